What follows belongs to an exercise in optimizing a design on an open flow for small area; a production flow would make more cautious choices.
Only simulation tests tie the RTL to the original design; equivalence was not proved.
Order is by start time. A run may have started before the one above it ended, and the first run may already hold edits.
Not every run is shown, and edits may drop behaviour that the tests do not exercise.
Power is estimated from default activity; no workload was simulated.

<file path="flow/config.mk">
export PLATFORM = sky130hd
export DESIGN_NAME = int_core
export DESIGN_NICKNAME = int_core
export VERILOG_FILES = /design/flow/design.v
export SDC_FILE = /design/flow/constraint.sdc
export NUM_CORES = 4
export LEC_CHECK = 0
export CAP_MARGIN = 20
export CORE_MARGIN = 2
export CORE_UTILIZATION = 40
export SLEW_MARGIN = 20
</file>
<file path="flow/constraint.sdc">
create_clock -name core_clock -period 5.5 [get_ports {clk}]
set_input_delay 1.1000 -clock core_clock [delete_from_list [all_inputs] [get_ports {clk}]]
set_output_delay 1.1000 -clock core_clock [all_outputs]
set_load 0.01 [all_outputs]
</file>
<file path="flow/design.v">
package isa_pkg;
    typedef enum logic [5:0] {
        OP_SPECIAL = 6'h00,
        OP_ADDIU   = 6'h09,
        OP_SLTI    = 6'h0a,
        OP_SLTIU   = 6'h0b,
        OP_ANDI    = 6'h0c,
        OP_ORI     = 6'h0d,
        OP_XORI    = 6'h0e,
        OP_LUI     = 6'h0f
    } opcode_e;
    typedef enum logic [5:0] {
        FN_SLL  = 6'h00,
        FN_SRL  = 6'h02,
        FN_SRA  = 6'h03,
        FN_SLLV = 6'h04,
        FN_SRLV = 6'h06,
        FN_SRAV = 6'h07,
        FN_ADDU = 6'h21,
        FN_SUBU = 6'h23,
        FN_AND  = 6'h24,
        FN_OR   = 6'h25,
        FN_XOR  = 6'h26,
        FN_NOR  = 6'h27,
        FN_SLT  = 6'h2a,
        FN_SLTU = 6'h2b
    } funct_e;
    localparam int OPCODE_MSB = 31;
    localparam int OPCODE_LSB = 26;
    localparam int RS_MSB     = 25;
    localparam int RS_LSB     = 21;
    localparam int RT_MSB     = 20;
    localparam int RT_LSB     = 16;
    localparam int RD_MSB     = 15;
    localparam int RD_LSB     = 11;
    localparam int SHAMT_MSB  = 10;
    localparam int SHAMT_LSB  = 6;
    localparam int IMM_MSB    = 15;    
    localparam int IMM_LSB    = 0;
    localparam int FUNCT_MSB  = 5;
    localparam int FUNCT_LSB  = 0;
endpackage
package core_pkg;
    typedef enum logic [3:0] {
        ALU_ADD  = 4'h0,
        ALU_SUB  = 4'h1,
        ALU_AND  = 4'h2,
        ALU_OR   = 4'h3,
        ALU_XOR  = 4'h4,
        ALU_NOR  = 4'h5,
        ALU_SLT  = 4'h6,
        ALU_SLTU = 4'h7,
        ALU_SLL  = 4'h8,
        ALU_SRL  = 4'h9,
        ALU_SRA  = 4'ha,
        ALU_LUI  = 4'hb
    } alu_op_e;
    typedef enum logic [1:0] {
        OPA_RS  = 2'd0,
        OPA_RT  = 2'd1,
        OPA_FWD = 2'd2,    
        OPA_IMM = 2'd3
    } opa_sel_e;
    typedef enum logic [2:0] {
        OPB_RT    = 3'd0,
        OPB_RS    = 3'd1,    
        OPB_IMM   = 3'd2,
        OPB_SHAMT = 3'd3,
        OPB_FWD   = 3'd4
    } opb_sel_e;
endpackage
import isa_pkg::*;
import core_pkg::*;
module inst_decoder (
    input  logic                      clk,
    input  logic                      rst,
    input  logic                      inst_valid_i,
    input  logic [32-1:0]   inst_data_i,
    output logic                      dec_valid_o,
    output core_pkg::alu_op_e         alu_op_o,
    output core_pkg::opa_sel_e        opa_sel_o,
    output core_pkg::opb_sel_e        opb_sel_o,
    output logic [32-1:0]     imm_o,
    output logic [5-1:0]  shamt_o,
    output logic [5-1:0]  wb_addr_o,
    output logic                      wb_en_o,
    output logic                      illegal_o
);
    logic [5:0]                         opcode;
    logic [5:0]                         funct;
    logic [5-1:0]  rs;
    logic [5-1:0]  rt;
    logic [5-1:0]  rd;
    logic [5-1:0]  dst;
    logic                      fwd_ok;
    logic                      rs_hit;
    logic                      rt_hit;
    logic                      legal;
    logic                      imm_sext;
    logic                      dst_rd;
    core_pkg::alu_op_e                   alu_op_d;
    core_pkg::opa_sel_e                  opa_d;
    core_pkg::opb_sel_e                  opb_d;
    assign opcode = inst_data_i[OPCODE_MSB:OPCODE_LSB];
    assign funct  = inst_data_i[FUNCT_MSB:FUNCT_LSB];
    assign rs     = inst_data_i[RS_MSB:RS_LSB];
    assign rt     = inst_data_i[RT_MSB:RT_LSB];
    assign rd     = inst_data_i[RD_MSB:RD_LSB];
    assign fwd_ok = dec_valid_o && wb_en_o;
    assign rs_hit = fwd_ok && (rs == wb_addr_o);
    assign rt_hit = fwd_ok && (rt == wb_addr_o);
    always_comb begin
        legal    = 1'b1;
        imm_sext = 1'b0;
        dst_rd   = 1'b0;
        alu_op_d = ALU_ADD;
        opa_d    = rs_hit ? OPA_FWD : OPA_RS;
        opb_d    = OPB_IMM;
        case (opcode)
            OP_SPECIAL: begin
                dst_rd = 1'b1;
                opb_d  = rt_hit ? OPB_FWD : OPB_RT;
                case (funct)
                    FN_ADDU: alu_op_d = ALU_ADD;
                    FN_SUBU: alu_op_d = ALU_SUB;
                    FN_AND:  alu_op_d = ALU_AND;
                    FN_OR:   alu_op_d = ALU_OR;
                    FN_XOR:  alu_op_d = ALU_XOR;
                    FN_NOR:  alu_op_d = ALU_NOR;
                    FN_SLT:  alu_op_d = ALU_SLT;
                    FN_SLTU: alu_op_d = ALU_SLTU;
                    FN_SLL, FN_SRL, FN_SRA: begin
                        opa_d = rt_hit ? OPA_FWD : OPA_RT;    
                        opb_d = OPB_SHAMT;
                        alu_op_d = (funct == FN_SLL) ? ALU_SLL :
                                   (funct == FN_SRL) ? ALU_SRL : ALU_SRA;
                    end
                    FN_SLLV, FN_SRLV, FN_SRAV: begin
                        opa_d = rt_hit ? OPA_FWD : OPA_RT;
                        opb_d = rs_hit ? OPB_FWD : OPB_RS;    
                        alu_op_d = (funct == FN_SLLV) ? ALU_SLL :
                                   (funct == FN_SRLV) ? ALU_SRL : ALU_SRA;
                    end
                    default: legal = 1'b0;
                endcase
            end
            OP_ADDIU: begin
                alu_op_d = ALU_ADD;
                imm_sext = 1'b1;
            end
            OP_SLTI: begin
                alu_op_d = ALU_SLT;
                imm_sext = 1'b1;
            end
            OP_SLTIU: begin
                alu_op_d = ALU_SLTU;
                imm_sext = 1'b1;    
            end
            OP_ANDI: alu_op_d = ALU_AND;
            OP_ORI:  alu_op_d = ALU_OR;
            OP_XORI: alu_op_d = ALU_XOR;
            OP_LUI: begin
                alu_op_d = ALU_LUI;
                opa_d    = OPA_IMM;
            end
            default: legal = 1'b0;
        endcase
    end
    assign dst = dst_rd ? rd : rt;
    always_ff @(posedge clk) begin
        if (rst) begin
            dec_valid_o <= 1'b0;
            alu_op_o    <= ALU_ADD;
            opa_sel_o   <= OPA_RS;
            opb_sel_o   <= OPB_RT;
            imm_o       <= '0;
            shamt_o     <= '0;
            wb_addr_o   <= '0;
            wb_en_o     <= 1'b0;
            illegal_o   <= 1'b0;
        end else begin
            dec_valid_o <= inst_valid_i;
            if (inst_valid_i) begin
                alu_op_o  <= alu_op_d;
                opa_sel_o <= opa_d;
                opb_sel_o <= opb_d;
                imm_o     <= {{(32-16){imm_sext & inst_data_i[IMM_MSB]}},
                              inst_data_i[IMM_MSB:IMM_LSB]};
                shamt_o   <= inst_data_i[SHAMT_MSB:SHAMT_LSB];
                wb_addr_o <= dst;
                wb_en_o   <= legal && (dst != '0);    
                illegal_o <= ~legal;
            end
        end
    end
endmodule
module reg_file (
    input  logic                      clk,
    input  logic                      rst,
    input  logic                      rd_en_i,
    input  logic [5-1:0]  rs_addr_i,
    input  logic [5-1:0]  rt_addr_i,
    output logic [32-1:0]     rs_data_o,
    output logic [32-1:0]     rt_data_o,
    input  logic                      we_i,
    input  logic [5-1:0]  waddr_i,
    input  logic [32-1:0]     wdata_i
);
    logic [32-1:0]  regs [32];
    logic                   wr_ok;
    assign wr_ok = we_i && (waddr_i != '0);    
    always_ff @(posedge clk) begin
        if (rst) begin
            for (int i = 0; i < 32; i++) begin
                regs[i] <= '0;
            end
            rs_data_o <= '0;
            rt_data_o <= '0;
        end else begin
            if (wr_ok) begin
                regs[waddr_i] <= wdata_i;
            end
            if (rd_en_i) begin
                rs_data_o <= (wr_ok && waddr_i == rs_addr_i) ? wdata_i : regs[rs_addr_i];
                rt_data_o <= (wr_ok && waddr_i == rt_addr_i) ? wdata_i : regs[rt_addr_i];
            end
        end
    end
endmodule
import core_pkg::*;
module alu_exec (
    input  logic                      clk,
    input  logic                      rst,
    input  logic                      dec_valid_i,
    input  core_pkg::alu_op_e         alu_op_i,
    input  core_pkg::opa_sel_e        opa_sel_i,
    input  core_pkg::opb_sel_e        opb_sel_i,
    input  logic [32-1:0]     imm_i,
    input  logic [5-1:0]  shamt_i,
    input  logic [5-1:0]  wb_addr_i,
    input  logic                      wb_en_i,
    input  logic                      illegal_i,
    input  logic [32-1:0]     rs_data_i,
    input  logic [32-1:0]     rt_data_i,
    output logic                      wb_valid_o,
    output logic [5-1:0]  wb_addr_o,
    output logic [32-1:0]     wb_data_o,
    output logic                      illegal_o
);
    logic [32-1:0]     opa;
    logic [32-1:0]     opb;
    logic [32-1:0]     res;
    logic [5-1:0]  sh;
    always_comb begin
        case (opa_sel_i)
            OPA_RS:  opa = rs_data_i;
            OPA_RT:  opa = rt_data_i;
            OPA_FWD: opa = wb_data_o;    
            OPA_IMM: opa = imm_i;
            default: opa = rs_data_i;
        endcase
    end
    always_comb begin
        case (opb_sel_i)
            OPB_RT:    opb = rt_data_i;
            OPB_RS:    opb = rs_data_i;
            OPB_IMM:   opb = imm_i;
            OPB_SHAMT: opb = {{(32-5){1'b0}}, shamt_i};
            OPB_FWD:   opb = wb_data_o;
            default:   opb = rt_data_i;
        endcase
    end
    assign sh = opb[5-1:0];
    always_comb begin
        case (alu_op_i)
            ALU_ADD:  res = opa + opb;
            ALU_SUB:  res = opa - opb;
            ALU_AND:  res = opa & opb;
            ALU_OR:   res = opa | opb;
            ALU_XOR:  res = opa ^ opb;
            ALU_NOR:  res = ~(opa | opb);
            ALU_SLT:  res = {{(32-1){1'b0}}, $signed(opa) < $signed(opb)};
            ALU_SLTU: res = {{(32-1){1'b0}}, opa < opb};
            ALU_SLL:  res = opa << sh;
            ALU_SRL:  res = opa >> sh;
            ALU_SRA:  res = $unsigned($signed(opa) >>> sh);
            ALU_LUI:  res = {opa[32/2-1:0], {(32/2){1'b0}}};
            default:  res = '0;
        endcase
    end
    always_ff @(posedge clk) begin
        if (rst) begin
            wb_valid_o <= 1'b0;
            wb_addr_o  <= '0;
            wb_data_o  <= '0;
            illegal_o  <= 1'b0;
        end else begin
            wb_valid_o <= dec_valid_i && wb_en_i;
            illegal_o  <= dec_valid_i && illegal_i;
            if (dec_valid_i) begin
                wb_addr_o <= wb_addr_i;
                wb_data_o <= res;
            end
        end
    end
endmodule
import isa_pkg::*;
import core_pkg::*;
module int_core (
    input  logic                      clk,
    input  logic                      rst,
    input  logic                      inst_valid_i,
    input  logic [32-1:0]   inst_data_i,
    output logic                      wb_valid_o,
    output logic [5-1:0]  wb_addr_o,
    output logic [32-1:0]     wb_data_o,
    output logic                      illegal_o
);
    logic                      dec_valid;
    core_pkg::alu_op_e                   alu_op;
    core_pkg::opa_sel_e                  opa_sel;
    core_pkg::opb_sel_e                  opb_sel;
    logic [32-1:0]     imm;
    logic [5-1:0]  shamt;
    logic [5-1:0]  dec_wb_addr;
    logic                      dec_wb_en;
    logic                      dec_illegal;
    logic [32-1:0]     rs_data;
    logic [32-1:0]     rt_data;
    inst_decoder u_dec (
        .clk          (clk),
        .rst          (rst),
        .inst_valid_i (inst_valid_i),
        .inst_data_i  (inst_data_i),
        .dec_valid_o  (dec_valid),
        .alu_op_o     (alu_op),
        .opa_sel_o    (opa_sel),
        .opb_sel_o    (opb_sel),
        .imm_o        (imm),
        .shamt_o      (shamt),
        .wb_addr_o    (dec_wb_addr),
        .wb_en_o      (dec_wb_en),
        .illegal_o    (dec_illegal)
    );
    reg_file u_rf (
        .clk       (clk),
        .rst       (rst),
        .rd_en_i   (inst_valid_i),
        .rs_addr_i (inst_data_i[RS_MSB:RS_LSB]),
        .rt_addr_i (inst_data_i[RT_MSB:RT_LSB]),
        .rs_data_o (rs_data),
        .rt_data_o (rt_data),
        .we_i      (wb_valid_o),
        .waddr_i   (wb_addr_o),
        .wdata_i   (wb_data_o)
    );
    alu_exec u_exec (
        .clk         (clk),
        .rst         (rst),
        .dec_valid_i (dec_valid),
        .alu_op_i    (alu_op),
        .opa_sel_i   (opa_sel),
        .opb_sel_i   (opb_sel),
        .imm_i       (imm),
        .shamt_i     (shamt),
        .wb_addr_i   (dec_wb_addr),
        .wb_en_i     (dec_wb_en),
        .illegal_i   (dec_illegal),
        .rs_data_i   (rs_data),
        .rt_data_i   (rt_data),
        .wb_valid_o  (wb_valid_o),
        .wb_addr_o   (wb_addr_o),
        .wb_data_o   (wb_data_o),
        .illegal_o   (illegal_o)
    );
endmodule
</file>
<file path="flow/run.sh">
#!/bin/bash
# synth_recipe.tcl (not shown) runs the flow's synth.tcl, then flattens the netlist and writes it again
# the make line also repeats each setting of config.mk as NAME=value (left out here)
make -C /OpenROAD-flow-scripts/flow DESIGN_CONFIG=/design/flow/config.mk WORK_HOME=/design/flow/orfs CLKGATE_MAP_FILE= SYNTH_SCRIPT=/design/flow/synth_recipe.tcl finish
</file>
==> results.sh, run 1 <==
export IMPL_status="no timing/DRC/antenna violations"
export IMPL_gp_congestion=1.03
export IMPL_ir_worst_vdd_uv=313
export IMPL_drc=0
export IMPL_period_share=0.914
export IMPL_synth_edf_count=1024
export IMPL_dp_slack_ns=0.575
export IMPL_initial_utilization=0.403
export IMPL_synth_ff_type="edfxtp_1"
export IMPL_p_leak_nw=28.4
export IMPL_ant_nets=0
export IMPL_synth_async_reset_ratio=0
export IMPL_wl_per_cell_um=33.7
export IMPL_die_area_um2=181000
export IMPL_clkTransAtPathRegs_ns=0.07
export IMPL_relSlewSlack=0.215
export IMPL_cts_made_buffers=132
export IMPL_hold_viol=0
export IMPL_yosysUniqueCellTypes=87
export IMPL_track_usage=0.295
export IMPL_core_um2=176000
export IMPL_finClkSkew_ns=0.0282
export IMPL_endpoint_kind="flip-flop"
export IMPL_ys_seq_area_frac=0.472
export IMPL_worst_path_buf_inv=2
export IMPL_grt_pass1_vias=50900
export IMPL_io_buffers=73
export IMPL_gr_usage_met3=0.0573
export IMPL_regArea_um2=33500
export IMPL_ctsRootBufferMaster="clkbuf_16"
export IMPL_worstRegToRegCells=16
export IMPL_power_total_mw=23.0
export IMPL_yosys_top_cells_count="edfxtp_1 (1024), and2_1 (943), mux4_2 (678)"
export IMPL_busiest_layer="met2"
export IMPL_yosysTopAreaCellShare=0.433
export IMPL_synth_top_area_cell="edfxtp_1"
export IMPL_cts_hold_buf=0
export IMPL_die_y_um=425
export IMPL_netlist_area_um2=71000
export IMPL_synth_most_common_cell="edfxtp_1"
export IMPL_cp_data_arrival_time_ns=5.70
export IMPL_post_cts_buffers=0
export IMPL_vias_per_cell=6.43
export IMPL_clock_fmax_ghz=0.199
export IMPL_synth_ff_latch_count=1161
export IMPL_rows=154
export IMPL_vias=51200
export IMPL_cp_max_fo=14
export IMPL_cts_tree="built"
export IMPL_required_ns=6.18
export IMPL_cpPeakStageDelay_ns=0.51
export IMPL_min_path_type="flip-flop to flip-flop"
export IMPL_htreeDepth=4
export IMPL_num_fill_cells=15700
export IMPL_cts_resized_gates=0
export IMPL_crit_path_start_kind="flip-flop"
export IMPL_nets=5656
export IMPL_drive_gt1_frac=0.223
export IMPL_holdPathStages=2
export IMPL_fp_dieW_um=425
export IMPL_cts_sinks=1161
export IMPL_areaGrowthSynthToFinish_pct=12.1
export IMPL_pwr_density_cell_nw_per_um2=289
export IMPL_rsz0062_at_grt="no"
export IMPL_postSynthAreaPerCell_um2=12.7
export IMPL_maxCapViolations=0
export IMPL_yosys_warnings=3
export IMPL_synthTopCellsByArea="edfxtp_1 (43%), mux4_2 (22%), and2_1 (8.3%)"
export IMPL_period_needed_ns=5.03
export IMPL_hpwl_mm=177
export IMPL_ios=74
export IMPL_cp_depth=16
export IMPL_grt_max_degree=85
export IMPL_clk_latency_ns=0.81
export IMPL_syn_inst=5607
export IMPL_setup_ws_ns=0.474
export IMPL_setup_viol=0
export IMPL_antenna_found_initial=14
export IMPL_tightest_slew_ns=1.17
export IMPL_tns_ns=0
export IMPL_use_met2=0.481
export IMPL_multiInputGateArea_um2=35200
export IMPL_drtIter0Drc=6731
export IMPL_critPathSlowestCell="a31oi_1"
export IMPL_critPathKind="flip-flop to flip-flop"
export IMPL_grt_ovfl_total=0
export IMPL_drv_slew=0
export IMPL_wl_mm=268
export IMPL_dr_pass1_iters=6
export IMPL_cts_buffer_depth=3
export IMPL_path_delay_family="compound AO/OA/AOI/OAI gates"
export IMPL_use_met1=0.376
export IMPL_path_cells="or2_0 -> a221oi_2 -> nand2_1 -> buf_4 -> ha_1 -> fa_1 -> o21bai_1 -> o2111ai_1 -> a31oi_1 -> a31oi_1 -> buf_4 -> o21bai_1 -> a211oi_1 -> a211oi_1 -> o221ai_1 -> a2bb2oi_1"
export IMPL_grt_pass1_wl_mm=380
metrics by stage:
step / area, um2 / util / instances / hold WS, ns
4_1_cts: 79500 / 0.451 / 7959 / 0.451
6_report: 79500 / 0.451 / 7963 / 0.450
3_5_place_dp: 75100 / 0.426 / 7721 / 0.434
3_3_place_gp: 75100 / 0.426 / 7721 / 0.452
5_1_grt: 79500 / 0.451 / 7960 / 0.487
2_1_floorplan: 71100 / - / 5638 / 0.419
tightest hold or removal path: cells and delay by family (launching register included):
kind	cells	cell delay, ns
flops	1	0.31
simple gates	2	0.10
cell families (layout without fill, tap and decap cells):
logic type      count (synthesis)  in the layout  synth area share
buf+inv                       695            677            0.0385
fa+ha+maj                     105            105            0.0187
mux                           884            884             0.245
xor+xnor                       32             32           0.00395
simple gates                 1870           1870             0.143
compound gates                859            859            0.0789
other cells                     1             35         0.0000528
flops                        1161           1161             0.472
metal layers:
| layer | vias up | wire [um] |
|---|---|---|
| li1 | 21200 | - |
| met1 | 26300 | 100000 |
| met2 | 2929 | 128000 |
| met3 | 683 | 24900 |
| met4 | 12 | 15000 |
| met5 | - | 77 |
where the power goes:
part	switching, mW	internal [mW]	total (mW)
Combinational	2.30	1.46	3.76
Clock	3.87	5.26	9.14
Sequential	0.237	9.89	10.1
cell usage in the layout, fill, tap and decap left out, types with 23 or more instances in the layout:
cell type        synthesis  final
clkdlybuf4s50_1          0     61
edfxtp_1              1024   1024
a21oi_1                270    268
or2_2                   35     35
ha_1                   103    103
buf_4                   14    232
o211ai_1                48     48
and2_1                 943    944
xnor2_1                 23     23
clkinv_1                 4     23
clkbuf_1               454     32
conb_1                   1     32
dfxtp_1                137    132
nor2b_1                 33     32
buf_12                   1     33
nor2_1                 370    338
nand2_1                162    162
nand3_1                129    129
a211oi_1                93     92
nor3_1                  98     98
mux4_2                 678    678
o21ai_0                153    151
inv_1                   97     95
mux2i_1                194    194
nor2_4                   2     33
clkbuf_16                0    134
registers in the layout (all words and copies together), names as in the netlist, 5 cells and up:
signal / flops
u_dec.wb_addr_o: 5
u_exec.wb_addr_o: 5
u_rf.regs: 1024
u_rf.rt_data_o: 32
u_rf.rs_data_o: 32
u_dec.imm_o: 13
u_exec.wb_data_o: 32
final timing paths:
check	start	to	slack (ns)
min	u_dec.illegal_o$_SDFFE_PP0P_	u_exec.illegal_o$_SDFF_PP0_	0.45
max reg2reg	u_dec.opb_sel_o[0]$_SDFFE_PP0P_	u_exec.wb_data_o[20]$_SDFFE_PP0P_	0.47
min reg2reg	u_dec.illegal_o$_SDFFE_PP0P_	u_exec.illegal_o$_SDFF_PP0_	0.45
max	u_dec.opb_sel_o[0]$_SDFFE_PP0P_	u_exec.wb_data_o[20]$_SDFFE_PP0P_	0.47
cell type report:
cell class | instances | share of cell area
tap | 2340 | 0.0368
inverter | 102 | 0.00484
timing repair buffer | 337 | 0.0396
multi-input combinational | 3782 | 0.442
clock inverter | 67 | 0.0106
antenna | 3 | 0.0000944
clock buffer | 171 | 0.0445
sequential | 1161 | 0.421
==> run 2: changes to the inputs <==
==> flow/design.v (replaced) <==
package isa_pkg;
    localparam logic [5:0] OP_SPECIAL = 6'h00;
    localparam int OPCODE_MSB = 31;
    localparam int OPCODE_LSB = 26;
    localparam int RS_MSB     = 25;
    localparam int RS_LSB     = 21;
    localparam int RT_MSB     = 20;
    localparam int RT_LSB     = 16;
    localparam int RD_MSB     = 15;
    localparam int RD_LSB     = 11;
    localparam int SHAMT_MSB  = 10;
    localparam int SHAMT_LSB  = 6;
    localparam int IMM_MSB    = 15;    
    localparam int IMM_LSB    = 0;
    localparam int FUNCT_MSB  = 5;
    localparam int FUNCT_LSB  = 0;
endpackage
package core_pkg;
    localparam logic [3:0] F_ORI = 4'b1101;
endpackage
import isa_pkg::*;
import core_pkg::*;
module inst_decoder (
    input  logic [32-1:0]   inst_i,
    output logic                      legal_o,
    output logic                      special_o,    
    output logic                      a_zero_o,     
    output logic                      a_shamt_o,    
    output logic [32-1:0]     imm_o,        
    output logic                      shift_o,
    output logic [3:0]                f_o,          
    output logic [5-1:0]  dst_o
);
    logic [5:0] opcode;
    logic [5:0] funct;
    logic       lui;
    assign opcode    = inst_i[OPCODE_MSB:OPCODE_LSB];
    assign funct     = inst_i[FUNCT_MSB:FUNCT_LSB];
    assign special_o = (opcode == OP_SPECIAL);
    always_comb begin
        if (special_o) begin
            case (funct)
                6'h00, 6'h02, 6'h03, 6'h04, 6'h06, 6'h07,
                6'h21, 6'h23, 6'h24, 6'h25, 6'h26, 6'h27,
                6'h2a, 6'h2b: legal_o = 1'b1;
                default:      legal_o = 1'b0;
            endcase
        end else begin
            legal_o = (opcode[5:3] == 3'b001) && (opcode[2:0] != 3'b000);
        end
    end
    assign lui       = ~special_o & (opcode[2:0] == 3'b111);
    assign shift_o   = special_o & ~funct[5];
    assign a_shamt_o = shift_o & ~funct[2];
    assign a_zero_o  = a_shamt_o | lui;
    assign f_o       = special_o ? funct[3:0] : (lui ? F_ORI : opcode[3:0]);
    assign dst_o     = special_o ? inst_i[RD_MSB:RD_LSB] : inst_i[RT_MSB:RT_LSB];
    assign imm_o = lui ? {inst_i[IMM_MSB:IMM_LSB], 16'h0000}
                       : {{16{~opcode[2] & inst_i[IMM_MSB]}}, inst_i[IMM_MSB:IMM_LSB]};
endmodule
module reg_file (
    input  logic                      clk,
    input  logic                      rst,
    input  logic                      a_ext_i,      
    input  logic                      a_reg_i,      
    input  logic [5-1:0]  a_addr_i,
    input  logic [5-1:0]  a_ext_data_i,
    output logic [32-1:0]     a_data_o,
    input  logic                      b_ext_i,      
    input  logic [5-1:0]  b_addr_i,
    input  logic [32-1:0]     b_ext_data_i,
    output logic [32-1:0]     b_data_o,
    input  logic                      we_i,
    input  logic [5-1:0]  waddr_i,
    input  logic [32-1:0]     wdata_i
);
    localparam int NR = 32;
    localparam int W  = 32;
    logic [NR-1:1][W-1:0] regs;
    logic [NR-1:1]        a_sel;
    logic [NR-1:1]        b_sel;
    logic [NR-1:1]        w_en;
    always_comb begin
        for (int i = 1; i < NR; i++) begin
            a_sel[i] = a_reg_i && (a_addr_i == i);
            b_sel[i] = !b_ext_i && (b_addr_i == i);
            w_en[i]  = rst || (we_i && (waddr_i == i));
        end
    end
    for (genvar i = 1; i < NR; i++) begin : g_reg
        always_ff @(posedge clk) begin
            if (w_en[i]) regs[i] <= wdata_i;
        end
    end
    for (genvar k = 0; k < W; k++) begin : g_rd
        logic [NR-1:1] col;
        for (genvar i = 1; i < NR; i++) begin : g_col
            assign col[i] = regs[i][k];
        end
        if (k < 5) begin : g_a_ext
            rf_rd_bit #(.N(NR)) u_a (
                .sel_i ({a_sel, a_ext_i}),
                .d_i   ({col, a_ext_data_i[k]}),
                .y_o   (a_data_o[k])
            );
        end else begin : g_a
            rf_rd_bit #(.N(NR-1)) u_a (
                .sel_i (a_sel),
                .d_i   (col),
                .y_o   (a_data_o[k])
            );
        end
        rf_rd_bit #(.N(NR)) u_b (
            .sel_i ({b_sel, b_ext_i}),
            .d_i   ({col, b_ext_data_i[k]}),
            .y_o   (b_data_o[k])
        );
    end
endmodule
module rf_rd_bit #(
    parameter int N = 32
) (
    input  logic [N-1:0] sel_i,
    input  logic [N-1:0] d_i,
    output logic         y_o
);
    localparam int NG = (N + 2) / 3;
    logic [NG-1:0] grp_n;
    for (genvar g = 0; g < NG; g++) begin : g_grp
        if (3 * g + 2 < N) begin : g_3
            rf_aoi222 u_aoi (
                .a_i (sel_i[3*g+2:3*g]),
                .b_i (d_i[3*g+2:3*g]),
                .y_o (grp_n[g])
            );
        end else begin : g_rest
            assign grp_n[g] = ~|(sel_i[N-1:3*g] & d_i[N-1:3*g]);
        end
    end
    assign y_o = ~&grp_n;
endmodule
module rf_aoi222 (
    input  logic [2:0] a_i,
    input  logic [2:0] b_i,
    output logic       y_o
);
    assign y_o = ~|(a_i & b_i);
endmodule
module alu_exec (
    input  logic [32-1:0]     a_i,
    input  logic [32-1:0]     b_i,
    input  logic                      shift_i,
    input  logic [3:0]                f_i,
    input  logic                      kill_i,
    output logic [32-1:0]     res_o
);
    localparam int W = 32;
    logic                     sub;
    logic                     slt;
    logic                     sel_add;
    logic                     sel_slt;
    logic                     sel_logic;
    logic                     sel_shl;
    logic                     sel_shr;
    logic [W-1:0]             bx;
    logic [W-1:0]             g;
    logic [W-1:0]             p;
    logic [W:0]               c;
    logic [W-1:0]             sum;
    logic                     lt;
    logic [W-1:0]             lg;
    logic [W-1:0]             x;
    logic [W-1:0]             y;
    logic [W-1:0]             y_rev;
    logic                     fill;
    assign sub       = f_i[1] & ~f_i[2];
    assign slt       = f_i[3] & ~f_i[2] & f_i[1];
    assign sel_shl   = ~kill_i & shift_i & ~f_i[1];
    assign sel_shr   = ~kill_i & shift_i & f_i[1];
    assign sel_logic = ~kill_i & ~shift_i & f_i[2];
    assign sel_slt   = ~kill_i & ~shift_i & slt;
    assign sel_add   = ~kill_i & ~shift_i & ~f_i[2] & ~slt;
    assign bx = b_i ^ {W{sub}};
    assign g  = a_i & bx;
    assign p  = a_i ^ bx;
    always_comb begin
        logic [W:0] gg;
        logic [W:0] pp;
        gg = {g, sub};
        pp = {p, 1'b0};
        for (int l = 0; (2 << l) <= W + 1; l++) begin
            for (int i = (2 << l) - 1; i <= W; i += (2 << l)) begin
                gg[i] = gg[i] | (pp[i] & gg[i - (1 << l)]);
                pp[i] = pp[i] & pp[i - (1 << l)];
            end
        end
        for (int l = 4; l >= 0; l--) begin
            for (int i = 3 * (1 << l) - 1; i <= W; i += (2 << l)) begin
                gg[i] = gg[i] | (pp[i] & gg[i - (1 << l)]);
                pp[i] = pp[i] & pp[i - (1 << l)];
            end
        end
        c = gg;    
    end
    assign sum = p ^ c[W-1:0];
    assign lt  = f_i[0] ? ~c[W] :
                 (a_i[W-1] ^ b_i[W-1]) ? a_i[W-1] : sum[W-1];
    always_comb begin
        case (f_i[1:0])
            2'b00:   lg = g;
            2'b01:   lg = g | p;
            2'b10:   lg = p;
            default: lg = ~(g | p);
        endcase
    end
    assign fill = f_i[0] & b_i[W-1];
    always_comb begin
        for (int i = 0; i < W; i++) x[i] = sel_shl ? b_i[W-1-i] : b_i[i];
        y = x;
        for (int s = 0; s < 5; s++) begin
            if (a_i[s]) y = (y >> (1 << s)) | ~({W{1'b1}} >> (1 << s)) & {W{fill}};
        end
        for (int i = 0; i < W; i++) y_rev[i] = y[W-1-i];
    end
    assign res_o = ({W{sel_add}}   & sum)
                 | ({W{sel_logic}} & lg)
                 | ({W{sel_shr}}   & y)
                 | ({W{sel_shl}}   & y_rev)
                 | {{(W-1){1'b0}}, sel_slt & lt};
endmodule
import isa_pkg::*;
module int_core (
    input  logic                      clk,
    input  logic                      rst,
    input  logic                      inst_valid_i,
    input  logic [32-1:0]   inst_data_i,
    output logic                      wb_valid_o,
    output logic [5-1:0]  wb_addr_o,
    output logic [32-1:0]     wb_data_o,
    output logic                      illegal_o
);
    logic                      legal;
    logic                      special;
    logic                      a_zero;
    logic                      a_shamt;
    logic [32-1:0]     imm;
    logic                      shift;
    logic [3:0]                f;
    logic [5-1:0]  dst;
    logic [5-1:0]  rs;
    logic [5-1:0]  rt;
    logic [32-1:0]     rf_a;
    logic [32-1:0]     rf_b;
    logic                      fwd_a;
    logic                      fwd_b;
    logic                      ex_wb;
    logic                      ex_ill;
    logic                      ex_shift;
    logic [3:0]                ex_f;
    logic [5-1:0]  ex_dst;
    logic [32-1:0]     ex_a;
    logic [32-1:0]     ex_b;
    logic [32-1:0]     res;
    assign rs = inst_data_i[RS_MSB:RS_LSB];
    assign rt = inst_data_i[RT_MSB:RT_LSB];
    inst_decoder u_dec (
        .inst_i    (inst_data_i),
        .legal_o   (legal),
        .special_o (special),
        .a_zero_o  (a_zero),
        .a_shamt_o (a_shamt),
        .imm_o     (imm),
        .shift_o   (shift),
        .f_o       (f),
        .dst_o     (dst)
    );
    reg_file u_rf (
        .clk          (clk),
        .rst          (rst),
        .a_ext_i      (a_shamt),
        .a_reg_i      (!a_zero),
        .a_addr_i     (rs),
        .a_ext_data_i (inst_data_i[SHAMT_MSB:SHAMT_LSB]),
        .a_data_o     (rf_a),
        .b_ext_i      (!special),
        .b_addr_i     (rt),
        .b_ext_data_i (imm),
        .b_data_o     (rf_b),
        .we_i         (ex_wb),
        .waddr_i      (ex_dst),
        .wdata_i      (res)
    );
    assign fwd_a = ex_wb && !a_zero && (rs == ex_dst);
    assign fwd_b = ex_wb && special && (rt == ex_dst);
    always_ff @(posedge clk) begin
        ex_wb    <= inst_valid_i && !rst && legal && (dst != '0);
        ex_ill   <= inst_valid_i && !rst && !legal;
        ex_shift <= shift;
        ex_f     <= f;
        ex_dst   <= dst;
        ex_a     <= fwd_a ? res : rf_a;
        ex_b     <= fwd_b ? res : rf_b;
    end
    alu_exec u_exec (
        .a_i     (ex_a),
        .b_i     (ex_b),
        .shift_i (ex_shift),
        .f_i     (ex_f),
        .kill_i  (rst),
        .res_o   (res)
    );
    always_ff @(posedge clk) begin
        wb_valid_o <= ex_wb && !rst;
        illegal_o  <= ex_ill && !rst;
        wb_addr_o  <= ex_dst;
        wb_data_o  <= res;
    end
endmodule
--- a/flow/config.mk
+++ b/flow/config.mk
@@ -10,2 +10,3 @@
 export CORE_UTILIZATION = 40
 export SLEW_MARGIN = 20
+export SYNTH_HIERARCHICAL = 1
==> run 2 against run 1 <==
Net effect:
- setup slack worse by 0.28 ns
- highest routed layer unchanged
- clock-buffer cell count down 10
- critical path depth up 4
- total power down 0.87%
- largest cell class is now flip-flops and latches
==> results.sh, run 2 <==
export IMPL_hold_viol=0
export IMPL_ctsRootBufferMaster="clkbuf_16"
export IMPL_setup_viol=0
export IMPL_r2r_start="ex_f[2]$_DFF_P_"
export IMPL_ys_seq_area_frac=0.653
export IMPL_setup_ws_ns=0.194
export IMPL_synth_edf_count=992
export IMPL_nets=3791
export IMPL_grt_ovfl_total=0
export IMPL_finalNonFillerCells=5407
export IMPL_dr_pass1_iters=15
export IMPL_die_y_um=355
export IMPL_period_share=0.965
export IMPL_syn_inst=3207
export IMPL_cts_made_buffers=113
export IMPL_ios=74
export IMPL_crit_start="ex_f[2]$_DFF_P_"
export IMPL_post_cts_buffers=0
export IMPL_core_um2=122000
export IMPL_synth_ff_latch_count=1107
export IMPL_tns_ns=0
export IMPL_place_inst=5186
export IMPL_num_fill_cells=10300
export IMPL_cts_sinks=1107
export IMPL_period_needed_ns=5.31
export IMPL_relSlewSlack=0.0459
export IMPL_gp_congestion=1.01
export IMPL_synth_most_common_cell="edfxtp_1"
export IMPL_clock_fmax_ghz=0.188
export IMPL_required_ns=5.96
export IMPL_yosysUniqueCellTypes=85
export IMPL_largest_register="u_rf.regs"
export IMPL_synth_top_area_cell="edfxtp_1"
export IMPL_drive_gt1_frac=0.217
export IMPL_fp_dieW_um=355
export IMPL_p_leak_nw=21.5
export IMPL_cp_data_arrival_time_ns=5.77
export IMPL_initial_utilization=0.403
export IMPL_min_path_type="flip-flop to flip-flop"
export IMPL_cts_buffer_depth=3
export IMPL_worstSetupEndpoint="u_rf.regs[832]$_DFFE_PP_"
export IMPL_grt_pass1_wl_mm=307
export IMPL_synthTopCellsByArea="edfxtp_1 (61%), a222oi_1 (13%), dfxtp_1 (4.7%)"
export IMPL_drv_slew=0
export IMPL_synth_ff_type="edfxtp_1"
export IMPL_final_common_cell="edfxtp_1"
export IMPL_clk_latency_ns=0.73
export IMPL_io_buffers=73
export IMPL_htreeDepth=3
export IMPL_cts_hold_buf=0
export IMPL_rows=128
export IMPL_vias_per_cell=7.50
export IMPL_drc=0
export IMPL_yosys_top_cells_count="edfxtp_1 (992), a222oi_1 (642), nand2_1 (192)"
export IMPL_track_usage=0.352
export IMPL_ant_nets=0
export IMPL_r2r_end="u_rf.regs[832]$_DFFE_PP_"
export IMPL_synth_async_reset_ratio=0
export IMPL_pwr_density_cell_nw_per_um2=383
export IMPL_areaGrowthSynthToFinish_pct=21.1
export IMPL_worstRegToRegCells=20
export IMPL_largest_reg_flops=992
export IMPL_hpwl_mm=149
export IMPL_r2r_setup_slack_ns=0.19
export IMPL_die_area_um2=126000
export IMPL_clkTransAtPathRegs_ns=0.06
export IMPL_status="no timing/DRC/antenna violations"
export IMPL_antenna_found_initial=9
export IMPL_cts_tree="built"
export IMPL_grt_max_degree=87
export IMPL_finClkSkew_ns=0.0306
export IMPL_ir_worst_vdd_uv=285
export IMPL_power_total_mw=22.8
export IMPL_endpoint_kind="flip-flop"
export IMPL_drtIter0Drc=11500
export IMPL_wl_mm=229
export IMPL_critPathKind="flip-flop to flip-flop"
export IMPL_tightest_slew_ns=1.43
export IMPL_cp_max_fo=31
export IMPL_cts_resized_gates=0
export IMPL_crit_path_start_kind="flip-flop"
export IMPL_dp_slack_ns=0.0905
export IMPL_netlist_area_um2=49200
export IMPL_yosys_warnings=10
export IMPL_final_cell_mix="edfxtp_1 (992), a222oi_1 (642), buf_4 (303)"
export IMPL_maxCapViolations=0
export IMPL_vias=40600
export IMPL_wl_per_cell_um=42.4
export IMPL_grt_pass1_vias=38300
export IMPL_yosysTopAreaCellShare=0.606
export IMPL_postSynthAreaPerCell_um2=15.3
## run 2: cell types whose count changed after synthesis, sizes merged, moves of 88 or more
cell,previous run,this run
clkbuf,454,53
mux2i,194,69
a21oi,270,58
nor2,372,130
o21ai,166,78
a222oi,3,642
nand3,129,11
mux4,679,33
buf,139,32
nor3,98,9
and2,944,18
nand4,19,136
## run 2: cells by family (layout without fill, tap and decap cells)
logic type                 count (synthesis)  count (layout)  synth area share
xor gates and xnor gates                  55              55           0.00980
and+or+nand+nor                          596             596            0.0666
buffers and inverters                    192             761            0.0164
adders and majority gates                 80              80            0.0228
AOI/OAI and AO/OA                       1006            1006             0.184
other                                      0               6                 0
DFF                                     1107            1107             0.653
muxes                                    171             171            0.0478
## run 2: worst min path at each step
stage,cells past startpoint,slack (ns),start,end
after floorplan,0,0.39,ex_dst[1]$_DFF_P_,wb_addr_o[1]$_DFF_P_
after CTS,1,0.61,ex_dst[0]$_DFF_P_,wb_addr_o[0]$_DFF_P_
after detailed placement,1,0.61,ex_dst[0]$_DFF_P_,wb_addr_o[0]$_DFF_P_
final,2,0.64,u_rf.regs[986]$_DFFE_PP_,ex_a[26]$_DFF_P_
after global routing,1,0.63,ex_dst[0]$_DFF_P_,wb_addr_o[0]$_DFF_P_
after global placement,2,0.60,u_rf.regs[985]$_DFFE_PP_,ex_a[25]$_DFF_P_
## run 2: metal layers
layer,GRT usage,part of all wire,vias to the layer above
met5,0,0.00031,-
met4,0.232,0.084,12
met3,0.154,0.17,1036
met2,0.505,0.41,4274
met1,0.431,0.33,19800
li1,-,-,15500
## run 2: cell type report
class,instances,area [um2],area share
Antenna cell,6,15.0,0.000252
Clock buffer,161,3220,0.0541
Tap cell,1625,2030,0.0341
Clock inverter,54,440,0.00740
Sequential cell,1107,32100,0.539
Timing Repair Buffer,439,4270,0.0718
Multi-Input combinational cell,1908,17100,0.287
Inverter,107,403,0.00677
## run 2: per-module statistics from Yosys (local to each module, per instance), excerpt
module / flip-flops and latches / cells / cell area (um2)
alu_exec: 0 / 850 / 6160
inst_decoder: 0 / 77 / 450
rf_aoi222: 0 / 1 / 10.0
reg_file: 992 / 1135 / 30600
int_core: 115 / 212 / 3430
## run 2: where the power goes
group	internal (mW)	switching, mW	total [mW]
clock network	4.27	3.38	7.65
registers	10.8	0.899	11.7
logic	1.18	2.32	3.50
total	16.2	6.60	22.8
## run 2: worst max-delay path, cell delays in order, from the launching register on
cell,delay [ns]
dfxtp_1,0.31
nand2b_2,0.21
buf_12,0.18
xnor2_1,0.24
inv_1,0.07
ha_1,0.31
nand2_1,0.09
or3_4,0.42
nor4_4,0.27
a211oi_2,0.09
o31a_1,0.32
a21oi_2,0.24
a221oi_2,0.11
a211o_1,0.30
fa_1,0.56
nand2_1,0.06
a211oi_1,0.23
a2111oi_0,0.10
a221o_1,0.30
a221o_2,0.41
buf_8,0.20
## run 2: stage by stage
step / hold slack, ns / utilization / area, um2
2_1_floorplan: 0.390 / - / 49200
3_3_place_gp: 0.605 / 0.457 / 55600
3_5_place_dp: 0.612 / 0.458 / 55800
4_1_cts: 0.612 / 0.488 / 59500
5_1_grt: 0.634 / 0.488 / 59500
6_report: 0.639 / 0.489 / 59500
==> run 3: changes to the inputs <==
--- a/flow/design.v
+++ b/flow/design.v
@@ -163,5 +163,4 @@
     logic                     sel_shl;
     logic                     sel_shr;
-    logic [W-1:0]             bx;
     logic [W-1:0]             g;
     logic [W-1:0]             p;
@@ -170,8 +169,5 @@
     logic                     lt;
     logic [W-1:0]             lg;
-    logic [W-1:0]             x;
     logic [W-1:0]             y;
-    logic [W-1:0]             y_rev;
-    logic                     fill;
     assign sub       = f_i[1] & ~f_i[2];
     assign slt       = f_i[3] & ~f_i[2] & f_i[1];
@@ -181,26 +177,17 @@
     assign sel_slt   = ~kill_i & ~shift_i & slt;
     assign sel_add   = ~kill_i & ~shift_i & ~f_i[2] & ~slt;
-    assign bx = b_i ^ {W{sub}};
-    assign g  = a_i & bx;
-    assign p  = a_i ^ bx;
-    always_comb begin
-        logic [W:0] gg;
-        logic [W:0] pp;
-        gg = {g, sub};
-        pp = {p, 1'b0};
-        for (int l = 0; (2 << l) <= W + 1; l++) begin
-            for (int i = (2 << l) - 1; i <= W; i += (2 << l)) begin
-                gg[i] = gg[i] | (pp[i] & gg[i - (1 << l)]);
-                pp[i] = pp[i] & pp[i - (1 << l)];
-            end
-        end
-        for (int l = 4; l >= 0; l--) begin
-            for (int i = 3 * (1 << l) - 1; i <= W; i += (2 << l)) begin
-                gg[i] = gg[i] | (pp[i] & gg[i - (1 << l)]);
-                pp[i] = pp[i] & pp[i - (1 << l)];
-            end
-        end
-        c = gg;    
-    end
+    alu_pg u_pg (
+        .a_i   (a_i),
+        .b_i   (b_i),
+        .sub_i (sub),
+        .g_o   (g),
+        .p_o   (p)
+    );
+    alu_carry u_carry (
+        .g_i  (g),
+        .p_i  (p),
+        .ci_i (sub),
+        .c_o  (c)
+    );
     assign sum = p ^ c[W-1:0];
     assign lt  = f_i[0] ? ~c[W] :
@@ -214,18 +201,95 @@
         endcase
     end
-    assign fill = f_i[0] & b_i[W-1];
+    alu_shift u_shift (
+        .d_i    (b_i),
+        .amt_i  (a_i[5-1:0]),
+        .left_i (sel_shl),
+        .fill_i (f_i[0] & b_i[W-1]),
+        .y_o    (y)
+    );
+    always_comb begin
+        for (int i = 0; i < W; i++) begin
+            res_o[i] = (sel_add   & sum[i])
+                     | (sel_logic & lg[i])
+                     | (sel_shr   & y[i])
+                     | (sel_shl   & y[W-1-i]);
+        end
+        res_o[0] = res_o[0] | (sel_slt & lt);
+    end
+endmodule
+module alu_pg (
+    input  logic [32-1:0] a_i,
+    input  logic [32-1:0] b_i,
+    input  logic                  sub_i,
+    output logic [32-1:0] g_o,
+    output logic [32-1:0] p_o
+);
+    logic [32-1:0] bx;
+    assign bx  = b_i ^ {32{sub_i}};
+    assign g_o = a_i & bx;
+    assign p_o = a_i ^ bx;
+endmodule
+module alu_carry (
+    input  logic [32-1:0] g_i,
+    input  logic [32-1:0] p_i,
+    input  logic                  ci_i,
+    output logic [32:0]   c_o
+);
+    localparam int W = 32;
     always_comb begin
-        for (int i = 0; i < W; i++) x[i] = sel_shl ? b_i[W-1-i] : b_i[i];
-        y = x;
-        for (int s = 0; s < 5; s++) begin
-            if (a_i[s]) y = (y >> (1 << s)) | ~({W{1'b1}} >> (1 << s)) & {W{fill}};
+        logic [W:0] gg;
+        logic [W:0] pp;
+        logic [W:0] gn;
+        logic [W:0] pn;
+        gg = {g_i, ci_i};
+        pp = {p_i, 1'b0};
+        for (int l = 0; (1 << l) <= W; l++) begin
+            gn = gg;
+            pn = pp;
+            for (int i = 0; i <= W; i++) begin
+                if ((i >> l) & 1) begin
+                    gn[i] = gg[i] | (pp[i] & gg[((i >> l) << l) - 1]);
+                    pn[i] = pp[i] & pp[((i >> l) << l) - 1];
+                end
+            end
+            gg = gn;
+            pp = pn;
         end
-        for (int i = 0; i < W; i++) y_rev[i] = y[W-1-i];
+        c_o = gg;
     end
-    assign res_o = ({W{sel_add}}   & sum)
-                 | ({W{sel_logic}} & lg)
-                 | ({W{sel_shr}}   & y)
-                 | ({W{sel_shl}}   & y_rev)
-                 | {{(W-1){1'b0}}, sel_slt & lt};
+endmodule
+module alu_shift (
+    input  logic [32-1:0]     d_i,
+    input  logic [5-1:0]  amt_i,
+    input  logic                      left_i,
+    input  logic                      fill_i,
+    output logic [32-1:0]     y_o
+);
+    localparam int W = 32;
+    localparam int S = 5;
+    logic [W-1:0] lvl [S+1];
+    for (genvar i = 0; i < W; i++) begin : g_in
+        alu_mux2i u_m (.a0_i(d_i[i]), .a1_i(d_i[W-1-i]), .s_i(left_i), .y_o(lvl[0][i]));
+    end
+    for (genvar s = 0; s < S; s++) begin : g_stage
+        logic fill;
+        assign fill = (s % 2 == 0) ? ~fill_i : fill_i;
+        for (genvar i = 0; i < W; i++) begin : g_bit
+            if (i + (1 << s) < W) begin : g_mid
+                alu_mux2i u_m (.a0_i(lvl[s][i]), .a1_i(lvl[s][i + (1 << s)]), .s_i(amt_i[s]), .y_o(lvl[s+1][i]));
+            end else begin : g_top
+                alu_mux2i u_m (.a0_i(lvl[s][i]), .a1_i(fill), .s_i(amt_i[s]), .y_o(lvl[s+1][i]));
+            end
+        end
+    end
+    assign y_o = lvl[S];
+endmodule
+module alu_mux2i (
+    input  logic a0_i,
+    input  logic a1_i,
+    input  logic s_i,
+    output logic y_o
+);
+    assign y_o = ~(s_i ? a1_i : a0_i);
 endmodule
 import isa_pkg::*;
==> run 3 against run 2 <==
Net effect:
- final area down 2.1%
- fmax increased by 11%
- sequential cell count did not move
- total power up 2.9%
- setup slack gained 0.53 ns
- clock skew increased by 0.0084 ns
- critical endpoint is now ex_a[16]$_DFF_P_
==> results.sh, run 3 <==
export IMPL_drtIter0Drc=12000
export IMPL_ctsRootBufferMaster="clkbuf_16"
export IMPL_critPathSlowestCell="a222oi_1"
export IMPL_nets=3531
export IMPL_tightest_slew_ns=1.31
export IMPL_grt_pass1_wl_mm=286
export IMPL_areaGrowthSynthToFinish_pct=20.3
export IMPL_setup_viol=0
export IMPL_cts_resized_gates=0
export IMPL_htreeDepth=3
export IMPL_critPathKind="primary input to flip-flop"
export IMPL_grt_max_degree=69
export IMPL_io_buffers=73
export IMPL_final_common_cell="edfxtp_1"
export IMPL_grt_ovfl_total=0
export IMPL_synth_top_area_cell="edfxtp_1"
export IMPL_multiInputGateArea_um2=16700
export IMPL_tns_ns=0
export IMPL_drv_slew=0
export IMPL_synth_ff_latch_count=1107
export IMPL_yosysUniqueCellTypes=84
export IMPL_cp_data_arrival_time_ns=5.43
export IMPL_dr_pass1_iters=13
export IMPL_syn_inst=3036
export IMPL_cpPeakStageDelay_ns=0.61
export IMPL_wl_mm=210
export IMPL_pwr_density_cell_nw_per_um2=403
export IMPL_path_cells="clkdlybuf4s50_1 -> or3_1 -> or4_1 -> nor3_4 -> or2_1 -> inv_1 -> nand4bb_1 -> buf_12 -> nor2_4 -> buf_16 -> a222oi_1 -> nand4_1 -> a2111o_1 -> mux2_2"
export IMPL_drive_gt1_frac=0.216
export IMPL_cts_made_buffers=115
export IMPL_die_area_um2=124000
export IMPL_fp_dieW_um=352
export IMPL_netlist_area_um2=48500
export IMPL_post_cts_buffers=0
export IMPL_rsz0062_at_grt="no"
export IMPL_die_y_um=352
export IMPL_antenna_found_initial=11
export IMPL_grt_pass1_vias=36000
export IMPL_relSlewSlack=0.125
export IMPL_cts_buffer_depth=3
export IMPL_yosys_top_cells_count="edfxtp_1 (992), a222oi_1 (672), mux2i_1 (194)"
export IMPL_core_um2=120000
export IMPL_period_needed_ns=4.78
export IMPL_clkTransAtPathRegs_ns=0.06
export IMPL_synth_most_common_cell="edfxtp_1"
export IMPL_yosys_warnings=13
export IMPL_synthTopCellsByArea="edfxtp_1 (61%), a222oi_1 (14%), dfxtp_1 (4.8%)"
export IMPL_num_fill_cells=10200
export IMPL_yosysTopAreaCellShare=0.615
export IMPL_synth_async_reset_ratio=0
export IMPL_ant_nets=0
export IMPL_synth_edf_count=992
export IMPL_wl_per_cell_um=40.6
export IMPL_finClkSkew_ns=0.0390
export IMPL_regArea_um2=32100
export IMPL_vias_per_cell=7.42
export IMPL_track_usage=0.326
export IMPL_crit_path_start_kind="primary input"
export IMPL_cts_hold_buf=0
export IMPL_p_leak_nw=20.7
export IMPL_required_ns=6.15
export IMPL_ir_worst_vdd_uv=306
export IMPL_initial_utilization=0.404
export IMPL_cts_sinks=1107
export IMPL_clock_fmax_ghz=0.209
export IMPL_ios=74
export IMPL_rows=127
export IMPL_hpwl_mm=139
export IMPL_maxCapViolations=0
export IMPL_status="no timing/DRC/antenna violations"
export IMPL_ys_seq_area_frac=0.662
export IMPL_final_cell_mix="edfxtp_1 (992), a222oi_1 (672), buf_4 (263)"
export IMPL_endpoint_kind="flip-flop"
export IMPL_clk_latency_ns=0.78
export IMPL_cp_max_fo=18
export IMPL_place_inst=4954
export IMPL_finalNonFillerCells=5182
export IMPL_largest_register="u_rf.regs"
export IMPL_drc=0
export IMPL_synth_ff_type="edfxtp_1"
export IMPL_period_share=0.869
export IMPL_cts_tree="built"
export IMPL_vias=38400
export IMPL_min_path_type="flip-flop to flip-flop"
export IMPL_postSynthAreaPerCell_um2=16.0
export IMPL_gp_congestion=1.04
export IMPL_largest_reg_flops=992
export IMPL_hold_viol=0
-- run 3: cells by family (layout without fill, tap and decap cells) --
group / Yosys count / after routing / synth area share
AO/OA/AOI/OAI: 954 / 954 / 0.181
XOR/XNOR: 71 / 71 / 0.0128
adder cells (fa/ha/maj): 33 / 33 / 0.00847
buffers and inverters: 73 / 603 / 0.00924
flip-flops: 1107 / 1107 / 0.662
multiplexers: 289 / 289 / 0.0649
other: 0 / 4 / 0
AND/OR/NAND/NOR: 509 / 509 / 0.0612
-- run 3: power breakdown --
part	switching, mW	leakage (nW)	internal [mW]	total (mW)
Sequential	0.897	11.1	10.9	11.8
Clock	3.46	1.90	4.63	8.09
Combinational	2.35	7.72	1.23	3.58
Total	6.72	20.7	16.8	23.5
-- run 3: routing by layer --
metal | track usage | share of wire | vias to the layer above
met2 | 0.444 | 0.40 | 4001
met3 | 0.155 | 0.19 | 653
met4 | 0.143 | 0.050 | 16
met1 | 0.438 | 0.36 | 18800
li1 | - | - | 15000
met5 | 0.00346 | 0.00049 | -
-- run 3: through the flow --
| stage | util | power, mW | setup WS [ns] | hold WS, ns | instance area [um2] |
|---|---|---|---|---|---|
| after floorplan | - | 13.5 | 0.644 | 0.390 | 48500 |
| after global placement | 0.450 | 15.3 | 0.0835 | 0.427 | 53900 |
| after detailed placement | 0.452 | 15.4 | 0.0925 | 0.429 | 54200 |
| after CTS | 0.484 | 23.4 | 0.896 | 0.436 | 58100 |
| after global routing | 0.486 | 24.1 | 0.598 | 0.467 | 58300 |
| final | 0.486 | 23.5 | 0.722 | 0.443 | 58300 |
-- run 3: cell type report --
type                    instances  share of cell area
flip-flops and latches       1107               0.551
well taps                    1612              0.0346
diodes                          4            0.000172
repair buffers                367              0.0587
inverters                      17             0.00112
clock buffers                 155              0.0535
multi-input cells            1856               0.287
clock inverters                64              0.0138
-- run 3: worst paths after layout --
check                  startpoint                  endpoint  slack (ns)  cells past startpoint
hold / removal     ex_ill$_DFF_P_         illegal_o$_DFF_P_        0.44                      1
setup / recovery  inst_data_i[26]          ex_a[16]$_DFF_P_        0.72                     14
setup reg to reg  ex_f[1]$_DFF_P_  u_rf.regs[592]$_DFFE_PP_        1.02                     14
hold reg to reg    ex_ill$_DFF_P_         illegal_o$_DFF_P_        0.44                      1
-- run 3: modules after synthesis, one instance, submodules excluded, a selection --
module	flops+latches	cells
alu_carry	0	119
alu_mux2i	0	1
alu_pg	0	68
alu_shift	0	1
inst_decoder	0	77
int_core	115	212
reg_file	992	1135
-- run 3: worst max-delay path: cells and delay by family --
kind	cells	cell delay [ns]
compound gates	2	1.03
mux	1	0.30
buf+inv	4	1.07
simple gates	7	1.90
==> run 4: changes to the inputs <==
--- a/flow/design.v
+++ b/flow/design.v
@@ -68,4 +68,5 @@
     output logic [32-1:0]     a_data_o,
     input  logic                      b_ext_i,      
+    input  logic                      b_reg_i,      
     input  logic [5-1:0]  b_addr_i,
     input  logic [32-1:0]     b_ext_data_i,
@@ -84,5 +85,5 @@
         for (int i = 1; i < NR; i++) begin
             a_sel[i] = a_reg_i && (a_addr_i == i);
-            b_sel[i] = !b_ext_i && (b_addr_i == i);
+            b_sel[i] = b_reg_i && (b_addr_i == i);
             w_en[i]  = rst || (we_i && (waddr_i == i));
         end
@@ -168,5 +169,8 @@
     logic [W-1:0]             sum;
     logic                     lt;
-    logic [W-1:0]             lg;
+    logic                     sel_g;
+    logic                     sel_p;
+    logic                     sel_nor;
+    logic [W-1:0]             res_r;
     logic [W-1:0]             y;
     assign sub       = f_i[1] & ~f_i[2];
@@ -193,12 +197,4 @@
     assign lt  = f_i[0] ? ~c[W] :
                  (a_i[W-1] ^ b_i[W-1]) ? a_i[W-1] : sum[W-1];
-    always_comb begin
-        case (f_i[1:0])
-            2'b00:   lg = g;
-            2'b01:   lg = g | p;
-            2'b10:   lg = p;
-            default: lg = ~(g | p);
-        endcase
-    end
     alu_shift u_shift (
         .d_i    (b_i),
@@ -208,12 +204,23 @@
         .y_o    (y)
     );
-    always_comb begin
-        for (int i = 0; i < W; i++) begin
-            res_o[i] = (sel_add   & sum[i])
-                     | (sel_logic & lg[i])
-                     | (sel_shr   & y[i])
-                     | (sel_shl   & y[W-1-i]);
-        end
-        res_o[0] = res_o[0] | (sel_slt & lt);
+    assign sel_g   = sel_logic & ~f_i[1];                  
+    assign sel_p   = sel_logic & (f_i[1:0] != 2'b00) & (f_i[1:0] != 2'b11);   
+    assign sel_nor = sel_logic & (f_i[1:0] == 2'b11);
+    assign res_o = res_r | {{(W-1){1'b0}}, sel_slt & lt};
+    for (genvar i = 0; i < W; i++) begin : g_res
+        alu_res_bit u_res (
+            .sel_sum_i (sel_add),
+            .sum_i     (sum[i]),
+            .sel_g_i   (sel_g),
+            .g_i       (g[i]),
+            .sel_p_i   (sel_p),
+            .p_i       (p[i]),
+            .sel_nor_i (sel_nor),
+            .sel_shr_i (sel_shr),
+            .shr_i     (y[i]),
+            .sel_shl_i (sel_shl),
+            .shl_i     (y[W-1-i]),
+            .res_o     (res_r[i])
+        );
     end
 endmodule
@@ -240,19 +247,17 @@
         logic [W:0] gg;
         logic [W:0] pp;
-        logic [W:0] gn;
-        logic [W:0] pn;
         gg = {g_i, ci_i};
         pp = {p_i, 1'b0};
-        for (int l = 0; (1 << l) <= W; l++) begin
-            gn = gg;
-            pn = pp;
-            for (int i = 0; i <= W; i++) begin
-                if ((i >> l) & 1) begin
-                    gn[i] = gg[i] | (pp[i] & gg[((i >> l) << l) - 1]);
-                    pn[i] = pp[i] & pp[((i >> l) << l) - 1];
-                end
+        for (int l = 0; (2 << l) <= W + 1; l++) begin
+            for (int i = (2 << l) - 1; i <= W; i += (2 << l)) begin
+                gg[i] = gg[i] | (pp[i] & gg[i - (1 << l)]);
+                pp[i] = pp[i] & pp[i - (1 << l)];
+            end
+        end
+        for (int l = 4; l >= 0; l--) begin
+            for (int i = 3 * (1 << l) - 1; i <= W; i += (2 << l)) begin
+                gg[i] = gg[i] | (pp[i] & gg[i - (1 << l)]);
+                pp[i] = pp[i] & pp[i - (1 << l)];
             end
-            gg = gn;
-            pp = pn;
         end
         c_o = gg;
@@ -293,4 +298,26 @@
     assign y_o = ~(s_i ? a1_i : a0_i);
 endmodule
+module alu_res_bit (
+    input  logic sel_sum_i,
+    input  logic sum_i,
+    input  logic sel_g_i,
+    input  logic g_i,
+    input  logic sel_p_i,
+    input  logic p_i,
+    input  logic sel_nor_i,
+    input  logic sel_shr_i,
+    input  logic shr_i,
+    input  logic sel_shl_i,
+    input  logic shl_i,
+    output logic res_o
+);
+    logic n1;
+    logic n2;
+    logic nor_gp;
+    assign nor_gp = ~(g_i | p_i);
+    rf_aoi222 u_a1 (.a_i({sel_sum_i, sel_g_i, sel_p_i}), .b_i({sum_i, g_i, p_i}),       .y_o(n1));
+    rf_aoi222 u_a2 (.a_i({sel_nor_i, sel_shr_i, sel_shl_i}), .b_i({nor_gp, shr_i, shl_i}), .y_o(n2));
+    assign res_o = ~(n1 & n2);
+endmodule
 import isa_pkg::*;
 module int_core (
@@ -343,9 +370,10 @@
         .rst          (rst),
         .a_ext_i      (a_shamt),
-        .a_reg_i      (!a_zero),
+        .a_reg_i      (!a_zero && !fwd_a),
         .a_addr_i     (rs),
         .a_ext_data_i (inst_data_i[SHAMT_MSB:SHAMT_LSB]),
         .a_data_o     (rf_a),
         .b_ext_i      (!special),
+        .b_reg_i      (special && !fwd_b),
         .b_addr_i     (rt),
         .b_ext_data_i (imm),
@@ -363,6 +391,6 @@
         ex_f     <= f;
         ex_dst   <= dst;
-        ex_a     <= fwd_a ? res : rf_a;
-        ex_b     <= fwd_b ? res : rf_b;
+        ex_a     <= rf_a | ({32{fwd_a}} & res);    
+        ex_b     <= rf_b | ({32{fwd_b}} & res);
     end
     alu_exec u_exec (
--- a/flow/config.mk
+++ b/flow/config.mk
@@ -8,5 +8,7 @@
 export CAP_MARGIN = 20
 export CORE_MARGIN = 2
-export CORE_UTILIZATION = 40
+export CORE_UTILIZATION = 45
+export CTS_CLUSTER_DIAMETER = 120
+export CTS_CLUSTER_SIZE = 24
 export SLEW_MARGIN = 20
 export SYNTH_HIERARCHICAL = 1
==> run 4 against run 3 <==
Net effect:
- combinational power down 2%
- worst hold slack better by 0.020 ns
- core utilization up 3.1 points
- largest cell class unchanged
==> results.sh, run 4 <==
export IMPL_ant_nets=0
export IMPL_holdWs_ns=0.463
export IMPL_tightest_slew_ns=1.30
export IMPL_path_delay_family="simple AND/OR/NAND/NOR gates"
export IMPL_synth_async_reset_ratio=0
export IMPL_largest_register="u_rf.regs"
export IMPL_areaGrowthSynthToFinish_pct=13.9
export IMPL_post_cts_buffers=0
export IMPL_pwr_density_cell_nw_per_um2=374
export IMPL_use_met1=0.515
export IMPL_maxCapViolations=0
export IMPL_cts_sinks=1107
export IMPL_fin_util=0.516
export IMPL_critPathKind="primary input to flip-flop"
export IMPL_cts_resized_gates=0
export IMPL_htreeDepth=2
export IMPL_ir_worst_vdd_uv=264
export IMPL_synth_most_common_cell="edfxtp_1"
export IMPL_yosys_top_cells_count="edfxtp_1 (992), a222oi_1 (704), mux2i_1 (192)"
export IMPL_endpoint_kind="flip-flop"
export IMPL_cp_depth=13
export IMPL_yosys_warnings=12
export IMPL_period_needed_ns=5.25
export IMPL_holdPathStages=1
export IMPL_nets=3349
export IMPL_die_area_um2=109000
export IMPL_hold_viol=0
export IMPL_multiInputGateArea_um2=15800
export IMPL_relSlewSlack=0.136
export IMPL_ys_seq_area_frac=0.672
export IMPL_period_share=0.954
export IMPL_gr_usage_met3=0.178
export IMPL_cp_max_fo=24
export IMPL_worstRegToRegCells=14
export IMPL_netlist_area_um2=47700
export IMPL_largest_reg_flops=992
export IMPL_num_fill_cells=8622
export IMPL_drive_gt1_frac=0.145
export IMPL_fp_dieW_um=330
export IMPL_yosysTopAreaCellShare=0.624
export IMPL_initial_utilization=0.453
export IMPL_busiest_layer="met2"
export IMPL_vias_per_cell=8.27
export IMPL_path_cells="clkdlybuf4s50_1 -> or3_1 -> or4_1 -> nor3_4 -> or2_1 -> a21oi_1 -> or4b_1 -> nor2_4 -> buf_4 -> a222oi_1 -> nand4_1 -> a2111o_1 -> a41o_1"
export IMPL_design_area_um2=54300
export IMPL_track_usage=0.401
export IMPL_io_buffers=73
export IMPL_wl_mm=223
export IMPL_cpPeakStageDelay_ns=0.89
export IMPL_drv_slew=0
export IMPL_rows=119
export IMPL_clk_latency_ns=0.76
export IMPL_clkTransAtPathRegs_ns=0.10
export IMPL_die_y_um=330
export IMPL_syn_inst=2963
export IMPL_postSynthAreaPerCell_um2=16.1
export IMPL_dr_pass1_iters=15
export IMPL_required_ns=6.12
export IMPL_cp_data_arrival_time_ns=5.87
export IMPL_setup_viol=0
export IMPL_cts_tree="built"
export IMPL_antenna_found_initial=18
export IMPL_ctsRootBufferMaster="clkbuf_16"
export IMPL_gp_congestion=0.968
export IMPL_synth_ff_latch_count=1107
export IMPL_hpwl_mm=146
export IMPL_rsz0062_at_grt="no"
export IMPL_cts_buffer_depth=3
export IMPL_regArea_um2=32100
export IMPL_cts_made_buffers=54
export IMPL_synthTopCellsByArea="edfxtp_1 (62%), a222oi_1 (15%), dfxtp_1 (4.8%)"
export IMPL_core_um2=105000
export IMPL_grt_pass1_vias=36900
export IMPL_final_common_cell="edfxtp_1"
export IMPL_p_leak_nw=19.3
export IMPL_finClkSkew_ns=0.0646
export IMPL_synth_edf_count=992
export IMPL_dpl_cell_area_um2=52600
export IMPL_drtIter0Drc=11800
export IMPL_synth_top_area_cell="edfxtp_1"
export IMPL_crit_path_start_kind="primary input"
export IMPL_clock_fmax_ghz=0.191
export IMPL_synth_ff_type="edfxtp_1"
export IMPL_vias=39100
export IMPL_grt_pass1_wl_mm=301
export IMPL_drc=0
export IMPL_yosysUniqueCellTypes=63
export IMPL_grt_max_degree=41
export IMPL_wl_per_cell_um=47.2
export IMPL_cts_hold_buf=0
export IMPL_use_met2=0.563
export IMPL_tns_ns=0
export IMPL_critPathSlowestCell="a222oi_1"
export IMPL_worst_path_buf_inv=2
export IMPL_ios=74
export IMPL_grt_ovfl_total=0
export IMPL_min_path_type="flip-flop to flip-flop"
export IMPL_status="no timing/DRC/antenna violations"
export IMPL_final_cell_mix="edfxtp_1 (992), a222oi_1 (704), buf_4 (243)"
[run 4: layout make-up]
type                            count  area share
Clock buffer                       94      0.0276
Clock inverter                      7     0.00233
Sequential cell                  1107       0.591
Inverter                           15     0.00106
Antenna cell                        6    0.000276
Multi-Input combinational cell   1767       0.290
Tap cell                         1391      0.0320
Timing Repair Buffer              337      0.0559
[run 4: worst paths after layout]
kind,from,slack (ns),to
max,inst_data_i[26],0.25,ex_a[18]$_DFF_P_
min reg2reg,ex_ill$_DFF_P_,0.46,illegal_o$_DFF_P_
min,ex_ill$_DFF_P_,0.46,illegal_o$_DFF_P_
max reg2reg,ex_f[1]$_DFF_P_,0.72,ex_b[31]$_DFF_P_
[run 4: kinds of logic after synthesis]
| kind of cell | Yosys count | synth area share |
|---|---|---|
| DFF | 1107 | 0.672 |
| xor gates and xnor gates | 75 | 0.0138 |
| adders and majority gates | 32 | 0.00839 |
| AOI/OAI and AO/OA | 959 | 0.193 |
| muxes | 192 | 0.0403 |
| buffers and inverters | 89 | 0.0118 |
| and+or+nand+nor | 509 | 0.0601 |
[run 4: power by group]
group / switching, mW / leakage [nW] / total, mW / internal (mW)
registers: 0.987 / 11.1 / 12.1 / 11.1
logic: 2.40 / 7.39 / 3.51 / 1.10
clock network: 2.81 / 0.768 / 4.72 / 1.91
[run 4: per-stage QoR]
| step | std cells | power (mW) | setup slack, ns |
|---|---|---|---|
| after detailed placement | 4611 | 15.5 | -0.283 |
| after floorplan | 2963 | 13.7 | 0.190 |
| after global placement | 4605 | 15.5 | -0.235 |
| final | 4724 | 20.3 | 0.253 |
| after CTS | 4712 | 20.1 | 0.455 |
| after global routing | 4718 | 20.8 | 0.219 |
[run 4: routing by layer]
layer / part of all wire / routed length [um]
met1: 0.35 / 76900
met2: 0.41 / 90900
met3: 0.17 / 38800
met4: 0.071 / 15900
met5: 0.0014 / 305
[run 4: per-module statistics from Yosys (local to each module, per instance), excerpt]
module        cell area, um2  cells inside  times used
int_core                3280           225           1
alu_carry                704           122           1
inst_decoder             450            77           1
alu_exec                 623            82           1
alu_mux2i               10.0             1         192
reg_file               30600          1135           1
rf_aoi222               10.0             1         704
alu_res_bit             7.51             2          32
alu_pg                   752            68           1
alu_shift               3.75             1           1
==> run 5: changes to the inputs <==
==> flow/flow/run.sh (new file) <==
#!/bin/bash
# Own layout flow: the standard flow (standard.sh) with two knobs ORFS
# reads from the environment:
#  - port buffers use the smallest buffer cell instead of the default pick;
#  - clock tree: larger sink clusters and no dummy loads.
# Every input and output port is still buffered, and the clock tree is built
# by TritonCTS as usual. make's full output goes to flow_make.log here; each
# ORFS step also keeps its own log under orfs/logs/.
set -euo pipefail
export BUFFER_PORTS_ARGS="-buffer_cell sky130_fd_sc_hd__buf_1"
export CTS_ARGS="-sink_clustering_enable -repair_clock_nets -sink_clustering_size 24 -sink_clustering_max_diameter 120 -dont_use_dummy_load"
bash standard.sh > flow_make.log 2>&1
==> flow/standard.sh (new file) <==
#!/bin/bash
# synth_recipe.tcl (not shown) runs the flow's synth.tcl, then flattens the netlist and writes it again
# the make line also repeats each setting of config.mk as NAME=value (left out here)
make -C /OpenROAD-flow-scripts/flow DESIGN_CONFIG=/design/flow/config.mk WORK_HOME=/design/flow/orfs CLKGATE_MAP_FILE= SYNTH_SCRIPT=/design/flow/synth_recipe.tcl "${@:-finish}"
--- a/flow/config.mk
+++ b/flow/config.mk
@@ -6,9 +6,7 @@
 export NUM_CORES = 4
 export LEC_CHECK = 0
-export CAP_MARGIN = 20
+export CAP_MARGIN = 5
 export CORE_MARGIN = 2
 export CORE_UTILIZATION = 45
-export CTS_CLUSTER_DIAMETER = 120
-export CTS_CLUSTER_SIZE = 24
-export SLEW_MARGIN = 20
+export SLEW_MARGIN = 5
 export SYNTH_HIERARCHICAL = 1
removed: flow/run.sh
==> run 5 against run 4 <==
Net effect:
- largest cell class unchanged
- critical path type unchanged
- critical path depth did not move
- sequential power barely moved
- die area did not move
- critical endpoint is now ex_a[26]$_DFF_P_
- wire length rose by 0.64%
- first-iteration DRC count rose by 13%
- combinational power fell by 5%
- the layout now fails its checks (max-capacitance violations, max-slew violations)
- sequential cell count did not move
- clock skew rose by 0.025 ns
- cell count fell by 2.7%
- core utilization fell by 1.5 points
- final area fell by 2.9%
- highest routed layer unchanged
- worst hold slack improved by 0.016 ns
==> results.sh, run 5 <==
export IMPL_rows=119
export IMPL_cp_depth=13
export IMPL_nets=3265
export IMPL_relSlewSlack=-0.0337
export IMPL_setup_viol=0
export IMPL_ctsRootBufferMaster="clkbuf_16"
export IMPL_cts_made_buffers=53
export IMPL_cts_sinks=1107
export IMPL_final_common_cell="edfxtp_1"
export IMPL_synth_most_common_cell="edfxtp_1"
export IMPL_path_delay_family="simple AND/OR/NAND/NOR gates"
export IMPL_drc=0
export IMPL_period_share=0.943
export IMPL_grt_pass1_vias=36500
export IMPL_tns_ns=0
export IMPL_hold_viol=0
export IMPL_dr_pass1_iters=15
export IMPL_synth_edf_count=992
export IMPL_fin_util=0.501
export IMPL_io_buffers=73
export IMPL_netlist_area_um2=47700
export IMPL_initial_utilization=0.453
export IMPL_clock_fmax_ghz=0.193
export IMPL_min_path_type="flip-flop to flip-flop"
export IMPL_finClkSkew_ns=0.0894
export IMPL_p_leak_nw=18.5
export IMPL_ios=74
export IMPL_largest_register="u_rf.regs"
export IMPL_yosysTopAreaCellShare=0.624
export IMPL_r2r_setup_slack_ns=0.71
export IMPL_die_y_um=330
export IMPL_fp_dieW_um=330
export IMPL_final_cell_mix="edfxtp_1 (992), a222oi_1 (704), mux2i_1 (192)"
export IMPL_ys_seq_area_frac=0.672
export IMPL_required_ns=6.15
export IMPL_cts_hold_buf=0
export IMPL_die_area_um2=109000
export IMPL_clkTransAtPathRegs_ns=0.10
export IMPL_grt_pass1_wl_mm=298
export IMPL_tightest_slew_ns=1.55
export IMPL_drive_gt1_frac=0.123
export IMPL_period_needed_ns=5.19
export IMPL_cts_tree="built"
export IMPL_areaGrowthSynthToFinish_pct=10.6
export IMPL_hpwl_mm=134
export IMPL_vias_per_cell=8.54
export IMPL_htreeDepth=2
export IMPL_drtIter0Drc=13400
export IMPL_crit_path_start_kind="primary input"
export IMPL_vias=39200
export IMPL_post_cts_buffers=0
export IMPL_ir_worst_vdd_uv=253
export IMPL_worst_path_buf_inv=2
export IMPL_wl_mm=224
export IMPL_synthTopCellsByArea="edfxtp_1 (62%), a222oi_1 (15%), dfxtp_1 (4.8%)"
export IMPL_critPathSlowestCell="nor2_4"
export IMPL_worstRegToRegCells=10
export IMPL_critPathKind="primary input to flip-flop"
export IMPL_ant_nets=0
export IMPL_rsz0062_at_grt="no"
export IMPL_grt_max_degree=65
export IMPL_cp_max_fo=20
export IMPL_synth_ff_type="edfxtp_1"
export IMPL_synth_async_reset_ratio=0
export IMPL_multiInputGateArea_um2=15800
export IMPL_yosys_warnings=12
export IMPL_endpoint_kind="flip-flop"
export IMPL_cp_data_arrival_time_ns=5.83
export IMPL_gp_congestion=1.01
export IMPL_num_fill_cells=8625
export IMPL_core_um2=105000
export IMPL_synth_ff_latch_count=1107
export IMPL_wl_per_cell_um=48.8
export IMPL_cts_buffer_depth=3
export IMPL_synth_top_area_cell="edfxtp_1"
export IMPL_antenna_found_initial=12
export IMPL_failed_checks="max-capacitance violations, max-slew violations"
export IMPL_grt_ovfl_total=0
export IMPL_track_usage=0.400
export IMPL_cts_resized_gates=0
export IMPL_yosys_top_cells_count="edfxtp_1 (992), a222oi_1 (704), mux2i_1 (192)"
export IMPL_pwr_density_cell_nw_per_um2=373
export IMPL_drv_slew=22
export IMPL_regArea_um2=32100
export IMPL_status="failed layout checks"
export IMPL_syn_inst=2963
export IMPL_maxCapViolations=1
export IMPL_largest_reg_flops=992
export IMPL_path_cells="buf_1 -> or3_1 -> or4_1 -> nor3_4 -> or2_1 -> a21oi_1 -> nand4b_1 -> nor2_4 -> buf_4 -> a222oi_1 -> nand4_1 -> a2111o_1 -> a41o_1"
export IMPL_postSynthAreaPerCell_um2=16.1
export IMPL_yosysUniqueCellTypes=63
export IMPL_clk_latency_ns=0.73
export IMPL_holdPathStages=1
export IMPL_cpPeakStageDelay_ns=1.18
==> run 5: per-stage QoR <==
step	instances	power [mW]	area, um2	hold WS, ns	worst slack [ns]
4_1_cts	4587	19.4	52800	0.480	0.751
2_1_floorplan	2963	13.7	47700	0.396	0.190
3_3_place_gp	4534	15.2	51400	0.430	0.193
3_5_place_dp	4534	15.3	51400	0.464	0.0500
6_report	4595	19.7	52800	0.479	0.315
5_1_grt	4587	20.1	52800	0.491	0.470
==> run 5: where the power goes <==
| group | total [mW] | switching, mW | internal, mW |
|---|---|---|---|
| clock | 4.33 | 2.61 | 1.72 |
| combinational | 3.35 | 2.36 | 0.986 |
| sequential | 12.0 | 0.939 | 11.1 |
| total | 19.7 | 5.91 | 13.8 |
==> run 5: cell families after synthesis <==
logic type,Yosys count,share of synthesized area
flip-flops,1107,0.672
AO/OA/AOI/OAI,959,0.193
AND/OR/NAND/NOR,509,0.0601
multiplexers,192,0.0403
buffers and inverters,89,0.0118
XOR/XNOR,75,0.0138
adder cells (fa/ha/maj),32,0.00839
==> run 5: layer usage <==
layer	global-route usage	part of all wire
met2	0.533	0.39
met1	0.518	0.34
met4	0.263	0.083
met5	0.0135	0.0012
met3	0.185	0.19
==> run 5: worst paths after layout <==
check	endpoint	from
max	ex_a[26]$_DFF_P_	inst_data_i[26]
min	illegal_o$_DFF_P_	ex_ill$_DFF_P_
max reg2reg	ex_a[26]$_DFF_P_	ex_dst[1]$_DFF_P_
min reg2reg	illegal_o$_DFF_P_	ex_ill$_DFF_P_
==> run 5: per-module statistics from Yosys (local to each module, per instance), a selection <==
module	cells	copies in the design	flops+latches
alu_mux2i	1	192	0
alu_res_bit	2	32	0
alu_shift	1	1	0
alu_exec	82	1	0
alu_pg	68	1	0
rf_aoi222	1	704	0
inst_decoder	77	1	0
alu_carry	122	1	0
int_core	225	1	115
reg_file	1135	1	992
==> run 5: cell type report <==
class                   count  area share
diodes                      8    0.000379
clock buffers              53      0.0251
inverters                  15     0.00109
multi-input cells        1767       0.299
flip-flops and latches   1107       0.608
well taps                1391      0.0330
repair buffers            254      0.0333
==> run 6: changes to the inputs <==
--- a/flow/config.mk
+++ b/flow/config.mk
@@ -6,7 +6,7 @@
 export NUM_CORES = 4
 export LEC_CHECK = 0
-export CAP_MARGIN = 5
+export CAP_MARGIN = 20
 export CORE_MARGIN = 2
 export CORE_UTILIZATION = 45
-export SLEW_MARGIN = 5
+export SLEW_MARGIN = 20
 export SYNTH_HIERARCHICAL = 1
==> run 6 against run 5 <==
Net effect:
- now clean on timing, DRC and antenna
- largest power group unchanged
- global-route usage down 0.18 points
- non-clock buffer count rose by 7
- final area increased by 0.35%
- die area unchanged
- fmax grew 4.6%
- worst hold slack lost 0.014 ns
- sequential share of layout area down 0.21 points
- total power down 0.10%
- largest cell class unchanged
==> results.sh, run 6 <==
export IMPL_cts_hold_buf=0
export IMPL_yosys_top_cells_count="edfxtp_1 (992), a222oi_1 (704), mux2i_1 (192)"
export IMPL_r2r_start="ex_f[1]$_DFF_P_"
export IMPL_wl_mm=223
export IMPL_io_buffers=73
export IMPL_largest_reg_flops=992
export IMPL_hpwl_mm=134
export IMPL_finClkSkew_ns=0.0889
export IMPL_drc=0
export IMPL_hold_viol=0
export IMPL_crit_path_start_kind="primary input"
export IMPL_rsz0062_at_grt="no"
export IMPL_critPathSlowestCell="or4_1"
export IMPL_holdWs_ns=0.465
export IMPL_ant_nets=0
export IMPL_antenna_found_initial=11
export IMPL_critPathKind="primary input to flip-flop"
export IMPL_dp_slack_ns=0.0909
export IMPL_cp_max_fo=13
export IMPL_cp_data_arrival_time_ns=5.55
export IMPL_cpPeakStageDelay_ns=0.71
export IMPL_whs_endpoint="illegal_o$_DFF_P_"
export IMPL_power_total_mw=19.7
export IMPL_die_y_um=330
export IMPL_worst_path_buf_inv=3
export IMPL_path_delay_family="simple AND/OR/NAND/NOR gates"
export IMPL_synth_edf_count=992
export IMPL_tns_ns=0
export IMPL_synth_most_common_cell="edfxtp_1"
export IMPL_design_area_um2=53000
export IMPL_synth_ff_latch_count=1107
export IMPL_gp_congestion=1.01
export IMPL_areaGrowthSynthToFinish_pct=11.0
export IMPL_netlist_area_um2=47700
export IMPL_drv_slew=0
export IMPL_vias_per_cell=8.56
export IMPL_wl_met1_mm=75.8
export IMPL_r2r_end="ex_a[0]$_DFF_P_"
export IMPL_wl_met2_mm=87.2
export IMPL_final_common_cell="edfxtp_1"
export IMPL_period_needed_ns=4.96
export IMPL_synth_async_reset_ratio=0
export IMPL_path_cells="buf_1 -> or3_1 -> or4_1 -> nor3_4 -> or2_1 -> a21oi_1 -> nand4b_1 -> nor2_4 -> buf_16 -> buf_4 -> a222oi_1 -> nand4_1 -> a2111o_1 -> a41o_1"
export IMPL_synth_ff_type="edfxtp_1"
export IMPL_p_leak_nw=18.6
export IMPL_grt_pass1_wl_mm=297
export IMPL_cts_sinks=1107
export IMPL_clk_latency_ns=0.73
export IMPL_track_usage=0.398
export IMPL_dpl_cell_area_um2=51500
export IMPL_clock_fmax_ghz=0.202
export IMPL_grt_max_degree=65
export IMPL_postSynthAreaPerCell_um2=16.1
export IMPL_top_layer_used="met5"
export IMPL_grt_pass1_vias=36100
export IMPL_cts_tree="built"
export IMPL_ctsRootBufferMaster="clkbuf_16"
export IMPL_drtIter0Drc=14100
export IMPL_relSlewSlack=0.111
export IMPL_largest_register="u_rf.regs"
export IMPL_crit_start="inst_data_i[26]"
export IMPL_synthTopCellsByArea="edfxtp_1 (62%), a222oi_1 (15%), dfxtp_1 (4.8%)"
export IMPL_fp_dieW_um=330
export IMPL_num_fill_cells=8591
export IMPL_dr_pass1_iters=22
export IMPL_cts_buffer_depth=3
export IMPL_maxCapViolations=0
export IMPL_htreeDepth=2
export IMPL_yosysTopAreaCellShare=0.624
export IMPL_setup_ws_ns=0.544
export IMPL_endpoint_kind="flip-flop"
export IMPL_r2r_setup_slack_ns=0.73
export IMPL_min_path_type="flip-flop to flip-flop"
export IMPL_status="no timing/DRC/antenna violations"
export IMPL_required_ns=6.10
export IMPL_rows=119
export IMPL_final_cell_mix="edfxtp_1 (992), a222oi_1 (704), mux2i_1 (192)"
export IMPL_ys_seq_area_frac=0.672
export IMPL_ir_worst_vdd_uv=298
export IMPL_cts_made_buffers=53
export IMPL_initial_utilization=0.453
export IMPL_synth_top_area_cell="edfxtp_1"
export IMPL_wl_per_cell_um=48.5
export IMPL_core_um2=105000
export IMPL_period_share=0.901
export IMPL_tightest_slew_ns=1.33
export IMPL_drive_gt1_frac=0.125
export IMPL_cts_resized_gates=0
export IMPL_syn_inst=2963
export IMPL_grt_ovfl_total=0
export IMPL_holdCritStartpoint="ex_ill$_DFF_P_"
export IMPL_worstRegToRegCells=14
export IMPL_ios=74
export IMPL_clkTransAtPathRegs_ns=0.10
export IMPL_post_cts_buffers=0
export IMPL_nets=3272
export IMPL_wl_met3_mm=43.0
export IMPL_vias=39400
export IMPL_yosysUniqueCellTypes=63
export IMPL_die_area_um2=109000
export IMPL_yosys_warnings=12
export IMPL_pwr_density_cell_nw_per_um2=371
export IMPL_holdPathStages=1
export IMPL_setup_viol=0
==> run 6: kinds of logic (layout without fill, tap and decap cells) <==
| logic type | Yosys count | in the layout | synth area share |
|---|---|---|---|
| other cells | 0 | 12 | 0 |
| xor+xnor | 75 | 75 | 0.0138 |
| compound gates | 959 | 959 | 0.193 |
| buf+inv | 89 | 329 | 0.0118 |
| mux | 192 | 192 | 0.0403 |
| fa+ha+maj | 32 | 32 | 0.00839 |
| simple gates | 509 | 509 | 0.0601 |
| flops | 1107 | 1107 | 0.672 |
==> run 6: area by class of cell <==
type / instances / area [um2] / area share
diodes: 12 / 30.0 / 0.000567
repair buffers: 261 / 1920 / 0.0363
multi-input cells: 1767 / 15800 / 0.298
clock buffers: 53 / 1330 / 0.0250
well taps: 1391 / 1740 / 0.0329
flip-flops and latches: 1107 / 32100 / 0.606
inverters: 15 / 57.6 / 0.00109
==> run 6: power breakdown <==
| part | switching (mW) | internal, mW |
|---|---|---|
| Clock | 2.59 | 1.72 |
| Sequential | 0.935 | 11.1 |
| Combinational | 2.36 | 0.991 |
| Total | 5.89 | 13.8 |
==> run 6: stage by stage <==
step | util | instances
after floorplan | - | 2963
after global placement | 0.489 | 4534
after detailed placement | 0.490 | 4538
after CTS | 0.502 | 4591
after global routing | 0.503 | 4594
final | 0.503 | 4606
==> run 6: worst max-delay path by stage <==
stage	cells after the start	slack, ns	to
final	14	0.54	ex_a[26]$_DFF_P_
after global routing	14	0.52	ex_a[26]$_DFF_P_
after CTS	13	0.80	ex_a[26]$_DFF_P_
after detailed placement	13	0.09	ex_a[26]$_DFF_P_
after global placement	13	0.19	ex_a[26]$_DFF_P_
after floorplan	14	0.19	ex_b[0]$_DFF_P_
==> run 6: per-layer routing <==
layer | vias up | GRT usage
met3 | 1056 | 0.189
met5 | - | 0.00217
met4 | 18 | 0.242
met1 | 19200 | 0.520
met2 | 4838 | 0.533
li1 | 14300 | -
==> run 6: modules after synthesis (local to each module, per instance), a selection <==
| module | cells | flops+latches |
|---|---|---|
| reg_file | 1135 | 992 |
| int_core | 225 | 115 |
| alu_pg | 68 | 0 |
| alu_carry | 122 | 0 |
| alu_exec | 82 | 0 |
| inst_decoder | 77 | 0 |
| alu_mux2i | 1 | 0 |
| rf_aoi222 | 1 | 0 |
| alu_res_bit | 2 | 0 |
| alu_shift | 1 | 0 |
==> run 7: changes to the inputs <==
--- a/flow/config.mk
+++ b/flow/config.mk
@@ -9,4 +9,5 @@
 export CORE_MARGIN = 2
 export CORE_UTILIZATION = 45
+export PLACE_DENSITY = 0.72
 export SLEW_MARGIN = 20
 export SYNTH_HIERARCHICAL = 1
==> run 7 against run 6 <==
Net effect:
- global-route usage fell by 4.1 points
- final area fell by 0.65%
- clock power barely moved
- wire length fell by 10%
- sequential share of layout area rose by 0.39 points
- still clean on timing, DRC and antenna
- clock-buffer cell count did not move
- fmax rose by 0.10%
- setup slack improved by 0.0051 ns
- via count fell by 2.1%
==> results.sh, run 7 <==
export IMPL_synthTopCellsByArea="edfxtp_1 (62%), a222oi_1 (15%), dfxtp_1 (4.8%)"
export IMPL_fp_dieW_um=330
export IMPL_vias=38600
export IMPL_grt_pass1_vias=36500
export IMPL_cp_data_arrival_time_ns=5.50
export IMPL_period_share=0.900
export IMPL_areaGrowthSynthToFinish_pct=10.3
export IMPL_antenna_found_initial=10
export IMPL_syn_inst=2963
export IMPL_critPathSlowestCell="nor2_4"
export IMPL_yosysTopAreaCellShare=0.624
export IMPL_htreeDepth=2
export IMPL_min_path_type="flip-flop to flip-flop"
export IMPL_tightest_slew_ns=1.30
export IMPL_yosys_warnings=12
export IMPL_synth_async_reset_ratio=0
export IMPL_maxCapViolations=0
export IMPL_wl_per_cell_um=43.8
export IMPL_power_total_mw=19.6
export IMPL_grt_ovfl_total=0
export IMPL_drv_slew=0
export IMPL_cp_max_fo=21
export IMPL_synth_ff_type="edfxtp_1"
export IMPL_tns_ns=0
export IMPL_grt_pass1_wl_mm=273
export IMPL_ios=74
export IMPL_grt_max_degree=65
export IMPL_synth_top_area_cell="edfxtp_1"
export IMPL_dr_pass1_iters=23
export IMPL_initial_utilization=0.453
export IMPL_dp_slack_ns=0.151
export IMPL_ant_nets=0
export IMPL_p_leak_nw=18.4
export IMPL_wl_mm=200
export IMPL_critPathKind="primary input to flip-flop"
export IMPL_wl_met2_mm=80.7
export IMPL_ctsRootBufferMaster="clkbuf_16"
export IMPL_gp_congestion=1.01
export IMPL_die_y_um=330
export IMPL_largest_reg_flops=992
export IMPL_cts_hold_buf=0
export IMPL_synth_adder_area_share=0.00839
export IMPL_vias_per_cell=8.44
export IMPL_synth_ff_latch_count=1107
export IMPL_clkTransAtPathRegs_ns=0.09
export IMPL_period_needed_ns=4.95
export IMPL_clock_fmax_ghz=0.202
export IMPL_status="no timing/DRC/antenna violations"
export IMPL_top_layer_used="met5"
export IMPL_ys_seq_area_frac=0.672
export IMPL_synth_mux_area_fraction=0.0403
export IMPL_post_cts_buffers=0
export IMPL_clk_latency_ns=0.73
export IMPL_yosysUniqueCellTypes=63
export IMPL_final_cell_mix="edfxtp_1 (992), a222oi_1 (704), mux2i_1 (192)"
export IMPL_synth_edf_count=992
export IMPL_endpoint_kind="flip-flop"
export IMPL_ir_worst_vdd_uv=280
export IMPL_synth_xor_xnor_area_share=0.0138
export IMPL_die_area_um2=109000
export IMPL_setup_viol=0
export IMPL_path_delay_family="simple AND/OR/NAND/NOR gates"
export IMPL_hold_viol=0
export IMPL_cts_sinks=1107
export IMPL_required_ns=6.05
export IMPL_rsz0062_at_grt="no"
export IMPL_worst_path_buf_inv=3
export IMPL_synth_most_common_cell="edfxtp_1"
export IMPL_cts_buffer_depth=3
export IMPL_crit_path_start_kind="primary input"
export IMPL_track_usage=0.357
export IMPL_setup_ws_ns=0.549
export IMPL_wl_met1_mm=62.9
export IMPL_synth_compound_area_frac=0.193
export IMPL_num_fill_cells=8637
export IMPL_largest_register="u_rf.regs"
export IMPL_synth_simple_area_share=0.0601
export IMPL_yosys_top_cells_count="edfxtp_1 (992), a222oi_1 (704), mux2i_1 (192)"
export IMPL_postSynthAreaPerCell_um2=16.1
export IMPL_cts_resized_gates=0
export IMPL_relSlewSlack=0.136
export IMPL_wl_met3_mm=39.5
export IMPL_pwr_density_cell_nw_per_um2=373
export IMPL_synth_comb_area_leader="compound AO/OA/AOI/OAI gates"
export IMPL_io_buffers=73
export IMPL_drive_gt1_frac=0.117
export IMPL_path_cells="buf_1 -> or3_1 -> or4_1 -> clkinv_2 -> inv_1 -> a21oi_1 -> nand4_1 -> nor2_4 -> a222oi_1 -> nand4_1 -> or4_4 -> a41o_1"
export IMPL_core_um2=105000
export IMPL_drtIter0Drc=14000
export IMPL_cts_tree="built"
export IMPL_cts_made_buffers=53
export IMPL_cp_common_cell="nand4_1"
export IMPL_netlist_area_um2=47700
export IMPL_cpPeakStageDelay_ns=1.07
export IMPL_finClkSkew_ns=0.106
export IMPL_drc=0
export IMPL_hpwl_mm=125
export IMPL_final_common_cell="edfxtp_1"
export IMPL_rows=119
export IMPL_nets=3245
-- run 7: final cells by class --
class	instances	area, um2	share of cell area
antenna	5	12.5	0.000238
clock buffer	53	1330	0.0252
multi-input combinational	1767	15800	0.300
tap	1391	1740	0.0331
inverter	15	57.6	0.00109
sequential	1107	32100	0.610
timing repair buffer	234	1600	0.0305
-- run 7: metal layers --
| layer | GRT usage | up-vias |
|---|---|---|
| li1 | - | 14300 |
| met1 | 0.438 | 18400 |
| met2 | 0.506 | 4676 |
| met3 | 0.171 | 1226 |
| met4 | 0.220 | 12 |
| met5 | 0.00652 | - |
-- run 7: worst paths after layout --
check	slack (ns)	to	cells past startpoint	from
max	0.55	ex_b[11]$_DFF_P_	12	inst_data_i[26]
min reg2reg	0.44	illegal_o$_DFF_P_	1	ex_ill$_DFF_P_
min	0.44	illegal_o$_DFF_P_	1	ex_ill$_DFF_P_
max reg2reg	0.96	ex_a[24]$_DFF_P_	10	ex_dst[4]$_DFF_P_
-- run 7: report_power, final --
group	leakage, nW	internal (mW)	switching (mW)
Sequential	11.1	11.1	0.992
Clock	0.653	1.72	2.55
Combinational	6.63	0.983	2.30
Total	18.4	13.8	5.85
-- run 7: worst reg2reg max path, delay by kind of cell (launching register included) --
| family | cells | cell delay, ns |
|---|---|---|
| AND/OR/NAND/NOR | 4 | 1.92 |
| flip-flops | 1 | 0.91 |
| AO/OA/AOI/OAI | 4 | 0.91 |
| buffers and inverters | 1 | 0.39 |
| XOR/XNOR | 1 | 0.30 |
-- run 7: kinds of logic after synthesis --
kind of cell | count (synthesis)
AOI/OAI and AO/OA | 959
xor gates and xnor gates | 75
adders and majority gates | 32
buffers and inverters | 89
DFF | 1107
muxes | 192
and+or+nand+nor | 509
-- run 7: through the flow --
stage                      util  instance area [um2]  hold WS (ns)  std cells
after floorplan               -                47700         0.396       2963
after global placement    0.487                51200         0.422       4512
after global routing      0.500                52600         0.468       4567
after detailed placement  0.487                51300         0.426       4514
after CTS                 0.500                52600         0.443       4567
final                     0.500                52600         0.438       4572
-- run 7: modules after synthesis, one instance, submodules excluded, excerpt --
module	flops+latches	area (um2)	times used	cells inside
alu_shift	0	3.75	1	1
rf_aoi222	0	10.0	704	1
alu_res_bit	0	7.51	32	2
reg_file	992	30600	1	1135
int_core	115	3280	1	225
inst_decoder	0	450	1	77
alu_exec	0	623	1	82
alu_carry	0	704	1	122
alu_mux2i	0	10.0	192	1
alu_pg	0	752	1	68
==> run 8: changes to the inputs <==
--- a/flow/design.v
+++ b/flow/design.v
@@ -17,5 +17,6 @@
 endpackage
 package core_pkg;
-    localparam logic [3:0] F_ORI = 4'b1101;
+    localparam logic [3:0] F_SLL = 4'b0000;
+    localparam logic [4:0] LUI_SHAMT = 5'd16;
 endpackage
 import isa_pkg::*;
@@ -25,6 +26,6 @@
     output logic                      legal_o,
     output logic                      special_o,    
-    output logic                      a_zero_o,     
     output logic                      a_shamt_o,    
+    output logic [5-1:0]  shamt_o,      
     output logic [32-1:0]     imm_o,        
     output logic                      shift_o,
@@ -51,11 +52,10 @@
     end
     assign lui       = ~special_o & (opcode[2:0] == 3'b111);
-    assign shift_o   = special_o & ~funct[5];
-    assign a_shamt_o = shift_o & ~funct[2];
-    assign a_zero_o  = a_shamt_o | lui;
-    assign f_o       = special_o ? funct[3:0] : (lui ? F_ORI : opcode[3:0]);
+    assign shift_o   = (special_o & ~funct[5]) | lui;
+    assign a_shamt_o = (special_o & ~funct[5] & ~funct[2]) | lui;
+    assign shamt_o   = lui ? LUI_SHAMT : inst_i[SHAMT_MSB:SHAMT_LSB];
+    assign f_o       = special_o ? funct[3:0] : (lui ? F_SLL : opcode[3:0]);
     assign dst_o     = special_o ? inst_i[RD_MSB:RD_LSB] : inst_i[RT_MSB:RT_LSB];
-    assign imm_o = lui ? {inst_i[IMM_MSB:IMM_LSB], 16'h0000}
-                       : {{16{~opcode[2] & inst_i[IMM_MSB]}}, inst_i[IMM_MSB:IMM_LSB]};
+    assign imm_o = {{16{~opcode[2] & inst_i[IMM_MSB]}}, inst_i[IMM_MSB:IMM_LSB]};
 endmodule
 module reg_file (
@@ -333,6 +333,6 @@
     logic                      legal;
     logic                      special;
-    logic                      a_zero;
     logic                      a_shamt;
+    logic [5-1:0]  shamt;
     logic [32-1:0]     imm;
     logic                      shift;
@@ -345,4 +345,6 @@
     logic                      fwd_a;
     logic                      fwd_b;
+    logic [32-1:0]     a_in;
+    logic [32-1:0]     b_in;
     logic                      ex_wb;
     logic                      ex_ill;
@@ -359,6 +361,6 @@
         .legal_o   (legal),
         .special_o (special),
-        .a_zero_o  (a_zero),
         .a_shamt_o (a_shamt),
+        .shamt_o   (shamt),
         .imm_o     (imm),
         .shift_o   (shift),
@@ -370,7 +372,7 @@
         .rst          (rst),
         .a_ext_i      (a_shamt),
-        .a_reg_i      (!a_zero && !fwd_a),
+        .a_reg_i      (!a_shamt && !fwd_a),
         .a_addr_i     (rs),
-        .a_ext_data_i (inst_data_i[SHAMT_MSB:SHAMT_LSB]),
+        .a_ext_data_i (shamt),
         .a_data_o     (rf_a),
         .b_ext_i      (!special),
@@ -383,6 +385,8 @@
         .wdata_i      (res)
     );
-    assign fwd_a = ex_wb && !a_zero && (rs == ex_dst);
+    assign fwd_a = ex_wb && !a_shamt && (rs == ex_dst);
     assign fwd_b = ex_wb && special && (rt == ex_dst);
+    op_merge u_merge_a (.rf_i(rf_a), .fwd_i(fwd_a), .res_i(res), .op_o(a_in));
+    op_merge u_merge_b (.rf_i(rf_b), .fwd_i(fwd_b), .res_i(res), .op_o(b_in));
     always_ff @(posedge clk) begin
         ex_wb    <= inst_valid_i && !rst && legal && (dst != '0);
@@ -391,6 +395,6 @@
         ex_f     <= f;
         ex_dst   <= dst;
-        ex_a     <= rf_a | ({32{fwd_a}} & res);    
-        ex_b     <= rf_b | ({32{fwd_b}} & res);
+        ex_a     <= a_in;
+        ex_b     <= b_in;
     end
     alu_exec u_exec (
@@ -409,2 +413,10 @@
     end
 endmodule
+module op_merge (
+    input  logic [32-1:0] rf_i,
+    input  logic                  fwd_i,
+    input  logic [32-1:0] res_i,
+    output logic [32-1:0] op_o
+);
+    assign op_o = rf_i | ({32{fwd_i}} & res_i);
+endmodule
--- a/flow/config.mk
+++ b/flow/config.mk
@@ -9,5 +9,4 @@
 export CORE_MARGIN = 2
 export CORE_UTILIZATION = 45
-export PLACE_DENSITY = 0.72
 export SLEW_MARGIN = 20
 export SYNTH_HIERARCHICAL = 1
==> run 8 against run 7 <==
Net effect:
- sequential cell count unchanged
- worst hold slack improved by 0.014 ns
- non-clock buffer count increased by 8
- cell count decreased by 0.46%
- sequential share of layout area increased by 0.11 points
- synthesized area decreased by 0.30%
- wire length increased by 6.7%
- register-to-register slack got worse by 0.21 ns
- highest routed layer unchanged
- via count decreased by 1.8%
- still clean
- clock-buffer cell count increased by 1
==> results.sh, run 8 <==
export IMPL_cts_made_buffers=54
export IMPL_largest_register="u_rf.regs"
export IMPL_power_total_mw=20.1
export IMPL_core_um2=105000
export IMPL_yosys_top_cells_count="edfxtp_1 (992), a222oi_1 (705), mux2i_1 (192)"
export IMPL_final_common_cell="edfxtp_1"
export IMPL_areaGrowthSynthToFinish_pct=10.4
export IMPL_design_area_um2=52500
export IMPL_nets=3221
export IMPL_endpoint_kind="flip-flop"
export IMPL_rsz0062_at_grt="no"
export IMPL_ys_seq_area_frac=0.674
export IMPL_ios=74
export IMPL_clkTransAtPathRegs_ns=0.10
export IMPL_clock_fmax_ghz=0.194
export IMPL_vias=37900
export IMPL_cts_hold_buf=0
export IMPL_num_fill_cells=8776
export IMPL_relSlewSlack=0.138
export IMPL_cts_sinks=1107
export IMPL_place_inst=4487
export IMPL_post_cts_buffers=0
export IMPL_synth_ff_latch_count=1107
export IMPL_grt_pass1_wl_mm=285
export IMPL_synthTopCellsByArea="edfxtp_1 (63%), a222oi_1 (15%), dfxtp_1 (4.8%)"
export IMPL_cts_resized_gates=0
export IMPL_netlist_area_um2=47600
export IMPL_critPathKind="primary input to flip-flop"
export IMPL_finalNonFillerCells=4551
export IMPL_crit_path_start_kind="primary input"
export IMPL_die_area_um2=108000
export IMPL_multiInputGateArea_um2=15500
export IMPL_cp_data_arrival_time_ns=5.72
export IMPL_dpl_cell_area_um2=51100
export IMPL_regArea_um2=32100
export IMPL_setup_viol=0
export IMPL_grt_max_degree=43
export IMPL_track_usage=0.382
export IMPL_syn_inst=2941
export IMPL_hpwl_mm=133
export IMPL_min_path_type="flip-flop to flip-flop"
export IMPL_synth_edf_count=992
export IMPL_drtIter0Drc=11700
export IMPL_finClkSkew_ns=0.0625
export IMPL_gp_congestion=1.01
export IMPL_grt_pass1_vias=35300
export IMPL_maxCapViolations=0
export IMPL_synth_ff_type="edfxtp_1"
export IMPL_ctsRootBufferMaster="clkbuf_16"
export IMPL_cp_max_fo=21
export IMPL_hold_viol=0
export IMPL_yosys_warnings=12
export IMPL_fp_dieW_um=329
export IMPL_pwr_density_cell_nw_per_um2=382
export IMPL_drv_slew=0
export IMPL_postSynthAreaPerCell_um2=16.2
export IMPL_p_leak_nw=18.4
export IMPL_tightest_slew_ns=1.29
export IMPL_yosysUniqueCellTypes=67
export IMPL_synth_top_area_cell="edfxtp_1"
export IMPL_ir_worst_vdd_uv=262
export IMPL_cts_buffer_depth=3
export IMPL_ant_nets=0
export IMPL_cts_tree="built"
export IMPL_required_ns=6.07
export IMPL_htreeDepth=2
export IMPL_wl_mm=214
export IMPL_yosysTopAreaCellShare=0.626
export IMPL_final_cell_mix="edfxtp_1 (992), a222oi_1 (705), mux2i_1 (192)"
export IMPL_grt_ovfl_total=0
export IMPL_status="no timing/DRC/antenna violations"
export IMPL_drc=0
export IMPL_largest_reg_flops=992
export IMPL_wl_per_cell_um=46.9
export IMPL_vias_per_cell=8.32
export IMPL_holdWs_ns=0.452
export IMPL_drive_gt1_frac=0.123
export IMPL_tns_ns=0
export IMPL_synth_async_reset_ratio=0
export IMPL_period_share=0.937
export IMPL_rows=119
export IMPL_period_needed_ns=5.15
export IMPL_clk_latency_ns=0.68
export IMPL_io_buffers=73
export IMPL_die_y_um=329
export IMPL_initial_utilization=0.453
export IMPL_dr_pass1_iters=19
export IMPL_synth_most_common_cell="edfxtp_1"
export IMPL_antenna_found_initial=8
==> run 8: cell count changes in the layout (fill, tap and decap cells not counted), moves of 4 or more <==
| cell | previous run | this run |
|---|---|---|
| a21o_2 | 8 | 15 |
| buf_12 | 8 | 14 |
| a21o_1 | 39 | 82 |
| and2_1 | 18 | 5 |
| a41o_1 | 59 | 1 |
| nand2_1 | 131 | 117 |
| mux2_4 | 0 | 4 |
| a41o_2 | 6 | 0 |
| xor2_1 | 72 | 66 |
==> run 8: area by class of cell <==
type                       count  area share
timing repair buffer         242      0.0339
antenna                        8    0.000381
inverter                      17     0.00126
tap                         1391      0.0331
sequential                  1107       0.611
multi-input combinational   1732       0.295
clock buffer                  54      0.0257
==> run 8: through the flow <==
| step | setup slack, ns | util |
|---|---|---|
| final | 0.346 | 0.500 |
| after global routing | 0.532 | 0.500 |
| after CTS | 0.762 | 0.499 |
| after detailed placement | 0.0782 | 0.486 |
| after global placement | 0.175 | 0.486 |
| after floorplan | 0.263 | - |
==> run 8: logic make-up (layout without fill, tap and decap cells) <==
group           after synthesis  in the layout  share of synthesized area
compound gates              947            947                      0.189
xor+xnor                     72             72                     0.0133
fa+ha+maj                    32             32                    0.00841
buf+inv                     102            313                     0.0152
flops                      1107           1107                      0.674
mux                         197            197                     0.0419
other cells                   0              8                          0
simple gates                484            484                     0.0574
==> run 8: power by group <==
group,internal [mW],switching (mW),leakage [nW],total [mW]
Clock,1.75,2.58,0.665,4.33
Combinational,1.00,2.47,6.62,3.48
Sequential,11.2,1.01,11.1,12.3
==> run 8: final timing paths <==
check                     from                end  slack [ns]  cells after the start
max            inst_data_i[28]    ex_b[8]$_DFF_P_        0.35                     14
min reg2reg     ex_ill$_DFF_P_  illegal_o$_DFF_P_        0.45                      1
min             ex_ill$_DFF_P_  illegal_o$_DFF_P_        0.45                      1
max reg2reg  ex_dst[3]$_DFF_P_    ex_b[8]$_DFF_P_        0.75                     10
==> run 8: per-module statistics from Yosys (local to each module, per instance), a selection <==
module | times used | cells inside
alu_res_bit | 32 | 2
alu_carry | 1 | 122
alu_shift | 1 | 1
inst_decoder | 1 | 64
alu_mux2i | 192 | 1
rf_aoi222 | 704 | 1
int_core | 1 | 146
reg_file | 1 | 1135
alu_exec | 1 | 82
op_merge | 2 | 35
==> run 8: per-layer routing <==
layer	share of wire	up-vias	GRT usage
met3	0.17	1045	0.141
li1	-	14100	-
met4	0.090	2	0.266
met2	0.41	4266	0.541
met5	0.000056	-	0.00348
met1	0.33	18500	0.485
==> run 8: worst max-delay path, cell delays in order <==
cell and delay (ns):
buf_1 0.34, nor4_4 0.09, nand2_2 0.15, inv_4 0.11, nand2_1 0.12, a2111oi_4 0.06, a31oi_1 1.00, nand4b_1 0.63
nor2_4 1.08, buf_4 0.47, a222oi_1 0.19, nand4_1 0.14, or4_4 0.12, a21o_1 0.08
==> run 9: changes to the inputs <==
--- a/flow/config.mk
+++ b/flow/config.mk
@@ -9,4 +9,5 @@
 export CORE_MARGIN = 2
 export CORE_UTILIZATION = 45
+export PLACE_DENSITY = 0.72
 export SLEW_MARGIN = 20
 export SYNTH_HIERARCHICAL = 1
==> run 9 against run 8 <==
Net effect:
- still clean on timing, DRC and antenna
- critical path depth did not move
- total power is 1.3% lower
- clock skew is 0.0071 ns higher
- combinational power fell by 5.7%
- non-clock buffer count decreased by 4
- global-route usage fell by 3.3 points
- via count decreased by 0.40%
- synthesized cell count did not move
- sequential power barely moved
- final area shrank 0.25%
- sequential share of layout area grew 0.16 points
- critical path type unchanged
- largest cell class unchanged
==> results.sh, run 9 <==
export IMPL_cts_tree="built"
export IMPL_power_total_mw=19.8
export IMPL_ys_seq_area_frac=0.674
export IMPL_io_buffers=73
export IMPL_holdPathStages=1
export IMPL_track_usage=0.349
export IMPL_required_ns=6.11
export IMPL_status="no timing/DRC/antenna violations"
export IMPL_cts_hold_buf=0
export IMPL_cts_resized_gates=0
export IMPL_yosysTopAreaCellShare=0.626
export IMPL_min_path_type="flip-flop to flip-flop"
export IMPL_largest_reg_flops=992
export IMPL_synth_async_reset_ratio=0
export IMPL_rows=119
export IMPL_gp_congestion=1.03
export IMPL_cpPeakStageDelay_ns=0.71
export IMPL_rsz0062_at_grt="no"
export IMPL_hpwl_mm=119
export IMPL_ant_nets=0
export IMPL_netlist_area_um2=47600
export IMPL_areaGrowthSynthToFinish_pct=10.1
export IMPL_tns_ns=0
export IMPL_clock_fmax_ghz=0.200
export IMPL_ios=74
export IMPL_grt_ovfl_total=0
export IMPL_yosys_top_cells_count="edfxtp_1 (992), a222oi_1 (705), mux2i_1 (192)"
export IMPL_synth_edf_count=992
export IMPL_maxCapViolations=0
export IMPL_vias_per_cell=8.30
export IMPL_critPathSlowestCell="nand4b_1"
export IMPL_setup_viol=0
export IMPL_synth_ff_latch_count=1107
export IMPL_path_delay_family="simple AND/OR/NAND/NOR gates"
export IMPL_synth_ff_type="edfxtp_1"
export IMPL_drtIter0Drc=13100
export IMPL_synth_most_common_cell="edfxtp_1"
export IMPL_yosys_warnings=12
export IMPL_grt_max_degree=65
export IMPL_core_um2=105000
export IMPL_worst_path_buf_inv=3
export IMPL_grt_pass1_wl_mm=267
export IMPL_ir_worst_vdd_uv=222
export IMPL_num_fill_cells=8766
export IMPL_drc=0
export IMPL_wl_per_cell_um=43.0
export IMPL_fp_dieW_um=329
export IMPL_cts_made_buffers=53
export IMPL_post_cts_buffers=0
export IMPL_syn_inst=2941
export IMPL_place_inst=4485
export IMPL_initial_utilization=0.453
export IMPL_dr_pass1_iters=15
export IMPL_critPathKind="primary input to flip-flop"
export IMPL_path_cells="buf_1 -> nor4_4 -> nand2_2 -> inv_4 -> nand2_1 -> a2111oi_4 -> a31oi_1 -> nand4b_1 -> nor2_4 -> buf_4 -> a222oi_1 -> nand4_1 -> or4_4 -> a21o_1"
export IMPL_drive_gt1_frac=0.122
export IMPL_cts_sinks=1107
export IMPL_nets=3216
export IMPL_grt_pass1_vias=35500
export IMPL_cp_depth=14
export IMPL_final_cell_mix="edfxtp_1 (992), a222oi_1 (705), mux2i_1 (192)"
export IMPL_vias=37700
export IMPL_relSlewSlack=0.105
export IMPL_finClkSkew_ns=0.0695
export IMPL_htreeDepth=2
export IMPL_pwr_density_cell_nw_per_um2=378
export IMPL_antenna_found_initial=6
export IMPL_synthTopCellsByArea="edfxtp_1 (63%), a222oi_1 (15%), dfxtp_1 (4.8%)"
export IMPL_final_common_cell="edfxtp_1"
export IMPL_cp_data_arrival_time_ns=5.61
export IMPL_crit_path_start_kind="primary input"
export IMPL_synth_top_area_cell="edfxtp_1"
export IMPL_ctsRootBufferMaster="clkbuf_16"
export IMPL_hold_viol=0
export IMPL_yosysUniqueCellTypes=67
export IMPL_cp_max_fo=21
export IMPL_fin_util=0.498
export IMPL_period_needed_ns=4.99
export IMPL_largest_register="u_rf.regs"
export IMPL_die_y_um=329
export IMPL_die_area_um2=108000
export IMPL_drv_slew=0
export IMPL_clkTransAtPathRegs_ns=0.11
export IMPL_tightest_slew_ns=1.34
export IMPL_clk_latency_ns=0.70
export IMPL_wl_mm=196
export IMPL_finalNonFillerCells=4545
export IMPL_cts_buffer_depth=3
export IMPL_design_area_um2=52400
export IMPL_period_share=0.908
export IMPL_p_leak_nw=18.4
export IMPL_worstRegToRegCells=10
export IMPL_endpoint_kind="flip-flop"
export IMPL_postSynthAreaPerCell_um2=16.2
export IMPL_dpl_cell_area_um2=51000
## run 9: cell counts after synthesis
No cell type changed its count.
## run 9: layout make-up
| type | instances | area (um2) | area share |
|---|---|---|---|
| Clock buffer | 53 | 1330 | 0.0253 |
| Tap cell | 1391 | 1740 | 0.0332 |
| Multi-Input combinational cell | 1732 | 15500 | 0.295 |
| Antenna cell | 7 | 17.5 | 0.000334 |
| Sequential cell | 1107 | 32100 | 0.613 |
| Timing Repair Buffer | 238 | 1670 | 0.0319 |
| Inverter | 17 | 66.3 | 0.00127 |
## run 9: power by group
group | total (mW) | switching, mW | internal [mW]
combinational | 3.28 | 2.28 | 0.999
clock | 4.26 | 2.54 | 1.72
sequential | 12.3 | 1.03 | 11.2
## run 9: per-layer routing
layer  part of all wire  global-route usage  vias up  routed length [um]
li1                   -                   -    14100                   -
met1               0.32               0.428    18000               61700
met2               0.40               0.491     4517               78400
met3               0.20               0.167     1081               38800
met4              0.085               0.223        6               16600
met5            0.00068             0.00609        -                 133
## run 9: final timing paths
| kind | slack, ns | start | to |
|---|---|---|---|
| max | 0.51 | inst_data_i[26] | ex_b[15]$_DFF_P_ |
| min | 0.44 | ex_ill$_DFF_P_ | illegal_o$_DFF_P_ |
| max reg2reg | 0.90 | ex_dst[3]$_DFF_P_ | ex_b[1]$_DFF_P_ |
| min reg2reg | 0.44 | ex_ill$_DFF_P_ | illegal_o$_DFF_P_ |
## run 9: kinds of logic (layout without fill, tap and decap cells)
family,after synthesis,after routing,synth area share
flops,1107,1107,0.674
compound gates,947,947,0.189
simple gates,484,484,0.0574
buf+inv,102,308,0.0152
mux,197,197,0.0419
xor+xnor,72,72,0.0133
other cells,0,7,0
fa+ha+maj,32,32,0.00841
## run 9: modules after synthesis (local to each module, per instance), excerpt
module / times used / flip-flops and latches
int_core: 1 / 115
rf_aoi222: 704 / 0
alu_res_bit: 32 / 0
alu_mux2i: 192 / 0
alu_carry: 1 / 0
alu_pg: 1 / 0
reg_file: 1 / 992
## run 9: stage by stage
step | hold slack [ns] | setup slack [ns]
CTS | 0.440 | 0.836
floorplan | 0.397 | 0.263
global placement | 0.422 | 0.217
finish | 0.438 | 0.506
global route | 0.465 | 0.509
detailed placement | 0.423 | 0.140

-- static timing again, ports no longer ideal --
In the flow no input, the clock included, has a driving cell. The finished layouts below were timed again as built, in two steps.
Step 1 (the two cells are an assumption about what drives the block):
set clk [get_ports {clk}]
set_driving_cell -lib_cell sky130_fd_sc_hd__clkbuf_16 $clk
set_driving_cell -lib_cell sky130_fd_sc_hd__buf_2 [delete_from_list [all_inputs] $clk]
Step 2 times the ports against the registers' clock, not the clock port: input delays grow and output delays shrink by t, the midpoint of the rising clock arrivals with the driver on.
a / b / c = ideal / step 1 / step 2; a / b = the first two.
run	t (ns)	setup WS [ns]	worst register clock-pin slew, ns
run 1	0.884	0.474 / 0.474 / 0.474	0.07 / 0.07
run 2	0.788	0.194 / 0.194 / -0.083	0.07 / 0.07
run 3	0.837	0.722 / 0.776 / -0.061	0.07 / 0.07
run 4	0.800	0.253 / 0.303 / -0.497	0.11 / 0.11
run 5	0.757	0.315 / 0.360 / -0.397	0.11 / 0.11
run 6	0.758	0.544 / 0.587 / -0.171	0.11 / 0.11
run 7	0.750	0.549 / 0.601 / -0.149	0.10 / 0.10
run 8	0.728	0.346 / 0.392 / -0.336	0.10 / 0.10
run 9	0.743	0.506 / 0.547 / -0.196	0.11 / 0.11
For run 3, which loses most, drivers alone change the setup slack by +0.054 ns; drivers and shift together by -0.783 ns.
